From an optimization exercise on the open Yosys and OpenROAD flow, aimed at a short achievable clock period and few clock cycles; shortcuts taken in it are not production practice.
At most, simulation tests tie the RTL to the original design; equivalence was not proved.
Runs are listed by start time; runs that overlapped did not see each other's results, and the first one shown may already differ from the original design.
Not every run is shown, and edits may drop behaviour that the tests do not exercise.
The RTL of runs 3 to 5 and 8 was laid out without a check of its function.

==> flow/design.v <==
package perf_pkg;
  localparam logic [4-1:0] REG_START       = 4'd0;
  localparam logic [4-1:0] REG_IDLE        = 4'd1;
  localparam logic [4-1:0] REG_CLEAR       = 4'd2;
  localparam logic [4-1:0] REG_AW_COUNT    = 4'd3;
  localparam logic [4-1:0] REG_W_COUNT     = 4'd4;
  localparam logic [4-1:0] REG_B_COUNT     = 4'd5;
  localparam logic [4-1:0] REG_BUSY_CYCLES = 4'd6;
  localparam logic [4-1:0] REG_DATA_WIDTH  = 4'd7;
  localparam logic [4-1:0] REG_G0_BASE     = 4'd8;
  localparam logic [4-1:0] REG_G0_BEATS    = 4'd9;
  localparam logic [4-1:0] REG_G0_STRIDE   = 4'd10;
  localparam logic [4-1:0] REG_G0_NUM      = 4'd11;
  localparam logic [4-1:0] REG_G1_BASE     = 4'd12;
  localparam logic [4-1:0] REG_G1_BEATS    = 4'd13;
  localparam logic [4-1:0] REG_G1_STRIDE   = 4'd14;
  localparam logic [4-1:0] REG_G1_NUM      = 4'd15;
  localparam logic CTRL_IDLE    = 1'b0;
  localparam logic CTRL_RUNNING = 1'b1;
endpackage
module perf_regs (
  input  logic                        clk,
  input  logic                        rst_n,
  input  logic                        reg_we,
  input  logic [4-1:0] reg_addr,
  input  logic [32-1:0]      reg_wdata,
  output logic [32-1:0]      reg_rdata,
  input  logic [1:0]                  busy,
  input  logic [32-1:0]     aw_count,
  input  logic [32-1:0]     w_count,
  input  logic [32-1:0]     b_count,
  input  logic [32-1:0]     busy_cycles,
  output logic [1:0]                  start,
  output logic                        clear,
  output logic                        running,
  output logic [2*20-1:0]   cfg_base,
  output logic [15:0]                 cfg_beats,
  output logic [2*20-1:0]   cfg_stride,
  output logic [31:0]                 cfg_num
);
  logic                    state;
  logic                    cfg_sel;
  logic [20-1:0] rd_base;
  logic [7:0]              rd_beats;
  logic [20-1:0] rd_stride;
  logic [15:0]             rd_num;
  assign cfg_sel = reg_addr[2];
  assign running = (state == perf_pkg::CTRL_RUNNING);
  always_ff @(posedge clk) begin
    if (!rst_n) begin
      state <= perf_pkg::CTRL_IDLE;
      start <= '0;
      clear <= 1'b0;
    end else begin
      start <= '0;
      clear <= 1'b0;
      if (state == perf_pkg::CTRL_IDLE) begin
        if (|start) begin
          state <= perf_pkg::CTRL_RUNNING;
        end else if (reg_we && reg_addr == perf_pkg::REG_START) begin
          start <= reg_wdata[1:0];
        end
        if (reg_we && reg_addr == perf_pkg::REG_CLEAR && reg_wdata[0]) begin
          clear <= 1'b1;
        end
      end else begin
        if (!(|busy)) begin
          state <= perf_pkg::CTRL_IDLE;
        end
      end
    end
  end
  always_ff @(posedge clk) begin
    if (!rst_n) begin
      cfg_base   <= '0;
      cfg_beats  <= '0;
      cfg_stride <= '0;
      cfg_num    <= '0;
    end else if (reg_we && reg_addr[3]) begin
      case (reg_addr[1:0])
        2'd0: cfg_base[cfg_sel*20 +: 20] <= reg_wdata[20-1:0];
        2'd1: cfg_beats[cfg_sel*8 +: 8] <= reg_wdata[7:0];
        2'd2: cfg_stride[cfg_sel*20 +: 20] <= reg_wdata[20-1:0];
        default: cfg_num[cfg_sel*16 +: 16] <= reg_wdata[15:0];
      endcase
    end
  end
  assign rd_base   = cfg_base[cfg_sel*20 +: 20];
  assign rd_beats  = cfg_beats[cfg_sel*8 +: 8];
  assign rd_stride = cfg_stride[cfg_sel*20 +: 20];
  assign rd_num    = cfg_num[cfg_sel*16 +: 16];
  always_comb begin
    reg_rdata = '0;
    case (reg_addr)
      perf_pkg::REG_IDLE:        reg_rdata = 32'(!running);
      perf_pkg::REG_AW_COUNT:    reg_rdata = aw_count;
      perf_pkg::REG_W_COUNT:     reg_rdata = w_count;
      perf_pkg::REG_B_COUNT:     reg_rdata = b_count;
      perf_pkg::REG_BUSY_CYCLES: reg_rdata = busy_cycles;
      perf_pkg::REG_DATA_WIDTH:  reg_rdata = 32'(16);
      perf_pkg::REG_G0_BASE, perf_pkg::REG_G1_BASE:
        reg_rdata = 32'(rd_base);
      perf_pkg::REG_G0_BEATS, perf_pkg::REG_G1_BEATS:
        reg_rdata = 32'(rd_beats);
      perf_pkg::REG_G0_STRIDE, perf_pkg::REG_G1_STRIDE:
        reg_rdata = 32'(rd_stride);
      perf_pkg::REG_G0_NUM, perf_pkg::REG_G1_NUM:
        reg_rdata = 32'(rd_num);
      default: reg_rdata = '0;
    endcase
  end
endmodule
module perf_wr_gen (
  input  logic                    clk,
  input  logic                    rst_n,
  input  logic                    start,
  input  logic [20-1:0] cfg_base,
  input  logic [7:0]              cfg_beats,
  input  logic [20-1:0] cfg_stride,
  input  logic [15:0]             cfg_num,
  output logic                    busy,
  output logic [20-1:0] aw_addr_o,
  output logic [4-2:0]   aw_id,
  output logic [7:0]              aw_len,
  output logic [2:0]              aw_size,
  output logic [1:0]              aw_burst,
  output logic                    aw_valid,
  input  logic                    aw_ready,
  output logic [16-1:0] w_data,
  output logic [(16 / 8)-1:0] w_strb,
  output logic                    w_last,
  output logic                    w_valid,
  input  logic                    w_ready,
  input  logic                    b_valid,
  output logic                    b_ready
);
  localparam int SIZE = $clog2((16 / 8));
  logic [7:0]              beats_q;
  logic [20-1:0] stride_q;
  logic [15:0]             num_q;
  logic [15:0]             aw_cnt;
  logic [15:0]             w_cnt;
  logic [15:0]             b_cnt;
  logic [7:0]              beat_cnt;
  logic [20-1:0] aw_addr;
  logic [20-1:0] w_addr;
  logic [20-1:0] beat_addr;
  logic                    aw_fire;
  logic                    w_fire;
  logic                    b_fire;
  assign aw_fire = aw_valid && aw_ready;
  assign w_fire  = w_valid && w_ready;
  assign b_fire  = b_valid && b_ready;
  assign b_ready = 1'b1;
  assign aw_valid  = busy && (aw_cnt != num_q);
  assign aw_addr_o = aw_addr;
  assign aw_id     = aw_cnt[4-2:0];
  assign aw_len    = beats_q - 8'd1;
  assign aw_size   = 3'(SIZE);
  assign aw_burst  = 2'b01;
  assign w_last    = (beat_cnt == beats_q - 8'd1);
  assign beat_addr = w_addr + 20'(beat_cnt);
  assign w_valid   = busy && (w_cnt != aw_cnt);
  assign w_data    = beat_addr[16-1:0];
  assign w_strb    = '1;
  always_ff @(posedge clk) begin
    if (!rst_n) begin
      busy     <= 1'b0;
      aw_cnt   <= '0;
      w_cnt    <= '0;
      b_cnt    <= '0;
      beat_cnt <= '0;
    end else if (start && !busy) begin
      busy     <= 1'b1;
      aw_cnt   <= '0;
      w_cnt    <= '0;
      b_cnt    <= '0;
      beat_cnt <= '0;
    end else if (busy) begin
      if (aw_fire) begin
        aw_cnt <= aw_cnt + 16'd1;
      end
      if (w_fire) begin
        beat_cnt <= w_last ? 8'd0 : beat_cnt + 8'd1;
        if (w_last) begin
          w_cnt <= w_cnt + 16'd1;
        end
      end
      if (b_fire) begin
        b_cnt <= b_cnt + 16'd1;
      end
      if (num_q == '0 || (b_fire && b_cnt == num_q - 16'd1)) begin
        busy <= 1'b0;
      end
    end
  end
  always_ff @(posedge clk) begin
    if (start && !busy) begin
      beats_q  <= cfg_beats;
      stride_q <= cfg_stride;
      num_q    <= cfg_num;
      aw_addr  <= cfg_base;
      w_addr   <= cfg_base;
    end else begin
      if (aw_fire) begin
        aw_addr <= aw_addr + stride_q;
      end
      if (w_fire && w_last) begin
        w_addr <= w_addr + stride_q;
      end
    end
  end
endmodule
module perf_wr_arbiter (
  input  logic                      clk,
  input  logic                      rst_n,
  input  logic [2*20-1:0] g_aw_addr,
  input  logic [2*(4-1)-1:0] g_aw_id,
  input  logic [15:0]               g_aw_len,
  input  logic [5:0]                g_aw_size,
  input  logic [3:0]                g_aw_burst,
  input  logic [1:0]                g_aw_valid,
  output logic [1:0]                g_aw_ready,
  input  logic [2*16-1:0] g_w_data,
  input  logic [2*(16 / 8)-1:0] g_w_strb,
  input  logic [1:0]                g_w_last,
  input  logic [1:0]                g_w_valid,
  output logic [1:0]                g_w_ready,
  output logic [1:0]                g_b_valid,
  input  logic [1:0]                g_b_ready,
  output logic [20-1:0]   m_aw_addr,
  output logic [4-1:0]     m_aw_id,
  output logic [7:0]                m_aw_len,
  output logic [2:0]                m_aw_size,
  output logic [1:0]                m_aw_burst,
  output logic                      aw_valid,
  input  logic                      aw_ready,
  output logic [16-1:0]   m_w_data,
  output logic [(16 / 8)-1:0]   m_w_strb,
  output logic                      m_w_last,
  output logic                      w_valid,
  input  logic                      w_ready,
  input  logic [4-1:0]     m_b_id,
  input  logic                      b_valid,
  output logic                      b_ready
);
  localparam int GID_W = 4 - 1;
  logic rr_last;
  logic rr_pick;
  logic aw_sel;
  logic aw_lock_sel;
  logic w_owner;
  logic b_sel;
  logic aw_lock;
  logic w_active;
  assign rr_pick = g_aw_valid[!rr_last] ? !rr_last : rr_last;
  assign aw_sel     = aw_lock ? aw_lock_sel : rr_pick;
  assign aw_valid   = !w_active && g_aw_valid[aw_sel];
  assign m_aw_addr  = g_aw_addr[aw_sel*20 +: 20];
  assign m_aw_id    = {aw_sel, g_aw_id[aw_sel*GID_W +: GID_W]};
  assign m_aw_len   = g_aw_len[aw_sel*8 +: 8];
  assign m_aw_size  = g_aw_size[aw_sel*3 +: 3];
  assign m_aw_burst = g_aw_burst[aw_sel*2 +: 2];
  assign m_w_data = g_w_data[w_owner*16 +: 16];
  assign m_w_strb = g_w_strb[w_owner*(16 / 8) +: (16 / 8)];
  assign m_w_last = g_w_last[w_owner];
  assign w_valid  = w_active && g_w_valid[w_owner];
  assign b_sel   = m_b_id[4-1];
  assign b_ready = g_b_ready[b_sel];
  always_comb begin
    for (int i = 0; i < 2; i++) begin
      g_aw_ready[i] = aw_ready && !w_active && (aw_sel == 1'(i));
      g_w_ready[i]  = w_ready && w_active && (w_owner == 1'(i));
      g_b_valid[i]  = b_valid && (b_sel == 1'(i));
    end
  end
  always_ff @(posedge clk) begin
    if (!rst_n) begin
      rr_last     <= '0;
      aw_lock     <= 1'b0;
      aw_lock_sel <= '0;
      w_active    <= 1'b0;
      w_owner     <= '0;
    end else begin
      aw_lock     <= aw_valid && !aw_ready;
      aw_lock_sel <= aw_sel;
      if (aw_valid && aw_ready) begin
        rr_last  <= aw_sel;
        w_active <= 1'b1;
        w_owner  <= aw_sel;
      end else if (w_valid && w_ready && m_w_last) begin
        w_active <= 1'b0;
      end
    end
  end
endmodule
module perf_wr_stats (
  input  logic                    clk,
  input  logic                    rst_n,
  input  logic                    clear,
  input  logic                    running,
  input  logic                    aw_valid,
  input  logic                    aw_ready,
  input  logic                    w_valid,
  input  logic                    w_ready,
  input  logic                    b_valid,
  input  logic                    b_ready,
  output logic [32-1:0] aw_count,
  output logic [32-1:0] w_count,
  output logic [32-1:0] b_count,
  output logic [32-1:0] busy_cycles
);
  logic aw_fire;
  logic w_fire;
  logic b_fire;
  assign aw_fire = aw_valid && aw_ready;
  assign w_fire  = w_valid && w_ready;
  assign b_fire  = b_valid && b_ready;
  always_ff @(posedge clk) begin
    if (!rst_n) begin
      aw_count    <= '0;
      w_count     <= '0;
      b_count     <= '0;
      busy_cycles <= '0;
    end else if (clear) begin
      aw_count    <= '0;
      w_count     <= '0;
      b_count     <= '0;
      busy_cycles <= '0;
    end else begin
      if (aw_fire) begin
        aw_count <= aw_count + 1'b1;
      end
      if (w_fire) begin
        w_count <= w_count + 1'b1;
      end
      if (b_fire) begin
        b_count <= b_count + 1'b1;
      end
      if (running) begin
        busy_cycles <= busy_cycles + 1'b1;
      end
    end
  end
endmodule
module perf_top (
  input  logic                        clk,
  input  logic                        rst_n,
  input  logic                        reg_we,
  input  logic [4-1:0] reg_addr,
  input  logic [32-1:0]      reg_wdata,
  output logic [32-1:0]      reg_rdata,
  output logic [20-1:0]     m_aw_addr,
  output logic [4-1:0]       m_aw_id,
  output logic [7:0]                  m_aw_len,
  output logic [2:0]                  m_aw_size,
  output logic [1:0]                  m_aw_burst,
  output logic                        aw_valid,
  input  logic                        aw_ready,
  output logic [16-1:0]     m_w_data,
  output logic [(16 / 8)-1:0]     m_w_strb,
  output logic                        m_w_last,
  output logic                        w_valid,
  input  logic                        w_ready,
  input  logic [4-1:0]       m_b_id,
  input  logic [1:0]                  m_b_resp,
  input  logic                        b_valid,
  output logic                        b_ready
);
  localparam int GID_W = 4 - 1;
  logic [1:0]                  start;
  logic [1:0]                  busy;
  logic                        clear;
  logic                        running;
  logic [2*20-1:0]   cfg_base;
  logic [15:0]                 cfg_beats;
  logic [2*20-1:0]   cfg_stride;
  logic [31:0]                 cfg_num;
  logic [32-1:0]     aw_count;
  logic [32-1:0]     w_count;
  logic [32-1:0]     b_count;
  logic [32-1:0]     busy_cycles;
  logic [2*20-1:0]   g_aw_addr;
  logic [2*GID_W-1:0]          g_aw_id;
  logic [15:0]                 g_aw_len;
  logic [5:0]                  g_aw_size;
  logic [3:0]                  g_aw_burst;
  logic [1:0]                  g_aw_valid;
  logic [1:0]                  g_aw_ready;
  logic [2*16-1:0]   g_w_data;
  logic [2*(16 / 8)-1:0]   g_w_strb;
  logic [1:0]                  g_w_last;
  logic [1:0]                  g_w_valid;
  logic [1:0]                  g_w_ready;
  logic [1:0]                  g_b_valid;
  logic [1:0]                  g_b_ready;
  perf_regs u_regs (
    .clk(clk), .rst_n(rst_n),
    .reg_we(reg_we), .reg_addr(reg_addr), .reg_wdata(reg_wdata), .reg_rdata(reg_rdata),
    .busy(busy),
    .aw_count(aw_count), .w_count(w_count), .b_count(b_count), .busy_cycles(busy_cycles),
    .start(start), .clear(clear), .running(running),
    .cfg_base(cfg_base), .cfg_beats(cfg_beats), .cfg_stride(cfg_stride), .cfg_num(cfg_num)
  );
  for (genvar i = 0; i < 2; i++) begin : gen_wr
    perf_wr_gen u_gen (
      .clk(clk), .rst_n(rst_n),
      .start(start[i]),
      .cfg_base(cfg_base[i*20 +: 20]),
      .cfg_beats(cfg_beats[i*8 +: 8]),
      .cfg_stride(cfg_stride[i*20 +: 20]),
      .cfg_num(cfg_num[i*16 +: 16]),
      .busy(busy[i]),
      .aw_addr_o(g_aw_addr[i*20 +: 20]),
      .aw_id(g_aw_id[i*GID_W +: GID_W]),
      .aw_len(g_aw_len[i*8 +: 8]),
      .aw_size(g_aw_size[i*3 +: 3]),
      .aw_burst(g_aw_burst[i*2 +: 2]),
      .aw_valid(g_aw_valid[i]), .aw_ready(g_aw_ready[i]),
      .w_data(g_w_data[i*16 +: 16]),
      .w_strb(g_w_strb[i*(16 / 8) +: (16 / 8)]),
      .w_last(g_w_last[i]),
      .w_valid(g_w_valid[i]), .w_ready(g_w_ready[i]),
      .b_valid(g_b_valid[i]), .b_ready(g_b_ready[i])
    );
  end
  perf_wr_arbiter u_arb (
    .clk(clk), .rst_n(rst_n),
    .g_aw_addr(g_aw_addr), .g_aw_id(g_aw_id), .g_aw_len(g_aw_len),
    .g_aw_size(g_aw_size), .g_aw_burst(g_aw_burst),
    .g_aw_valid(g_aw_valid), .g_aw_ready(g_aw_ready),
    .g_w_data(g_w_data), .g_w_strb(g_w_strb), .g_w_last(g_w_last),
    .g_w_valid(g_w_valid), .g_w_ready(g_w_ready),
    .g_b_valid(g_b_valid), .g_b_ready(g_b_ready),
    .m_aw_addr(m_aw_addr), .m_aw_id(m_aw_id), .m_aw_len(m_aw_len),
    .m_aw_size(m_aw_size), .m_aw_burst(m_aw_burst),
    .aw_valid(aw_valid), .aw_ready(aw_ready),
    .m_w_data(m_w_data), .m_w_strb(m_w_strb), .m_w_last(m_w_last),
    .w_valid(w_valid), .w_ready(w_ready),
    .m_b_id(m_b_id), .b_valid(b_valid), .b_ready(b_ready)
  );
  perf_wr_stats u_stats (
    .clk(clk), .rst_n(rst_n), .clear(clear), .running(running),
    .aw_valid(aw_valid), .aw_ready(aw_ready),
    .w_valid(w_valid), .w_ready(w_ready),
    .b_valid(b_valid), .b_ready(b_ready),
    .aw_count(aw_count), .w_count(w_count), .b_count(b_count), .busy_cycles(busy_cycles)
  );
endmodule
==> flow/run.sh <==
#!/bin/bash
# synth_recipe.tcl (not shown) runs the flow's synth.tcl, then flattens the netlist and writes it again
# the make line also repeats each setting of config.mk as NAME=value (left out here)
make -C /OpenROAD-flow-scripts/flow DESIGN_CONFIG=/design/flow/config.mk WORK_HOME=/design/flow/orfs CLKGATE_MAP_FILE= SYNTH_SCRIPT=/design/flow/synth_recipe.tcl finish
==> flow/config.mk <==
export PLATFORM = sky130hd
export DESIGN_NAME = perf_top
export DESIGN_NICKNAME = perf_top
export VERILOG_FILES = /design/flow/design.v
export SDC_FILE = /design/flow/constraint.sdc
export NUM_CORES = 4
export LEC_CHECK = 0
export CAP_MARGIN = 20
export CORE_MARGIN = 2
export CORE_UTILIZATION = 40
export SLEW_MARGIN = 20
==> flow/constraint.sdc <==
create_clock -name core_clock -period 5.5 [get_ports {clk}]
set_input_delay 1.1000 -clock core_clock [delete_from_list [all_inputs] [get_ports {clk}]]
set_output_delay 1.1000 -clock core_clock [all_outputs]
set_load 0.01 [all_outputs]
==> metrics.md, run 1 <==
| Metric | Value |
|---|---|
| DP Area | 0.0314 mm2 |
| Routed vias/inst | between 5 and 6 |
| Seq/Total Area, Yosys | a little over two fifths |
| Register area | approximately 0.012 mm2 |
| Ratio of final minimum period to clock period | between 90 and 100% |
| Die Wd | between 200 and 300 um |
| # fillers | 7163 |
| TritonCTS Buffers | 59 |
| Fin crit period | approximately 5.2 ns |
| Detail Route Antenna Nets | 0 |
| Cts hold-fix bufs | 0 |
| Post-synthesis cell count | around 3300 |
| DR WL/cell | 19.7 um |
| Worst Setup End Kind | primary output |
| Initial DRC count | 2022 |
| CTS Buffer Depth | 3 |
| Mapped Area | slightly below 0.03 mm2 |
| Routed WL | just under 90000 um |
| DR WL met3 | around 5700 um |
| Vias | 24074 |
| Met2 Wirelength | between 30000 and 40000 um |
| Hpwl dp | 64100 um |
| Top Metal Used | met5 |
| First-pass GRT wire length | between 100000 and 150000 um |
| Commonest non-fill, non-tap cell in the layout | nand2_1 |
| Syn Area/Cell | around 8.8 um2 |
| I/O Buffers | between 100 and 150 |
| Starting density of the core | about two fifths |
| Multi-input combinational cell area | 0.0161 mm2 |
| P&R area growth vs syn | 13.3% |
| Share of cells above drive strength 1 | 5.97% |
| Final Cell Area | about 0.033 mm2 |
| Post-CTS resize count | 0 |
| RSZ-0062 raised after global routing | false |
| WP data required | around 4.4 ns |
| Most frequent cells in the layout | 529 x nand2_1, 378 x dfxtp_1, 345 x nor2_1 |
| All-layer global routing usage | 22.6% |
| Kind of critical path | reg -> out |
| Overflow after GRT | 0 |
| Asr flop ratio synth | 0% |
| Sink Count | 538 |
| Post-CTS Setup Bufs | 0 |
| Worst-skew pair later-pin latency | approximately 0.64 ns |
| Die Span Y | about 280 um |
| Distinct cells, synth | 89 |
| Initial antenna violation count | 6 |
| DR DRC count | 0 |
| Synth warn | 4 |
| Vias in the first global route | approximately 22000 |
| Top Ports | about 140 |
| EDFF count, synth | 160 |
| Clock tree root driver cell | clkbuf_16 |
| WL met1 | roughly 40000 um |
| 1st-pass router iterations | 7 |
| H-tree Lvls | 2 |
| CTS tree | built |
| Largest net degree at the start of global routing | 71 |
| Placed cell count | around 4300 |
| Non-Filler Instances | around 4400 |
| HP Class | reg -> reg |
| Worst EP arrival | between 4 and 5 ns |
| Num rows | 99 |
| Relative slew slack | roughly a quarter |
| Max Cap Viol | 0 |
| Finished Core Util | 45.8% |
| Reg2Reg Depth | 9 |
| Status | no timing/DRC/antenna violations |
| Core footprint | ~0.073 mm2 |
| Layout Nets | 3542 |
| Die area | around 0.076 mm2 |
| Fin. max-slew vios | 0 |
| GP Congestion | roughly 0.9 |
| Final number of setup-violating endpoints | 0 |
| Clk_skew | 0.0215 ns |
| Synth Flop Type | dfxtp_1 |
| Critical path launch point type | register |
| Crit-path max FO | 39 |
| Yosys reg bits | between 500 and 600 |
| Setup TNS | 0 ns |
| Hold Path Depth | 0 |
| Fin. Hold Viols | 0 |
| Worst-path clk slew | around 0.06 ns |
| Peak Freq | approximately 0.19 GHz |
| Actual slew at the worst max-slew pin | 1.12 ns |
[final timing paths]
kind | start | end | slack (ns)
max reg2reg | gen_wr[0].u_gen.aw_addr[3] | gen_wr[0].u_gen.aw_addr[19] | 1.97
min | register | gen_wr[0].u_gen.stride_q[11] | 0.46
min reg2reg | register | gen_wr[0].u_gen.stride_q[11] | 0.46
max | gen_wr[1].u_gen.num_q[3] | m_aw_id[2] | 0.27
[metal layers]
| layer | track usage, % | vias to the layer above |
|---|---|---|
| met5 | 0 | - |
| met4 | 5.69 | 4 |
| met3 | 3.64 | 111 |
| met2 | 35.6 | 672 |
| met1 | 32.1 | 11533 |
| li1 | - | 11754 |
[layout make-up]
| class | instances | share of cell area [%] |
|---|---|---|
| Multi-Input combinational cell | 2556 | 48.2 |
| Sequential cell | 538 | 37.1 |
| Clock buffer | 80 | 4.88 |
| Timing Repair Buffer | 155 | 4.46 |
| Tap cell | 959 | 3.60 |
| Inverter | 76 | 0.863 |
| Clock inverter | 28 | 0.825 |
| Antenna cell | 5 | 0.0375 |
[worst max-delay path, stage by stage, from the launching register on]
cell             delay, ns
edfxtp_1              0.53
xnor2_1               0.20
nand4_1               0.12
o41ai_2               0.80
mux2i_1               0.24
o21ai_4               0.21
buf_12                0.22
inv_1                 0.06
buf_4                 0.25
o21ai_0               0.28
clkdlybuf4s50_1       0.58
[logic make-up after synthesis]
logic type      synth area share, %
compound gates                 11.9
fa+ha+maj                      4.75
other cells                  0.0255
mux                            3.49
simple gates                   21.4
buf+inv                        3.52
xor+xnor                       12.8
flops                          42.0
[cells in the mapped netlist, types with 5 or more instances]
library cell  instances  area, um2
buf_1                 8       30.0
xnor2_1             231       2020
o2111ai_1             6       52.6
clkbuf_1            124        465
inv_1                75        282
o21ai_0             148        741
nor2b_1              16        100
or2_2                11       68.8
o21bai_1             11       82.6
o211ai_1             11       82.6
a211o_1               5       43.8
clkbuf_2              7       35.0
nor3b_1               6       45.0
buf_2                24        120
nand2b_1             18        113
and3_1               59        369
dfxtp_1             378       7570
a22oi_1              39        293
a21oi_1             262       1310
nand3_1              94        470
and4_1               20        175
edfxtp_1            160       4800
a211oi_1             10       75.1
fa_1                  6        120
and2_1               16        100
nand3b_1              8       60.1
a31oi_1               7       43.8
mux2i_1              52        521
nand4_1              85        532
or3_1                44        275
nor3_1               64        320
a221oi_1              7       61.3
nor4_1               16        100
a21o_1               21        158
buf_4                 9       67.6
nand2_1             529       1990
ha_1                102       1280
xor2_1              182       1590
o21a_1                9       67.6
mux4_2               21        473
nor2_1              349       1310
a222oi_1              8       80.1
[per-stage QoR]
step / hold slack, ns / setup slack [ns]
6_report: 0.459 / 0.268
5_1_grt: 0.471 / 0.0717
4_1_cts: 0.460 / 0.244
3_5_place_dp: 0.450 / 0.675
3_3_place_gp: 0.441 / 0.680
2_1_floorplan: 0.424 / 1.34
Testbench counts, summed over its fixed seeds: cycles 44,699.
Power of run 1 is not shown: the default activity estimate is doubtful for this run.
==> run 2, diff against run 1 <==
--- a/flow/design.v
+++ b/flow/design.v
@@ -119,115 +119,83 @@
   input  logic [20-1:0] cfg_stride,
   input  logic [15:0]             cfg_num,
   output logic                    busy,
-  output logic [20-1:0] aw_addr_o,
-  output logic [4-2:0]   aw_id,
-  output logic [7:0]              aw_len,
-  output logic [2:0]              aw_size,
-  output logic [1:0]              aw_burst,
-  output logic                    aw_valid,
-  input  logic                    aw_ready,
-  output logic [16-1:0] w_data,
-  output logic [(16 / 8)-1:0] w_strb,
-  output logic                    w_last,
-  output logic                    w_valid,
-  input  logic                    w_ready,
-  input  logic                    b_valid,
-  output logic                    b_ready
+  output logic                    aw_elig,
+  output logic [20-1:0] aw_addr,
+  output logic [4-2:0]   aw_idx,
+  output logic [7:0]              len,
+  output logic                    len0,
+  input  logic                    aw_take,
+  output logic [16-1:0] w_addr,
+  input  logic                    w_take,
+  input  logic                    b_take
 );
-  localparam int SIZE = $clog2((16 / 8));
-  logic [7:0]              beats_q;
+  logic                    act;
+  logic                    track;
   logic [20-1:0] stride_q;
-  logic [15:0]             num_q;
-  logic [15:0]             aw_cnt;
-  logic [15:0]             w_cnt;
-  logic [15:0]             b_cnt;
-  logic [7:0]              beat_cnt;
-  logic [20-1:0] aw_addr;
-  logic [20-1:0] w_addr;
-  logic [20-1:0] beat_addr;
-  logic                    aw_fire;
-  logic                    w_fire;
-  logic                    b_fire;
-  assign aw_fire = aw_valid && aw_ready;
-  assign w_fire  = w_valid && w_ready;
-  assign b_fire  = b_valid && b_ready;
-  assign b_ready = 1'b1;
-  assign aw_valid  = busy && (aw_cnt != num_q);
-  assign aw_addr_o = aw_addr;
-  assign aw_id     = aw_cnt[4-2:0];
-  assign aw_len    = beats_q - 8'd1;
-  assign aw_size   = 3'(SIZE);
-  assign aw_burst  = 2'b01;
-  assign w_last    = (beat_cnt == beats_q - 8'd1);
-  assign beat_addr = w_addr + 20'(beat_cnt);
-  assign w_valid   = busy && (w_cnt != aw_cnt);
-  assign w_data    = beat_addr[16-1:0];
-  assign w_strb    = '1;
+  logic [15:0]             aw_rem;
+  logic                    aw_more;
+  logic                    aw_one;
+  logic [15:0]             b_rem;
+  logic                    b_one;
+  logic                    zero;
+  assign act     = start || busy;
+  assign track   = !act || !rst_n;
+  assign aw_elig = act && aw_more;
   always_ff @(posedge clk) begin
     if (!rst_n) begin
-      busy     <= 1'b0;
-      aw_cnt   <= '0;
-      w_cnt    <= '0;
-      b_cnt    <= '0;
-      beat_cnt <= '0;
+      busy <= 1'b0;
     end else if (start && !busy) begin
-      busy     <= 1'b1;
-      aw_cnt   <= '0;
-      w_cnt    <= '0;
-      b_cnt    <= '0;
-      beat_cnt <= '0;
-    end else if (busy) begin
-      if (aw_fire) begin
-        aw_cnt <= aw_cnt + 16'd1;
-      end
-      if (w_fire) begin
-        beat_cnt <= w_last ? 8'd0 : beat_cnt + 8'd1;
-        if (w_last) begin
-          w_cnt <= w_cnt + 16'd1;
-        end
-      end
-      if (b_fire) begin
-        b_cnt <= b_cnt + 16'd1;
-      end
-      if (num_q == '0 || (b_fire && b_cnt == num_q - 16'd1)) begin
-        busy <= 1'b0;
-      end
+      busy <= 1'b1;
+    end else if (busy && (zero || (b_take && b_one))) begin
+      busy <= 1'b0;
     end
   end
   always_ff @(posedge clk) begin
-    if (start && !busy) begin
-      beats_q  <= cfg_beats;
+    if (track) begin
       stride_q <= cfg_stride;
-      num_q    <= cfg_num;
+      len      <= cfg_beats - 8'd1;
+      len0     <= (cfg_beats == 8'd1);
+      zero     <= (cfg_num == 16'd0);
       aw_addr  <= cfg_base;
-      w_addr   <= cfg_base;
+      aw_idx   <= '0;
+      aw_rem   <= cfg_num;
+      aw_more  <= (cfg_num != 16'd0);
+      aw_one   <= (cfg_num == 16'd1);
+      w_addr   <= cfg_base[16-1:0];
+      b_rem    <= cfg_num;
+      b_one    <= (cfg_num == 16'd1);
     end else begin
-      if (aw_fire) begin
+      if (aw_take) begin
         aw_addr <= aw_addr + stride_q;
-      end
-      if (w_fire && w_last) begin
-        w_addr <= w_addr + stride_q;
+        aw_idx  <= aw_idx + 1'b1;
+        aw_rem  <= aw_rem - 16'd1;
+        aw_more <= !aw_one;
+        aw_one  <= (aw_rem == 16'd2);
+      end
+      if (w_take) begin
+        w_addr <= w_addr + stride_q[16-1:0];
+      end
+      if (b_take) begin
+        b_rem <= b_rem - 16'd1;
+        b_one <= (b_rem == 16'd2);
       end
     end
   end
 endmodule
-module perf_wr_arbiter (
+module perf_wr_arbiter #(
+  parameter int DEPTH = 8
+) (
   input  logic                      clk,
   input  logic                      rst_n,
+  input  logic [1:0]                g_aw_elig,
   input  logic [2*20-1:0] g_aw_addr,
-  input  logic [2*(4-1)-1:0] g_aw_id,
-  input  logic [15:0]               g_aw_len,
-  input  logic [5:0]                g_aw_size,
-  input  logic [3:0]                g_aw_burst,
-  input  logic [1:0]                g_aw_valid,
-  output logic [1:0]                g_aw_ready,
-  input  logic [2*16-1:0] g_w_data,
-  input  logic [2*(16 / 8)-1:0] g_w_strb,
-  input  logic [1:0]                g_w_last,
-  input  logic [1:0]                g_w_valid,
-  output logic [1:0]                g_w_ready,
-  output logic [1:0]                g_b_valid,
-  input  logic [1:0]                g_b_ready,
+  input  logic [2*(4-1)-1:0] g_aw_idx,
+  input  logic [15:0]               g_len,
+  input  logic [1:0]                g_len0,
+  output logic [1:0]                g_aw_take,
+  input  logic [2*16-1:0] g_w_addr,
+  output logic [1:0]                g_w_take,
+  output logic [1:0]                g_b_take,
   output logic [20-1:0]   m_aw_addr,
   output logic [4-1:0]     m_aw_id,
   output logic [7:0]                m_aw_len,
@@ -245,54 +213,98 @@
   output logic                      b_ready
 );
   localparam int GID_W = 4 - 1;
-  logic rr_last;
-  logic rr_pick;
-  logic aw_sel;
-  logic aw_lock_sel;
-  logic w_owner;
-  logic b_sel;
-  logic aw_lock;
-  logic w_active;
-  assign rr_pick = g_aw_valid[!rr_last] ? !rr_last : rr_last;
-  assign aw_sel     = aw_lock ? aw_lock_sel : rr_pick;
-  assign aw_valid   = !w_active && g_aw_valid[aw_sel];
-  assign m_aw_addr  = g_aw_addr[aw_sel*20 +: 20];
-  assign m_aw_id    = {aw_sel, g_aw_id[aw_sel*GID_W +: GID_W]};
-  assign m_aw_len   = g_aw_len[aw_sel*8 +: 8];
-  assign m_aw_size  = g_aw_size[aw_sel*3 +: 3];
-  assign m_aw_burst = g_aw_burst[aw_sel*2 +: 2];
-  assign m_w_data = g_w_data[w_owner*16 +: 16];
-  assign m_w_strb = g_w_strb[w_owner*(16 / 8) +: (16 / 8)];
-  assign m_w_last = g_w_last[w_owner];
-  assign w_valid  = w_active && g_w_valid[w_owner];
-  assign b_sel   = m_b_id[4-1];
-  assign b_ready = g_b_ready[b_sel];
-  always_comb begin
-    for (int i = 0; i < 2; i++) begin
-      g_aw_ready[i] = aw_ready && !w_active && (aw_sel == 1'(i));
-      g_w_ready[i]  = w_ready && w_active && (w_owner == 1'(i));
-      g_b_valid[i]  = b_valid && (b_sel == 1'(i));
+  localparam int PW    = $clog2(DEPTH);
+  logic          last_pick;
+  logic          pick;
+  logic          any;
+  logic          room;
+  logic          aw_load;
+  logic          do_aw;
+  logic          push;
+  logic [DEPTH-1:0] fifo;
+  logic [PW-1:0] wptr;
+  logic [PW-1:0] rptr;
+  logic [PW:0]   fcnt;
+  logic          have;
+  logic          wg;
+  logic          w_load;
+  logic          mid;
+  logic          do_w;
+  logic [7:0]    w_cnt;
+  assign m_aw_size  = 3'd1;
+  assign m_aw_burst = 2'b01;
+  assign m_w_strb   = '1;
+  assign b_ready    = 1'b1;
+  assign any     = |g_aw_elig;
+  assign pick    = (&g_aw_elig) ? !last_pick : g_aw_elig[1];
+  assign room    = (fcnt < (PW+1)'(DEPTH-1));
+  assign aw_load = !aw_valid || aw_ready;
+  assign do_aw   = aw_load && any && room;
+  assign push    = aw_valid && aw_ready;
+  always_ff @(posedge clk) begin
+    if (!rst_n) begin
+      aw_valid  <= 1'b0;
+      last_pick <= 1'b0;
+    end else if (aw_load) begin
+      aw_valid <= any && room;
+      if (do_aw) begin
+        last_pick <= pick;
+      end
+    end
+  end
+  always_ff @(posedge clk) begin
+    if (do_aw) begin
+      m_aw_addr <= g_aw_addr[pick*20 +: 20];
+      m_aw_id   <= {pick, g_aw_idx[pick*GID_W +: GID_W]};
+      m_aw_len  <= g_len[pick*8 +: 8];
     end
   end
+  assign have = (fcnt != '0) || push;
+  assign wg   = (fcnt != '0) ? fifo[rptr] : m_aw_id[4-1];
   always_ff @(posedge clk) begin
     if (!rst_n) begin
-      rr_last     <= '0;
-      aw_lock     <= 1'b0;
-      aw_lock_sel <= '0;
-      w_active    <= 1'b0;
-      w_owner     <= '0;
+      wptr <= '0;
+      rptr <= '0;
+      fcnt <= '0;
     end else begin
-      aw_lock     <= aw_valid && !aw_ready;
-      aw_lock_sel <= aw_sel;
-      if (aw_valid && aw_ready) begin
-        rr_last  <= aw_sel;
-        w_active <= 1'b1;
-        w_owner  <= aw_sel;
-      end else if (w_valid && w_ready && m_w_last) begin
-        w_active <= 1'b0;
+      if (push) wptr <= wptr + 1'b1;
+      if (do_w) rptr <= rptr + 1'b1;
+      fcnt <= fcnt + (PW+1)'(push) - (PW+1)'(do_w);
+    end
+  end
+  always_ff @(posedge clk) begin
+    if (push) fifo[wptr] <= m_aw_id[4-1];
+  end
+  assign w_load = !w_valid || w_ready;
+  assign mid    = w_valid && !m_w_last;
+  assign do_w   = w_load && !mid && have;
+  always_ff @(posedge clk) begin
+    if (!rst_n) begin
+      w_valid <= 1'b0;
+    end else if (w_load) begin
+      w_valid <= mid || have;
+    end
+  end
+  always_ff @(posedge clk) begin
+    if (w_load) begin
+      if (mid) begin
+        m_w_data <= m_w_data + 1'b1;
+        w_cnt    <= w_cnt - 8'd1;
+        m_w_last <= (w_cnt == 8'd1);
+      end else if (have) begin
+        m_w_data <= g_w_addr[wg*16 +: 16];
+        w_cnt    <= g_len[wg*8 +: 8];
+        m_w_last <= g_len0[wg];
       end
     end
   end
+  always_comb begin
+    for (int i = 0; i < 2; i++) begin
+      g_aw_take[i] = do_aw && (pick == 1'(i));
+      g_w_take[i]  = do_w && (wg == 1'(i));
+      g_b_take[i]  = b_valid && (m_b_id[4-1] == 1'(i));
+    end
+  end
 endmodule
 module perf_wr_stats (
   input  logic                    clk,
@@ -380,20 +392,15 @@
   logic [32-1:0]     w_count;
   logic [32-1:0]     b_count;
   logic [32-1:0]     busy_cycles;
+  logic [1:0]                  g_aw_elig;
   logic [2*20-1:0]   g_aw_addr;
-  logic [2*GID_W-1:0]          g_aw_id;
-  logic [15:0]                 g_aw_len;
-  logic [5:0]                  g_aw_size;
-  logic [3:0]                  g_aw_burst;
-  logic [1:0]                  g_aw_valid;
-  logic [1:0]                  g_aw_ready;
-  logic [2*16-1:0]   g_w_data;
-  logic [2*(16 / 8)-1:0]   g_w_strb;
-  logic [1:0]                  g_w_last;
-  logic [1:0]                  g_w_valid;
-  logic [1:0]                  g_w_ready;
-  logic [1:0]                  g_b_valid;
-  logic [1:0]                  g_b_ready;
+  logic [2*GID_W-1:0]          g_aw_idx;
+  logic [15:0]                 g_len;
+  logic [1:0]                  g_len0;
+  logic [1:0]                  g_aw_take;
+  logic [2*16-1:0]   g_w_addr;
+  logic [1:0]                  g_w_take;
+  logic [1:0]                  g_b_take;
   perf_regs u_regs (
     .clk(clk), .rst_n(rst_n),
     .reg_we(reg_we), .reg_addr(reg_addr), .reg_wdata(reg_wdata), .reg_rdata(reg_rdata),
@@ -411,27 +418,22 @@
       .cfg_stride(cfg_stride[i*20 +: 20]),
       .cfg_num(cfg_num[i*16 +: 16]),
       .busy(busy[i]),
-      .aw_addr_o(g_aw_addr[i*20 +: 20]),
-      .aw_id(g_aw_id[i*GID_W +: GID_W]),
-      .aw_len(g_aw_len[i*8 +: 8]),
-      .aw_size(g_aw_size[i*3 +: 3]),
-      .aw_burst(g_aw_burst[i*2 +: 2]),
-      .aw_valid(g_aw_valid[i]), .aw_ready(g_aw_ready[i]),
-      .w_data(g_w_data[i*16 +: 16]),
-      .w_strb(g_w_strb[i*(16 / 8) +: (16 / 8)]),
-      .w_last(g_w_last[i]),
-      .w_valid(g_w_valid[i]), .w_ready(g_w_ready[i]),
-      .b_valid(g_b_valid[i]), .b_ready(g_b_ready[i])
+      .aw_elig(g_aw_elig[i]),
+      .aw_addr(g_aw_addr[i*20 +: 20]),
+      .aw_idx(g_aw_idx[i*GID_W +: GID_W]),
+      .len(g_len[i*8 +: 8]),
+      .len0(g_len0[i]),
+      .aw_take(g_aw_take[i]),
+      .w_addr(g_w_addr[i*16 +: 16]),
+      .w_take(g_w_take[i]),
+      .b_take(g_b_take[i])
     );
   end
   perf_wr_arbiter u_arb (
     .clk(clk), .rst_n(rst_n),
-    .g_aw_addr(g_aw_addr), .g_aw_id(g_aw_id), .g_aw_len(g_aw_len),
-    .g_aw_size(g_aw_size), .g_aw_burst(g_aw_burst),
-    .g_aw_valid(g_aw_valid), .g_aw_ready(g_aw_ready),
-    .g_w_data(g_w_data), .g_w_strb(g_w_strb), .g_w_last(g_w_last),
-    .g_w_valid(g_w_valid), .g_w_ready(g_w_ready),
-    .g_b_valid(g_b_valid), .g_b_ready(g_b_ready),
+    .g_aw_elig(g_aw_elig), .g_aw_addr(g_aw_addr), .g_aw_idx(g_aw_idx),
+    .g_len(g_len), .g_len0(g_len0), .g_aw_take(g_aw_take),
+    .g_w_addr(g_w_addr), .g_w_take(g_w_take), .g_b_take(g_b_take),
     .m_aw_addr(m_aw_addr), .m_aw_id(m_aw_id), .m_aw_len(m_aw_len),
     .m_aw_size(m_aw_size), .m_aw_burst(m_aw_burst),
     .aw_valid(aw_valid), .aw_ready(aw_ready),
==> metrics.md, run 2 <==
| Metric | Value |
|---|---|
| Seq/Total Area, Yosys | 47.8% (was 42.0%) |
| Detail Route Antenna Nets | 0 (unchanged) |
| WP data required | 4.40 ns (about the same) |
| Non-Filler Instances | 4132 (was 4397) |
| Die Wd | 271 um (was 275 um) |
| Xor-xnor portion of the synthesized cell area | 7.24% (was 12.8%) |
| Reg2Reg Depth | 9 (unchanged) |
| Vias | 23322 (was 24074) |
| # fillers | 6631 (was 7163) |
| Core footprint | 0.0704 mm2 (was 0.0728 mm2) |
| HP Class | reg -> reg (unchanged) |
| Crit-path max FO | 22 (was 39) |
| Die area | 0.0735 mm2 (was 0.0758 mm2) |
| Multi-input combinational cell area | 0.0141 mm2 (was 0.0161 mm2) |
| CP max stage delay | 0.56 ns (was 0.80 ns) |
| Most frequent cells in the layout | 552 x nand2_1, 297 x nor2_1, 284 x a21oi_1 (was 529 x nand2_1, 378 x dfxtp_1, 345 x nor2_1) |
| Peak Freq | 0.204 GHz (was 0.191 GHz) |
| Area contributors post-synth | edfxtp_1 28%, dfxtp_1 20%, nand2_1 7.3%, a21oi_1 5.0%, ha_1 4.4% (was dfxtp_1 26%, edfxtp_1 16%, xnor2_1 6.9%, nand2_1 6.7%, xor2_1 5.4%) |
| CP endpoint | reg_rdata[19] (was m_aw_id[2]) |
| CTS Buffer Depth | 3 (unchanged) |
| Clk_skew | 0.0214 ns (was 0.0215 ns) |
| Placed cell count | 4012 (was 4283) |
| Ratio of final minimum period to clock period | 89.3% (was 95.1%) |
| DR DRC count | 0 (unchanged) |
| Synth warn | 4 (unchanged) |
| Starting density of the core | 40.6% (was 40.4%) |
| Simple-gate share of the synthesized area | 19.6% (was 21.4%) |
| Cts hold-fix bufs | 0 (unchanged) |
| Reg2Reg Launch Point | gen_wr[1].u_gen.stride_q[0] (was gen_wr[0].u_gen.aw_addr[3]) |
| Share of cells above drive strength 1 | 6.33% (was 5.97%) |
| Synth top area share | 28.1% (was 25.7%) |
| Worst Setup End Kind | primary output (unchanged) |
| I/O Buffers | 113 (unchanged) |
| Finished Core Util | 46.6% (was 45.8%) |
| Initial antenna violation count | 1 (was 6) |
| Main combinational cell family by area after synthesis | simple AND/OR/NAND/NOR gates (unchanged) |
| Post-synthesis adder-cell area fraction | 4.73% (was 4.75%) |
| Multiplexer share of the synthesized area | 4.38% (was 3.49%) |
| Worst-skew pair later-pin latency | 0.64 ns (about the same) |
| Asr flop ratio synth | 0% (unchanged) |
| Commonest non-fill, non-tap cell in the layout | nand2_1 (unchanged) |
| First-pass GRT wire length | 131000 um (was 133000 um) |
| Initial DRC count | 2185 (was 2022) |
| Worst path slowest cell | clkdlybuf4s50_1 (was o41ai_2) |
| Overflow after GRT | 0 (unchanged) |
| CP Cell Sequence | clkdlybuf4s50_1 > nor2b_1 > and2_1 > buf_12 > mux4_2 > nand2_1 > nand3_1 > clkdlybuf4s50_1 (was xnor2_1 > nand4_1 > o41ai_2 > mux2i_1 > o21ai_4 > buf_12 > inv_1 > buf_4 > o21ai_0 > clkdlybuf4s50_1) |
| All-layer global routing usage | 22.6% (about the same) |
| Max Cap Viol | 0 (unchanged) |
| Fin. max-slew vios | 0 (unchanged) |
| Num rows | 97 (was 99) |
| Status | no timing/DRC/antenna violations (unchanged) |
| Setup TNS | 0 ns (unchanged) |
| Sink Count | 548 (was 538) |
| GP Congestion | 0.972 (was 0.901) |
| Post-CTS Setup Bufs | 0 (unchanged) |
| R2R Path End | gen_wr[1].u_gen.aw_addr[18] (was gen_wr[0].u_gen.aw_addr[19]) |
| Routed WL | 84800 um (was 86600 um) |
| Critical path launch point type | input port (was register) |
| DR WL/cell | 20.5 um (was 19.7 um) |
| Crit path from | reg_addr[1] (was gen_wr[1].u_gen.num_q[3]) |
| Commonest cells post-synth | 553 x nand2_1, 302 x nor2_1, 284 x a21oi_1 (was 529 x nand2_1, 378 x dfxtp_1, 349 x nor2_1) |
| Clock tree root driver cell | clkbuf_16 (unchanged) |
| Worst-path clk slew | 0.06 ns (about the same) |
| CTS tree | built (unchanged) |
| Final number of setup-violating endpoints | 0 (unchanged) |
| Most common cell in the synthesized netlist | nand2_1 (unchanged) |
| Hpwl dp | 62500 um (was 64100 um) |
| Yosys reg bits | 548 (was 538) |
| P&R area growth vs syn | 14.9% (was 13.3%) |
| Fin. Hold Viols | 0 (unchanged) |
| Synth Flop Type | dfxtp_1 (unchanged) |
| 1st-pass router iterations | 5 (was 7) |
| Syn Area/Cell | 9.29 um2 (was 8.81 um2) |
| Worst EP arrival | 3.81 ns (was 4.13 ns) |
| Register area | 0.0136 mm2 (was 0.0124 mm2) |
| Post-CTS resize count | 0 (unchanged) |
| Die Span Y | 271 um (was 275 um) |
| Distinct cells, synth | 83 (was 89) |
| Fin crit period | 4.91 ns (was 5.23 ns) |
| Area leader, netlist | edfxtp_1 (was dfxtp_1) |
| Routed vias/inst | 5.64 (was 5.48) |
| EDFF count, synth | 267 (was 160) |
| Relative slew slack | 26.0% (was 25.0%) |
| RSZ-0062 raised after global routing | false (unchanged) |
| Crit path top cell by count | clkdlybuf4s50_1 |
| TritonCTS Buffers | 61 (was 59) |
| Largest net degree at the start of global routing | 106 (was 71) |
| Top Ports | 139 (unchanged) |
| Reg2reg setup slack | 2.41 ns (was 1.97 ns) |
| Actual slew at the worst max-slew pin | 1.11 ns (was 1.12 ns) |
| Mapped Area | 0.0285 mm2 (was 0.0294 mm2) |
| Layout Nets | 3290 (was 3542) |
| Compound-Gate Fraction of Synth Area | 12.9% (was 11.9%) |
| Post-synthesis cell count | 3072 (was 3339) |
| Kind of critical path | in -> out (was reg -> out) |
| H-tree Lvls | 2 (unchanged) |
| Vias in the first global route | 22649 (was 22146) |
run 2: metal layers:
| metal | routed length (um) | global-route usage (%) | share of wire (%) |
|---|---|---|---|
| met1 | 37700 | 31.2 | 44 |
| met2 | 39800 | 37.4 | 47 |
| met3 | 5360 | 3.02 | 6.3 |
| met4 | 1940 | 5.80 | 2.3 |
| met5 | 10 | 0 | 0.012 |
run 2: final cells by class:
cell class	instances	area share, %
Tap cell	940	3.59
Antenna cell	2	0.0153
Timing Repair Buffer	149	4.51
Clock buffer	81	5.30
Sequential cell	548	41.6
Inverter	74	0.855
Multi-Input combinational cell	2303	42.9
Clock inverter	35	1.27
run 2: logic make-up (layout without fill, tap and decap cells):
| kind of cell | after synthesis | after routing |
|---|---|---|
| compound gates | 619 | 619 |
| xor+xnor | 236 | 236 |
| fa+ha+maj | 105 | 105 |
| buf+inv | 227 | 339 |
| flops | 548 | 548 |
| mux | 96 | 96 |
| other cells | 2 | 10 |
| simple gates | 1239 | 1239 |
run 2: metrics by stage:
step / worst slack (ns) / instance area [um2] / hold WS (ns)
final: 0.588 / 32800 / 0.460
after global routing: 0.563 / 32800 / 0.475
after CTS: 0.641 / 32800 / 0.461
after detailed placement: 0.672 / 30600 / 0.447
after global placement: 0.670 / 30600 / 0.440
after floorplan: 1.89 / 28600 / 0.425
run 2: worst max-delay path, delay by kind of cell:
kind | cells | cell delay (ns)
buffers and inverters | 3 | 1.27
AND/OR/NAND/NOR | 4 | 0.89
multiplexers | 1 | 0.53
run 2: worst min-delay path by stage:
stage	start	endpoint	slack (ns)	depth (start not counted)
floorplan	register	gen_wr[0].u_gen.stride_q[0]	0.42	0
global placement	register	gen_wr[0].u_gen.stride_q[14]	0.44	0
detailed placement	register	gen_wr[1].u_gen.stride_q[5]	0.45	0
CTS	register	gen_wr[1].u_gen.stride_q[5]	0.46	0
global route	register	gen_wr[1].u_gen.stride_q[5]	0.48	0
finish	register	gen_wr[1].u_gen.stride_q[5]	0.46	0
Testbench counts for the RTL of run 2, summed over its fixed seeds: cycles 39,203.
Power of run 2 is not shown: the default activity estimate is doubtful for this run.
==> run 3, diff against run 2 <==
--- a/flow/design.v
+++ b/flow/design.v
@@ -231,13 +231,16 @@
   logic          mid;
   logic          do_w;
   logic [7:0]    w_cnt;
+  logic          w_vr;
+  logic          need_aw;
+  logic          w_fire;
   assign m_aw_size  = 3'd1;
   assign m_aw_burst = 2'b01;
   assign m_w_strb   = '1;
   assign b_ready    = 1'b1;
   assign any     = |g_aw_elig;
   assign pick    = (&g_aw_elig) ? !last_pick : g_aw_elig[1];
-  assign room    = (fcnt < (PW+1)'(DEPTH-1));
+  assign room    = (fcnt < (PW+1)'(DEPTH));
   assign aw_load = !aw_valid || aw_ready;
   assign do_aw   = aw_load && any && room;
   assign push    = aw_valid && aw_ready;
@@ -259,30 +262,40 @@
       m_aw_len  <= g_len[pick*8 +: 8];
     end
   end
-  assign have = (fcnt != '0) || push;
-  assign wg   = (fcnt != '0) ? fifo[rptr] : m_aw_id[4-1];
+  assign have = (fcnt != '0) || do_aw;
+  assign wg   = (fcnt != '0) ? fifo[rptr] : pick;
   always_ff @(posedge clk) begin
     if (!rst_n) begin
       wptr <= '0;
       rptr <= '0;
       fcnt <= '0;
     end else begin
-      if (push) wptr <= wptr + 1'b1;
+      if (do_aw) wptr <= wptr + 1'b1;
       if (do_w) rptr <= rptr + 1'b1;
-      fcnt <= fcnt + (PW+1)'(push) - (PW+1)'(do_w);
+      fcnt <= fcnt + (PW+1)'(do_aw) - (PW+1)'(do_w);
     end
   end
   always_ff @(posedge clk) begin
-    if (push) fifo[wptr] <= m_aw_id[4-1];
+    if (do_aw) fifo[wptr] <= pick;
   end
-  assign w_load = !w_valid || w_ready;
-  assign mid    = w_valid && !m_w_last;
-  assign do_w   = w_load && !mid && have;
+  assign w_valid = w_vr && (!need_aw || aw_ready);
+  assign w_fire  = w_valid && w_ready;
+  assign w_load  = !w_vr || w_fire;
+  assign mid     = w_vr && !m_w_last;
+  assign do_w    = w_load && !mid && have;
   always_ff @(posedge clk) begin
     if (!rst_n) begin
-      w_valid <= 1'b0;
-    end else if (w_load) begin
-      w_valid <= mid || have;
+      w_vr    <= 1'b0;
+      need_aw <= 1'b0;
+    end else begin
+      if (w_load) begin
+        w_vr <= mid || have;
+      end
+      if (do_w) begin
+        need_aw <= (fcnt == '0) || ((fcnt == (PW+1)'(1)) && aw_valid && !aw_ready);
+      end else if (push) begin
+        need_aw <= 1'b0;
+      end
     end
   end
   always_ff @(posedge clk) begin
--- a/flow/config.mk
+++ b/flow/config.mk
@@ -8,4 +8,5 @@
 export CAP_MARGIN = 20
 export CORE_MARGIN = 2
 export CORE_UTILIZATION = 40
+export SETUP_SLACK_MARGIN = 2.2
 export SLEW_MARGIN = 20
==> metrics.md, run 3 <==
| Metric | Value |
|---|---|
| Status | no timing/DRC/antenna violations (unchanged) |
| Simple-gate share of the synthesized area | 19.1% (was 19.6%) |
| Levels on crit path | 9 (was 8) |
| Largest net degree at the start of global routing | 82 (was 106) |
| N_diodes | 0 (was 2) |
| Syn Area/Cell | 9.39 um2 (was 9.29 um2) |
| 1st-pass router iterations | 5 (unchanged) |
| Main combinational cell family by area after synthesis | simple AND/OR/NAND/NOR gates (unchanged) |
| WP data required | 4.40 ns (about the same) |
| Asr flop ratio synth | 0% (unchanged) |
| Commonest non-fill, non-tap cell in the layout | nand2_1 (unchanged) |
| Seq/Total Area, Yosys | 48.3% (was 47.8%) |
| Layout Nets | 3278 (was 3290) |
| Commonest cells post-synth | 561 x nand2_1, 294 x nor2_1, 282 x dfxtp_1 (was 553 x nand2_1, 302 x nor2_1, 284 x a21oi_1) |
| Initial DRC count | 1957 (was 2185) |
| Multi-input combinational cell area | 0.0143 mm2 (was 0.0141 mm2) |
| Sink Count | 549 (was 548) |
| DR DRC count | 0 (unchanged) |
| Setup TNS | 0 ns (unchanged) |
| Fin. Hold Viols | 0 (unchanged) |
| Critical path launch point type | input port (unchanged) |
| RSZ-0062 raised after global routing | true (was false) |
| Ratio of final minimum period to clock period | 69.5% (was 89.3%) |
| Initial antenna violation count | 2 (was 1) |
| CTS tree | built (unchanged) |
| Post-synthesis adder-cell area fraction | 4.73% (about the same) |
| Peak Freq | 0.262 GHz (was 0.204 GHz) |
| Hold Path Depth | 0 (unchanged) |
| Worst-skew pair later-pin latency | 0.65 ns (was 0.64 ns) |
| Post-synthesis cell count | 3012 (was 3072) |
| Detail Route Antenna Nets | 0 (unchanged) |
| Routed WL | 85900 um (was 84800 um) |
| Final number of setup-violating endpoints | 0 (unchanged) |
| P&R area growth vs syn | 17.9% (was 14.9%) |
| Overflow after GRT | 0 (unchanged) |
| Compound-Gate Fraction of Synth Area | 13.0% (was 12.9%) |
| Max Cap Viol | 0 (unchanged) |
| EDFF count, synth | 267 (unchanged) |
| GP Congestion | 0.907 (was 0.972) |
| Yosys reg bits | 549 (was 548) |
| Fin. max-slew vios | 0 (unchanged) |
| CP Cell Sequence | buf_8 > clkinvlp_4 > buf_6 > nor2_4 > buf_12 > buf_8 > mux4_2 > a211o_1 > buf_2 (was clkdlybuf4s50_1 > nor2b_1 > and2_1 > buf_12 > mux4_2 > nand2_1 > nand3_1 > clkdlybuf4s50_1) |
| Worst-path clk slew | 0.06 ns (about the same) |
| Synth Flop Type | dfxtp_1 (unchanged) |
| CTS Buffer Depth | 3 (unchanged) |
| Crit-path max FO | 7 (was 22) |
| Mapped Area | 0.0283 mm2 (was 0.0285 mm2) |
| Fin crit period | 3.82 ns (was 4.91 ns) |
| WL met1 | 37200 um (was 37700 um) |
| Die Span Y | 270 um (was 271 um) |
| Clock tree root driver cell | clkbuf_16 (unchanged) |
| Die area | 0.0729 mm2 (was 0.0735 mm2) |
| Register area | 0.0137 mm2 (was 0.0136 mm2) |
| Num rows | 97 (unchanged) |
| Worst path slowest cell | a211o_1 (was clkdlybuf4s50_1) |
| All-layer global routing usage | 23.1% (was 22.6%) |
| Most common cell in the synthesized netlist | nand2_1 (unchanged) |
| Synth top area share | 28.3% (was 28.1%) |
| Actual slew at the worst max-slew pin | 1.04 ns (was 1.11 ns) |
| Top Ports | 139 (unchanged) |
| Clk_skew | 0.0351 ns (was 0.0214 ns) |
| Vias | 23027 (was 23322) |
| I/O Buffers | 113 (unchanged) |
| Buf/Inv on CP | 6 (was 3) |
| Routed vias/inst | 5.59 (was 5.64) |
| Worst EP arrival | 2.72 ns (was 3.81 ns) |
| HP Class | reg -> reg (unchanged) |
| Synth warn | 4 (unchanged) |
| First-pass GRT wire length | 133000 um (was 131000 um) |
| # fillers | 6556 (was 6631) |
| Hpwl dp | 62200 um (was 62500 um) |
| Reg2Reg Depth | 8 (was 9) |
| Share of cells above drive strength 1 | 10.7% (was 6.33%) |
| TritonCTS Buffers | 60 (was 61) |
| Crit path max-delay family | buffers and inverters (unchanged) |
| Distinct cells, synth | 85 (was 83) |
| Die Wd | 270 um (was 271 um) |
| Kind of critical path | in -> out (unchanged) |
| Relative slew slack | 30.3% (was 26.0%) |
| CP max stage delay | 0.36 ns (was 0.56 ns) |
| Xor-xnor portion of the synthesized cell area | 7.89% (was 7.24%) |
| Worst Setup End Kind | primary output (unchanged) |
| Vias in the first global route | 22763 (was 22649) |
| Multiplexer share of the synthesized area | 3.86% (was 4.38%) |
| Area contributors post-synth | edfxtp_1 28%, dfxtp_1 20%, nand2_1 7.4%, a21oi_1 4.5%, ha_1 4.4% (was edfxtp_1 28%, dfxtp_1 20%, nand2_1 7.3%, a21oi_1 5.0%, ha_1 4.4%) |
| Starting density of the core | 40.4% (was 40.6%) |
| Most frequent cells in the layout | 544 x nand2_1, 286 x nor2_1, 282 x dfxtp_1 (was 552 x nand2_1, 297 x nor2_1, 284 x a21oi_1) |
| Cts hold-fix bufs | 0 (unchanged) |
| H-tree Lvls | 2 (unchanged) |
| Top Metal Used | met5 (unchanged) |
| DR WL/cell | 20.9 um (was 20.5 um) |
| Met2 Wirelength | 40900 um (was 39800 um) |
| Crit path top cell by count | buf_8 (was clkdlybuf4s50_1) |
| DR WL met3 | 4580 um (was 5360 um) |
| Core footprint | 0.0700 mm2 (was 0.0704 mm2) |
| Area leader, netlist | edfxtp_1 (unchanged) |
-- run 3: timing repair --
action,CTS,global route
gates resized for setup,229,45
gates cloned,8,0
setup buffers,34,1
pin swaps,16,17
hold endpoints to repair,0,0
setup endpoints to repair,103,124
-- run 3: path summary, 6_finish.rpt --
kind	from	to	slack (ns)
min reg2reg	register	gen_wr[1].u_gen.stride_q[2]	0.47
max reg2reg	u_arb.fcnt[3]	u_arb.m_w_data[12]	2.36
max	reg_addr[3]	reg_rdata[3]	1.68
min	register	gen_wr[1].u_gen.stride_q[2]	0.47
-- run 3: cell families (layout without fill, tap and decap cells) --
family                     after synthesis  after routing
DFF                                    549            549
xor gates and xnor gates               255            255
muxes                                   81             81
AOI/OAI and AO/OA                      606            606
adders and majority gates              104            104
and+or+nand+nor                       1198           1200
other                                    2              8
buffers and inverters                  217            374
-- run 3: cell type report --
cell class / count / area share [%]
Clock inverter: 18 / 0.390
Sequential cell: 549 / 41.0
Timing Repair Buffer: 190 / 5.80
Clock buffer: 95 / 5.62
Inverter: 71 / 0.867
Multi-Input combinational cell: 2254 / 42.8
Tap cell: 940 / 3.53
-- run 3: metrics by stage --
stage / hold slack, ns / utilization (%) / setup WS (ns) / instance area [um2] / instances
after floorplan: 0.425 / - / 2.19 / 28500 / 3018
final: 0.469 / 47.6 / 1.68 / 33300 / 4117
after CTS: 0.460 / 47.4 / 1.74 / 33200 / 4116
after global routing: 0.475 / 47.6 / 1.69 / 33300 / 4117
after global placement: 0.446 / 43.5 / 0.520 / 30400 / 3961
after detailed placement: 0.451 / 43.5 / 0.495 / 30400 / 3961
-- run 3: per-layer routing --
layer  up-vias  GRT usage, %
met5         -             0
met4         4          8.49
met3       151          3.09
met2       701          38.7
met1     11223          30.3
li1      10948             -
Power of run 3 is not shown: the default activity estimate is doubtful for this run.
==> run 4, diff against run 3 <==
--- a/flow/config.mk
+++ b/flow/config.mk
@@ -5,8 +5,9 @@
 export SDC_FILE = /design/flow/constraint.sdc
 export NUM_CORES = 4
 export LEC_CHECK = 0
+export ABC_CLOCK_PERIOD_IN_PS = 3000
 export CAP_MARGIN = 20
 export CORE_MARGIN = 2
 export CORE_UTILIZATION = 40
-export SETUP_SLACK_MARGIN = 2.2
+export SETUP_SLACK_MARGIN = 2.5
 export SLEW_MARGIN = 20
==> metrics.md, run 4 <==
| Metric | Value |
|---|---|
| Initial antenna violation count | 1 (was 2) |
| Register area | 0.0137 mm2 (unchanged) |
| First-pass GRT wire length | 133000 um (about the same) |
| Detail Route Antenna Nets | 0 (unchanged) |
| Worst Setup End Kind | primary output (unchanged) |
| Clk_skew | 0.0366 ns (was 0.0351 ns) |
| Syn Area/Cell | 9.39 um2 (unchanged) |
| Num rows | 97 (unchanged) |
| Worst path slowest cell | a211o_4 (was a211o_1) |
| Relative slew slack | 27.8% (was 30.3%) |
| CP max stage delay | 0.37 ns (was 0.36 ns) |
| Overflow after GRT | 0 (unchanged) |
| Crit-path max FO | 4 (was 7) |
| Starting density of the core | 40.4% (unchanged) |
| Top Ports | 139 (unchanged) |
| Distinct cells, synth | 85 (unchanged) |
| Most frequent cells in the layout | 541 x nand2_1, 286 x nor2_1, 282 x dfxtp_1 (was 544 x nand2_1, 286 x nor2_1, 282 x dfxtp_1) |
| Area contributors post-synth | edfxtp_1 28%, dfxtp_1 20%, nand2_1 7.4%, a21oi_1 4.5%, ha_1 4.4% (unchanged) |
| DR DRC count | 0 (unchanged) |
| Fin. max-slew vios | 0 (unchanged) |
| Multi-input combinational cell area | 0.0145 mm2 (was 0.0143 mm2) |
| DR WL/cell | 21.1 um (was 20.9 um) |
| Die Wd | 270 um (unchanged) |
| Worst-skew pair later-pin latency | 0.62 ns (was 0.65 ns) |
| Routed WL | 87200 um (was 85900 um) |
| Actual slew at the worst max-slew pin | 1.08 ns (was 1.04 ns) |
| Vias in the first global route | 22489 (was 22763) |
| WP data required | 4.40 ns (about the same) |
| Hpwl dp | 61500 um (was 62200 um) |
| Fin. Hold Viols | 0 (unchanged) |
| Dpl ws | 0.478 ns (was 0.495 ns) |
| Kind of critical path | in -> out (unchanged) |
| Core footprint | 0.0700 mm2 (unchanged) |
| H-tree Lvls | 3 (was 2) |
| Peak Freq | 0.271 GHz (was 0.262 GHz) |
| Ratio of final minimum period to clock period | 67.2% (was 69.5%) |
| Setup TNS | 0 ns (unchanged) |
| P&R area growth vs syn | 20.0% (was 17.9%) |
| Post-synthesis cell count | 3012 (unchanged) |
| Area leader, netlist | edfxtp_1 (unchanged) |
| CP Cell Sequence | buf_12 > clkinvlp_4 > nand2_4 > nor2_4 > buf_6 > buf_6 > a22oi_2 > nand2_1 > a211o_4 > buf_6 (was buf_8 > clkinvlp_4 > buf_6 > nor2_4 > buf_12 > buf_8 > mux4_2 > a211o_1 > buf_2) |
| Vias | 23411 (was 23027) |
| Synth top area share | 28.3% (unchanged) |
| Layout Nets | 3295 (was 3278) |
| 1st-pass router iterations | 6 (was 5) |
| Met2 usage | 36.7% (was 38.7%) |
| EDFF count, synth | 267 (unchanged) |
| Final worst slack | 1.81 ns (was 1.68 ns) |
| Busiest grt layer | met2 (unchanged) |
| Met3 GRT Util | 3.35% (was 3.09%) |
| GP Congestion | 0.913 (was 0.907) |
| Critical path launch point type | input port (unchanged) |
| RSZ-0062 raised after global routing | true (unchanged) |
| Synth warn | 4 (unchanged) |
| Clock tree root driver cell | clkbuf_16 (unchanged) |
| GR Layer Usage met1 | 32.1% (was 30.3%) |
| Crit path top cell by count | buf_6 (was buf_8) |
| Final Cell Area | 0.0340 mm2 (was 0.0333 mm2) |
| Largest net degree at the start of global routing | 83 (was 82) |
| Asr flop ratio synth | 0% (unchanged) |
| Worst EP arrival | 2.59 ns (was 2.72 ns) |
| Die Span Y | 270 um (unchanged) |
| I/O Buffers | 113 (unchanged) |
| Share of cells above drive strength 1 | 11.8% (was 10.7%) |
| Synth Flop Type | dfxtp_1 (unchanged) |
| Finished Core Util | 48.5% (was 47.6%) |
| Commonest non-fill, non-tap cell in the layout | nand2_1 (unchanged) |
| Initial DRC count | 2163 (was 1957) |
| TritonCTS Buffers | 66 (was 60) |
| Seq/Total Area, Yosys | 48.3% (unchanged) |
| Final number of setup-violating endpoints | 0 (unchanged) |
| All-layer global routing usage | 23.4% (was 23.1%) |
| Sink Count | 549 (unchanged) |
| Worst-path clk slew | 0.06 ns (about the same) |
| Fin crit period | 3.69 ns (was 3.82 ns) |
| DP Area | 0.0305 mm2 (was 0.0304 mm2) |
| CTS Buffer Depth | 3 (unchanged) |
| Commonest cells post-synth | 561 x nand2_1, 294 x nor2_1, 282 x dfxtp_1 (unchanged) |
| # fillers | 6436 (was 6556) |
| Mapped Area | 0.0283 mm2 (unchanged) |
| Routed vias/inst | 5.66 (was 5.59) |
| Die area | 0.0729 mm2 (unchanged) |
| Yosys reg bits | 549 (unchanged) |
| Status | no timing/DRC/antenna violations (unchanged) |
| Most common cell in the synthesized netlist | nand2_1 (unchanged) |
| CTS tree | built (unchanged) |
| Max Cap Viol | 0 (unchanged) |
| HP Class | reg -> reg (unchanged) |
## run 4: cell counts after synthesis
Identical to the previous run, type by type.
## run 4: metrics by stage
stage	hold WS (ns)	std cells
CTS	0.463	4126
global placement	0.438	3956
detailed placement	0.446	3958
finish	0.465	4135
global route	0.465	4134
floorplan	0.425	3018
## run 4: repair_timing
item	in CTS	in global routing
pin swaps	41	28
setup endpoints to repair	340	187
gates resized for setup	289	35
setup buffers	39	7
gates cloned	10	1
hold buffers	0	0
## run 4: worst paths after layout
check	slack [ns]	endpoint	depth (start not counted)	start
worst min-delay path	0.47	gen_wr[1].u_gen.stride_q[11]	0	register
worst min register to register	0.47	gen_wr[1].u_gen.stride_q[11]	0	register
worst max register to register	2.65	gen_wr[0].u_gen.aw_addr[13]	7	gen_wr[0].u_gen.stride_q[6]
worst max-delay path	1.81	reg_rdata[5]	10	reg_addr[3]
## run 4: layer usage
layer	routed length [um]	part of all wire [%]
met1	37800	43
met2	39600	45
met3	6400	7.3
met4	3370	3.9
met5	0	0
## run 4: logic make-up (layout without fill, tap and decap cells)
logic type / after synthesis / count (layout) / share of synthesized area, %
simple gates: 1198 / 1199 / 19.1
compound gates: 606 / 606 / 13.0
flops: 549 / 549 / 48.3
xor+xnor: 255 / 255 / 7.89
buf+inv: 217 / 392 / 3.12
fa+ha+maj: 104 / 104 / 4.73
mux: 81 / 81 / 3.86
other cells: 2 / 9 / 0.0265
## run 4: area by class of cell
cell class | instances | share of cell area (%)
flip-flops and latches | 549 | 40.2
diodes | 1 | 0.00737
well taps | 940 | 3.46
clock inverters | 29 | 0.807
multi-input cells | 2253 | 42.6
clock buffers | 90 | 5.41
inverters | 71 | 0.903
repair buffers | 202 | 6.53
## run 4: worst max-delay path, delay by kind of cell
family	cells	cell delay, ns
buffers and inverters	5	0.61
AO/OA/AOI/OAI	2	0.56
AND/OR/NAND/NOR	3	0.31
Power of run 4 is not shown: the default activity estimate is doubtful for this run.
==> run 5, diff against run 4 <==
--- a/flow/config.mk
+++ b/flow/config.mk
@@ -8,6 +8,6 @@
 export ABC_CLOCK_PERIOD_IN_PS = 3000
 export CAP_MARGIN = 20
 export CORE_MARGIN = 2
-export CORE_UTILIZATION = 40
+export CORE_UTILIZATION = 60
 export SETUP_SLACK_MARGIN = 2.5
 export SLEW_MARGIN = 20
==> metrics.md, run 5 <==
| Metric | Value |
|---|---|
| CTS Buffer Depth | 3 (unchanged) |
| First-pass GRT wire length | 128000 um (was 133000 um) |
| Crit-path max FO | 5 (was 4) |
| Die Span Y | 221 um (was 270 um) |
| Fin. max-slew vios | 0 (unchanged) |
| H-tree Lvls | 2 (was 3) |
| Kind of critical path | in -> out (unchanged) |
| All-layer global routing usage | 33.2% (was 23.4%) |
| # fillers | 3502 (was 6436) |
| P&R area growth vs syn | 16.8% (was 20.0%) |
| Area leader, netlist | edfxtp_1 (unchanged) |
| Syn Area/Cell | 9.39 um2 (unchanged) |
| EDFF count, synth | 267 (unchanged) |
| Peak Freq | 0.265 GHz (was 0.271 GHz) |
| CP Cell Sequence | buf_12 > clkinvlp_4 > buf_6 > nor2_4 > buf_8 > mux4_2 > a211o_1 > buf_2 (was buf_12 > clkinvlp_4 > nand2_4 > nor2_4 > buf_6 > buf_6 > a22oi_2 > nand2_1 > a211o_4 > buf_6) |
| Initial antenna violation count | 1 (unchanged) |
| 1st-pass router iterations | 6 (unchanged) |
| Largest net degree at the start of global routing | 107 (was 83) |
| Worst-path clk slew | 0.06 ns (about the same) |
| Critical path launch point type | input port (unchanged) |
| Core footprint | 0.0466 mm2 (was 0.0700 mm2) |
| Status | no timing/DRC/antenna violations (unchanged) |
| TritonCTS Buffers | 57 (was 66) |
| Worst Setup End Kind | primary output (unchanged) |
| Final number of setup-violating endpoints | 0 (unchanged) |
| Worst-skew pair later-pin latency | 0.63 ns (was 0.62 ns) |
| Synth Flop Type | dfxtp_1 (unchanged) |
| HP Class | reg -> reg (unchanged) |
| DR WL/cell | 21.9 um (was 21.1 um) |
| Worst path slowest cell | a211o_1 (was a211o_4) |
| Fin. Hold Viols | 0 (unchanged) |
| CP max stage delay | 0.40 ns (was 0.37 ns) |
| Hpwl dp | 59100 um (was 61500 um) |
| Die Wd | 221 um (was 270 um) |
| Seq/Total Area, Yosys | 48.3% (unchanged) |
| Busiest grt layer | met2 (unchanged) |
| Ratio of final minimum period to clock period | 68.7% (was 67.2%) |
| Clk_skew | 0.0294 ns (was 0.0366 ns) |
| Most frequent cells in the layout | 542 x nand2_1, 285 x nor2_1, 282 x dfxtp_1 (was 541 x nand2_1, 286 x nor2_1, 282 x dfxtp_1) |
| Worst EP arrival | 2.68 ns (was 2.59 ns) |
| DR DRC count | 0 (unchanged) |
| RSZ-0062 raised after global routing | true (unchanged) |
| Sink Count | 549 (unchanged) |
| Num rows | 79 (was 97) |
| Share of cells above drive strength 1 | 11.6% (was 11.8%) |
| CTS tree | built (unchanged) |
| Vias | 23502 (was 23411) |
| I/O Buffers | 113 (unchanged) |
| Synth top area share | 28.3% (unchanged) |
| Commonest non-fill, non-tap cell in the layout | nand2_1 (unchanged) |
| Die area | 0.0489 mm2 (was 0.0729 mm2) |
| Mapped Area | 0.0283 mm2 (unchanged) |
| Fin crit period | 3.78 ns (was 3.69 ns) |
| Post-synthesis cell count | 3012 (unchanged) |
| Buf/Inv on CP | 5 (unchanged) |
| Routed WL | 82800 um (was 87200 um) |
| Clock tree root driver cell | clkbuf_16 (unchanged) |
| Detail Route Antenna Nets | 0 (unchanged) |
| Vias in the first global route | 22458 (was 22489) |
| Yosys reg bits | 549 (unchanged) |
| Layout Nets | 3273 (was 3295) |
| Relative slew slack | 24.0% (was 27.8%) |
| Commonest cells post-synth | 561 x nand2_1, 294 x nor2_1, 282 x dfxtp_1 (unchanged) |
| Met3 GRT Util | 7.12% (was 3.35%) |
| Asr flop ratio synth | 0% (unchanged) |
| Overflow after GRT | 0 (unchanged) |
| Initial DRC count | 2369 (was 2163) |
| GR Layer Usage met1 | 44.6% (was 32.1%) |
| WP data required | 4.40 ns (about the same) |
| Met2 usage | 51.6% (was 36.7%) |
| Distinct cells, synth | 85 (unchanged) |
| GP Congestion | 0.946 (was 0.913) |
| Setup TNS | 0 ns (unchanged) |
| Routed vias/inst | 6.22 (was 5.66) |
| Synth warn | 4 (unchanged) |
| Most common cell in the synthesized netlist | nand2_1 (unchanged) |
| Crit path max-delay family | buffers and inverters (unchanged) |
| Actual slew at the worst max-slew pin | 1.14 ns (was 1.08 ns) |
| Area contributors post-synth | edfxtp_1 28%, dfxtp_1 20%, nand2_1 7.4%, a21oi_1 4.5%, ha_1 4.4% (unchanged) |
| Starting density of the core | 60.8% (was 40.4%) |
| Top Ports | 139 (unchanged) |
| Max Cap Viol | 0 (unchanged) |
| Worst hold slack | 0.442 ns (was 0.465 ns) |
## run 5: area by class of cell
type                    count  area (um2)  area share [%]
clock inverters            26         272           0.821
well taps                 607         759            2.30
inverters                  71         287           0.867
repair buffers            190        1970            5.95
diodes                      1        2.50         0.00757
multi-input cells        2252       14400            43.6
clock buffers              81        1710            5.18
flip-flops and latches    549       13700            41.3
## run 5: worst paths after layout
| kind | slack (ns) | to | cells past startpoint | from |
|---|---|---|---|---|
| max reg2reg | 2.55 | gen_wr[0].u_gen.aw_addr[18] | 7 | gen_wr[0].u_gen.stride_q[10] |
| min | 0.44 | gen_wr[0].u_gen.stride_q[9] | 0 | register |
| max | 1.72 | reg_rdata[7] | 8 | reg_addr[3] |
| min reg2reg | 0.44 | gen_wr[0].u_gen.stride_q[9] | 0 | register |
## run 5: cell families after synthesis
group | count (synthesis) | synth area share, %
AO/OA/AOI/OAI | 606 | 13.0
flip-flops | 549 | 48.3
XOR/XNOR | 255 | 7.89
buffers and inverters | 217 | 3.12
adder cells (fa/ha/maj) | 104 | 4.73
multiplexers | 81 | 3.86
other | 2 | 0.0265
AND/OR/NAND/NOR | 1198 | 19.1
## run 5: routing by layer
metal | vias to the layer above | routed length, um
met1 | 11355 | 34100
met4 | 0 | 3800
met5 | - | 0
met2 | 1006 | 37400
met3 | 204 | 7450
li1 | 10937 | -
## run 5: stage by stage
stage	cell area [um2]	util, %	std cells	setup slack (ns)
finish	33100	71.0	3777	1.72
global route	33100	71.0	3777	1.69
global placement	30100	64.6	3623	0.571
detailed placement	30100	64.6	3623	0.507
floorplan	28700	-	3018	2.12
CTS	32700	70.3	3765	1.76
## run 5: repair_timing
action	CTS	global route
setup buffers	32	10
gates resized for setup	250	41
hold buffers	0	0
pin swaps	40	14
cloned	3	0
endpoints found under the setup margin	149	88
Power of run 5 is not shown: the default activity estimate is doubtful for this run.
==> run 6, diff against run 5 <==
--- a/flow/design.v
+++ b/flow/design.v
@@ -40,10 +40,6 @@
 );
   logic                    state;
   logic                    cfg_sel;
-  logic [20-1:0] rd_base;
-  logic [7:0]              rd_beats;
-  logic [20-1:0] rd_stride;
-  logic [15:0]             rd_num;
   assign cfg_sel = reg_addr[2];
   assign running = (state == perf_pkg::CTRL_RUNNING);
   always_ff @(posedge clk) begin
@@ -85,30 +81,27 @@
       endcase
     end
   end
-  assign rd_base   = cfg_base[cfg_sel*20 +: 20];
-  assign rd_beats  = cfg_beats[cfg_sel*8 +: 8];
-  assign rd_stride = cfg_stride[cfg_sel*20 +: 20];
-  assign rd_num    = cfg_num[cfg_sel*16 +: 16];
+  logic [15:0] dec;
   always_comb begin
-    reg_rdata = '0;
-    case (reg_addr)
-      perf_pkg::REG_IDLE:        reg_rdata = 32'(!running);
-      perf_pkg::REG_AW_COUNT:    reg_rdata = aw_count;
-      perf_pkg::REG_W_COUNT:     reg_rdata = w_count;
-      perf_pkg::REG_B_COUNT:     reg_rdata = b_count;
-      perf_pkg::REG_BUSY_CYCLES: reg_rdata = busy_cycles;
-      perf_pkg::REG_DATA_WIDTH:  reg_rdata = 32'(16);
-      perf_pkg::REG_G0_BASE, perf_pkg::REG_G1_BASE:
-        reg_rdata = 32'(rd_base);
-      perf_pkg::REG_G0_BEATS, perf_pkg::REG_G1_BEATS:
-        reg_rdata = 32'(rd_beats);
-      perf_pkg::REG_G0_STRIDE, perf_pkg::REG_G1_STRIDE:
-        reg_rdata = 32'(rd_stride);
-      perf_pkg::REG_G0_NUM, perf_pkg::REG_G1_NUM:
-        reg_rdata = 32'(rd_num);
-      default: reg_rdata = '0;
-    endcase
+    for (int i = 0; i < 16; i++) begin
+      dec[i] = (reg_addr == 4'(i));
+    end
   end
+  assign reg_rdata =
+      ({32{dec[perf_pkg::REG_IDLE]}}        & 32'(!running))
+    | ({32{dec[perf_pkg::REG_AW_COUNT]}}    & aw_count)
+    | ({32{dec[perf_pkg::REG_W_COUNT]}}     & w_count)
+    | ({32{dec[perf_pkg::REG_B_COUNT]}}     & b_count)
+    | ({32{dec[perf_pkg::REG_BUSY_CYCLES]}} & busy_cycles)
+    | ({32{dec[perf_pkg::REG_DATA_WIDTH]}}  & 32'(16))
+    | ({32{dec[perf_pkg::REG_G0_BASE]}}     & 32'(cfg_base[0 +: 20]))
+    | ({32{dec[perf_pkg::REG_G1_BASE]}}     & 32'(cfg_base[20 +: 20]))
+    | ({32{dec[perf_pkg::REG_G0_BEATS]}}    & 32'(cfg_beats[0 +: 8]))
+    | ({32{dec[perf_pkg::REG_G1_BEATS]}}    & 32'(cfg_beats[8 +: 8]))
+    | ({32{dec[perf_pkg::REG_G0_STRIDE]}}   & 32'(cfg_stride[0 +: 20]))
+    | ({32{dec[perf_pkg::REG_G1_STRIDE]}}   & 32'(cfg_stride[20 +: 20]))
+    | ({32{dec[perf_pkg::REG_G0_NUM]}}      & 32'(cfg_num[0 +: 16]))
+    | ({32{dec[perf_pkg::REG_G1_NUM]}}      & 32'(cfg_num[16 +: 16]));
 endmodule
 module perf_wr_gen (
   input  logic                    clk,
@@ -183,7 +176,7 @@
   end
 endmodule
 module perf_wr_arbiter #(
-  parameter int DEPTH = 8
+  parameter int DEPTH = 2
 ) (
   input  logic                      clk,
   input  logic                      rst_n,
@@ -222,9 +215,9 @@
   logic          do_aw;
   logic          push;
   logic [DEPTH-1:0] fifo;
-  logic [PW-1:0] wptr;
-  logic [PW-1:0] rptr;
   logic [PW:0]   fcnt;
+  logic          fnz;
+  logic [PW:0]   fcnt_nx;
   logic          have;
   logic          wg;
   logic          w_load;
@@ -262,21 +255,30 @@
       m_aw_len  <= g_len[pick*8 +: 8];
     end
   end
-  assign have = (fcnt != '0) || do_aw;
-  assign wg   = (fcnt != '0) ? fifo[rptr] : pick;
+  assign have    = fnz || do_aw;
+  assign wg      = fnz ? fifo[0] : pick;
+  assign fcnt_nx = fcnt + (PW+1)'(do_aw) - (PW+1)'(do_w);
   always_ff @(posedge clk) begin
     if (!rst_n) begin
-      wptr <= '0;
-      rptr <= '0;
       fcnt <= '0;
+      fnz  <= 1'b0;
     end else begin
-      if (do_aw) wptr <= wptr + 1'b1;
-      if (do_w) rptr <= rptr + 1'b1;
-      fcnt <= fcnt + (PW+1)'(do_aw) - (PW+1)'(do_w);
+      fcnt <= fcnt_nx;
+      fnz  <= (fcnt_nx != '0);
     end
   end
   always_ff @(posedge clk) begin
-    if (do_aw) fifo[wptr] <= pick;
+    for (int i = 0; i < DEPTH; i++) begin
+      if (do_w) begin
+        if (do_aw && (fcnt == (PW+1)'(i + 1))) begin
+          fifo[i] <= pick;
+        end else if (i < DEPTH - 1) begin
+          fifo[i] <= fifo[(i + 1) % DEPTH];
+        end
+      end else if (do_aw && (fcnt == (PW+1)'(i))) begin
+        fifo[i] <= pick;
+      end
+    end
   end
   assign w_valid = w_vr && (!need_aw || aw_ready);
   assign w_fire  = w_valid && w_ready;
--- a/flow/config.mk
+++ b/flow/config.mk
@@ -8,6 +8,6 @@
 export ABC_CLOCK_PERIOD_IN_PS = 3000
 export CAP_MARGIN = 20
 export CORE_MARGIN = 2
-export CORE_UTILIZATION = 60
+export CORE_UTILIZATION = 40
 export SETUP_SLACK_MARGIN = 2.5
 export SLEW_MARGIN = 20
==> metrics.md, run 6 <==
| Metric | Value |
|---|---|
| Crit path top cell by count | buf_12 |
| Crit path max-delay family | buffers and inverters (unchanged) |
| Initial antenna violation count | 1 (unchanged) |
| Layout Nets | 3202 (was 3273) |
| Die Span Y | 266 um (was 221 um) |
| Relative slew slack | 33.4% (was 24.0%) |
| First-pass GRT wire length | 133000 um (was 128000 um) |
| Syn Area/Cell | 9.43 um2 (was 9.39 um2) |
| Synth top area share | 28.6% (was 28.3%) |
| CTS tree | built (unchanged) |
| Main combinational cell family by area after synthesis | simple AND/OR/NAND/NOR gates (unchanged) |
| Clock tree root driver cell | clkbuf_16 (unchanged) |
| Fin. Hold Viols | 0 (unchanged) |
| Initial DRC count | 2171 (was 2369) |
| Worst path slowest cell | a221oi_2 (was a211o_1) |
| Xor-xnor portion of the synthesized cell area | 7.98% (was 7.89%) |
| Ratio of final minimum period to clock period | 67.6% (was 68.7%) |
| Most frequent cells in the layout | 500 x nand2_1, 274 x dfxtp_1, 261 x edfxtp_1 (was 542 x nand2_1, 285 x nor2_1, 282 x dfxtp_1) |
| Largest net degree at the start of global routing | 113 (was 107) |
| Kind of critical path | in -> out (unchanged) |
| Synth warn | 4 (unchanged) |
| Sink Count | 536 (was 549) |
| Routed WL | 87800 um (was 82800 um) |
| TritonCTS Buffers | 59 (was 57) |
| Critical path launch point type | input port (unchanged) |
| Share of cells above drive strength 1 | 12.3% (was 11.6%) |
| P&R area growth vs syn | 20.6% (was 16.8%) |
| Detail Route Antenna Nets | 0 (unchanged) |
| Vias | 22647 (was 23502) |
| Worst EP arrival | 2.62 ns (was 2.68 ns) |
| Multiplexer share of the synthesized area | 1.73% (was 3.86%) |
| Mapped Area | 0.0274 mm2 (was 0.0283 mm2) |
| Synth Flop Type | dfxtp_1 (unchanged) |
| Num rows | 96 (was 79) |
| Simple-gate share of the synthesized area | 18.6% (was 19.1%) |
| Overflow after GRT | 0 (unchanged) |
| Seq/Total Area, Yosys | 48.7% (was 48.3%) |
| Die area | 0.0707 mm2 (was 0.0489 mm2) |
| Area contributors post-synth | edfxtp_1 29%, dfxtp_1 20%, nand2_1 6.9%, xor2_1 4.3%, ha_1 4.2% (was edfxtp_1 28%, dfxtp_1 20%, nand2_1 7.4%, a21oi_1 4.5%, ha_1 4.4%) |
| Starting density of the core | 40.2% (was 60.8%) |
| I/O Buffers | 113 (unchanged) |
| Yosys reg bits | 536 (was 549) |
| Dpl ws | 0.611 ns (was 0.507 ns) |
| Commonest non-fill, non-tap cell in the layout | nand2_1 (unchanged) |
| Core footprint | 0.0682 mm2 (was 0.0466 mm2) |
| HP Class | reg -> reg (unchanged) |
| Most common cell in the synthesized netlist | nand2_1 (unchanged) |
| Post-synthesis cell count | 2909 (was 3012) |
| Compound-Gate Fraction of Synth Area | 15.6% (was 13.0%) |
| Routed vias/inst | 5.67 (was 6.22) |
| Buf/Inv on CP | 4 (was 5) |
| Commonest cells post-synth | 505 x nand2_1, 275 x dfxtp_1, 269 x nor2_1 (was 561 x nand2_1, 294 x nor2_1, 282 x dfxtp_1) |
| Worst Setup End Kind | primary output (unchanged) |
| All-layer global routing usage | 24.4% (was 33.2%) |
| 1st-pass router iterations | 7 (was 6) |
| Final number of setup-violating endpoints | 0 (unchanged) |
| Fin. max-slew vios | 0 (unchanged) |
| Setup TNS | 0 ns (unchanged) |
| Crit-path max FO | 5 (unchanged) |
| Actual slew at the worst max-slew pin | 0.999 ns (was 1.14 ns) |
| Die Wd | 266 um (was 221 um) |
| Peak Freq | 0.269 GHz (was 0.265 GHz) |
| Area leader, netlist | edfxtp_1 (unchanged) |
| Worst-skew pair later-pin latency | 0.64 ns (was 0.63 ns) |
| CTS Buffer Depth | 3 (unchanged) |
| GP Congestion | 0.913 (was 0.946) |
| Status | no timing/DRC/antenna violations (unchanged) |
| Max Cap Viol | 0 (unchanged) |
| Distinct cells, synth | 77 (was 85) |
| DR DRC count | 0 (unchanged) |
| Fin crit period | 3.72 ns (was 3.78 ns) |
| Worst-path clk slew | 0.06 ns (about the same) |
| CP max stage delay | 0.25 ns (was 0.40 ns) |
| WP data required | 4.40 ns (about the same) |
| RSZ-0062 raised after global routing | true (unchanged) |
| Top Ports | 139 (unchanged) |
| Final worst slack | 1.78 ns (was 1.72 ns) |
| CP Cell Sequence | buf_8 > buf_12 > nand2b_4 > nor2_4 > buf_12 > a22o_1 > a221oi_2 > nand4_1 > buf_2 (was buf_12 > clkinvlp_4 > buf_6 > nor2_4 > buf_8 > mux4_2 > a211o_1 > buf_2) |
| Clk_skew | 0.0315 ns (was 0.0294 ns) |
| Vias in the first global route | 22104 (was 22458) |
| DR WL/cell | 22.0 um (was 21.9 um) |
| Asr flop ratio synth | 0% (unchanged) |
| H-tree Lvls | 2 (unchanged) |
| EDFF count, synth | 261 (was 267) |
| Hpwl dp | 61700 um (was 59100 um) |
| N_diodes | 0 (was 1) |
| Post-synthesis adder-cell area fraction | 4.44% (was 4.73%) |
[run 6: cell count changes after synthesis, sizes merged, moves of 22 or more]
cell	change
mux4	-22
nor2	-26
a21oi	-95
nor2b	+24
nand2	-56
a21boi	+110
a22oi	+31
[run 6: what timing repair did]
action                                 CTS  global route
setup buffers                           58            11
hold buffers                             0             0
endpoints found under the hold margin    0             0
cloned                                  12             2
setup endpoints to repair              277            58
pin swaps                               49            56
resized for setup                      275            58
[run 6: cells by family after synthesis]
kind of cell | count (synthesis)
compound gates | 644
xor+xnor | 250
fa+ha+maj | 95
buf+inv | 205
flops | 536
mux | 47
other cells | 2
simple gates | 1130
[run 6: area by class of cell]
type | count | area (um2)
clock inverter | 12 | 113
multi-input combinational | 2176 | 14000
clock buffer | 99 | 1820
inverter | 59 | 231
tap | 882 | 1100
sequential | 536 | 13300
timing repair buffer | 227 | 2470
fill | 6308 | 35100
[run 6: per-layer routing]
metal / global-route usage [%] / vias to the layer above / part of all wire (%)
li1: - / 10676 / -
met3: 3.60 / 161 / 6.6
met1: 33.3 / 11011 / 44
met5: 0 / - / 0.0080
met4: 7.61 / 2 / 3.2
met2: 39.9 / 797 / 46
[run 6: final timing paths]
path / from / to / slack [ns] / depth (start not counted)
min reg2reg: gen_wr[0].u_gen.aw_idx[1] / gen_wr[0].u_gen.aw_idx[1] / 0.50 / 2
min: gen_wr[0].u_gen.aw_idx[1] / gen_wr[0].u_gen.aw_idx[1] / 0.50 / 2
max: reg_addr[2] / reg_rdata[14] / 1.78 / 9
max reg2reg: gen_wr[1].u_gen.stride_q[0] / gen_wr[1].u_gen.aw_addr[18] / 2.59 / 9
[run 6: per-stage QoR]
stage	hold WS [ns]	utilization, %	cell area [um2]	cells
after floorplan	0.429	-	27800	2915
after global placement	0.477	43.4	29600	3797
after detailed placement	0.490	43.4	29600	3797
after CTS	0.498	47.9	32700	3978
after global routing	0.517	48.5	33100	3991
final	0.499	48.5	33100	3991
[run 6: worst register-to-register path, cell delays in order (launching register included)]
cell	delay, ns
edfxtp_1	0.42
ha_1	0.25
fa_1	0.45
a211oi_2	0.28
o211ai_1	0.24
a31o_2	0.27
a21oi_1	0.28
o21ai_0	0.16
mux2i_1	0.18
o22ai_1	0.10
Testbench counts for the RTL of run 6, summed over its fixed seeds: cycles 38,142.
Power of run 6 is not shown: the default activity estimate is doubtful for this run.
==> run 7, diff against run 6 <==
--- a/flow/config.mk
+++ b/flow/config.mk
@@ -8,6 +8,6 @@
 export ABC_CLOCK_PERIOD_IN_PS = 3000
 export CAP_MARGIN = 20
 export CORE_MARGIN = 2
-export CORE_UTILIZATION = 40
-export SETUP_SLACK_MARGIN = 2.5
+export CORE_UTILIZATION = 50
+export SETUP_SLACK_MARGIN = 4.0
 export SLEW_MARGIN = 20
==> metrics.md, run 7 <==
| Metric | Value |
|---|---|
| Relative slew slack | 55.5% (was 33.4%) |
| Fin crit period | 3.71 ns (was 3.72 ns) |
| RSZ-0062 raised after global routing | true (unchanged) |
| Setup TNS | 0 ns (unchanged) |
| Sink Count | 536 (unchanged) |
| Distinct cells, synth | 77 (unchanged) |
| Share of cells above drive strength 1 | 39.0% (was 12.3%) |
| Kind of critical path | in -> out (unchanged) |
| WP data required | 4.40 ns (about the same) |
| Synth Flop Type | dfxtp_1 (unchanged) |
| Asr flop ratio synth | 0% (unchanged) |
| Dpl ws | 0.731 ns (was 0.611 ns) |
| Crit path max-delay family | buffers and inverters (unchanged) |
| Ratio of final minimum period to clock period | 67.4% (was 67.6%) |
| Die area | 0.0567 mm2 (was 0.0707 mm2) |
| Worst-skew pair later-pin latency | 0.65 ns (was 0.64 ns) |
| Top Ports | 139 (unchanged) |
| Starting density of the core | 50.8% (was 40.2%) |
| Final worst slack | 1.79 ns (was 1.78 ns) |
| Commonest cells post-synth | 505 x nand2_1, 275 x dfxtp_1, 269 x nor2_1 (unchanged) |
| Critical path launch point type | input port (unchanged) |
| CTS tree | built (unchanged) |
| CP Cell Sequence | buf_12 > nand2b_4 > buf_6 > buf_6 > nor2_4 > a22o_1 > a221oi_2 > nand4_1 > buf_2 (was buf_8 > buf_12 > nand2b_4 > nor2_4 > buf_12 > a22o_1 > a221oi_2 > nand4_1 > buf_2) |
| Buf/Inv on CP | 4 (unchanged) |
| DR DRC count | 0 (unchanged) |
| Status | no timing/DRC/antenna violations (unchanged) |
| CTS Buffer Depth | 3 (unchanged) |
| Seq/Total Area, Yosys | 48.7% (unchanged) |
| Fin. Hold Viols | 0 (unchanged) |
| # fillers | 3536 (was 6308) |
| Die Wd | 238 um (was 266 um) |
| GR Layer Usage met1 | 45.5% (was 33.3%) |
| Actual slew at the worst max-slew pin | 0.666 ns (was 0.999 ns) |
| Most common cell in the synthesized netlist | nand2_1 (unchanged) |
| Worst hold slack | 0.500 ns (was 0.499 ns) |
| Core footprint | 0.0540 mm2 (was 0.0682 mm2) |
| Synth warn | 4 (unchanged) |
| Area contributors post-synth | edfxtp_1 29%, dfxtp_1 20%, nand2_1 6.9%, xor2_1 4.3%, ha_1 4.2% (unchanged) |
| Worst EP arrival | 2.61 ns (was 2.62 ns) |
| Post-synthesis cell count | 2909 (unchanged) |
| HP Class | reg -> reg (unchanged) |
| Synth top area share | 28.6% (unchanged) |
| Busiest grt layer | met2 (unchanged) |
| Num rows | 85 (was 96) |
| Yosys reg bits | 536 (unchanged) |
| Vias | 26066 (was 22647) |
| Non-Filler Instances | 4216 (was 3991) |
| I/O Buffers | 113 (unchanged) |
| Mapped Area | 0.0274 mm2 (unchanged) |
| Met3 GRT Util | 6.06% (was 3.60%) |
| Most frequent cells in the layout | 419 x nand2_1, 261 x edfxtp_1, 223 x dfxtp_1, 223 x buf_4, 200 x nor2_1 (was 500 x nand2_1, 274 x dfxtp_1, 261 x edfxtp_1) |
| EDFF count, synth | 261 (unchanged) |
| H-tree Lvls | 2 (unchanged) |
| Placed cell count | 3611 (was 3797) |
| Peak Freq | 0.270 GHz (was 0.269 GHz) |
| Commonest non-fill, non-tap cell in the layout | nand2_1 (unchanged) |
| All-layer global routing usage | 35.6% (was 24.4%) |
| Worst Setup End Kind | primary output (unchanged) |
| P&R area growth vs syn | 49.1% (was 20.6%) |
| Reg2reg setup slack | 2.83 ns (was 2.59 ns) |
| Worst path slowest cell | a221oi_2 (unchanged) |
| Max Cap Viol | 0 (unchanged) |
| Initial DRC count | 2598 (was 2171) |
| Clk_skew | 0.0203 ns (was 0.0315 ns) |
| Hpwl dp | 61500 um (was 61700 um) |
| Vias in the first global route | 24720 (was 22104) |
| Crit path top cell by count | buf_6 (was buf_12) |
| Crit-path max FO | 6 (was 5) |
| Initial antenna violation count | 1 (unchanged) |
| Die Span Y | 238 um (was 266 um) |
| First-pass GRT wire length | 152000 um (was 133000 um) |
| Layout Nets | 3614 (was 3202) |
| Syn Area/Cell | 9.43 um2 (unchanged) |
| Area leader, netlist | edfxtp_1 (unchanged) |
| DR WL/cell | 26.1 um (was 22.0 um) |
| Clock tree root driver cell | clkbuf_16 (unchanged) |
| Final number of setup-violating endpoints | 0 (unchanged) |
| Detail Route Antenna Nets | 0 (unchanged) |
| Met2 usage | 58.6% (was 39.9%) |
| 1st-pass router iterations | 6 (was 7) |
| Worst-path clk slew | 0.06 ns (about the same) |
| GP Congestion | 0.913 (about the same) |
| Routed WL | 110000 um (was 87800 um) |
| Fin. max-slew vios | 0 (unchanged) |
| Overflow after GRT | 0 (unchanged) |
| Largest net degree at the start of global routing | 127 (was 113) |
| TritonCTS Buffers | 59 (unchanged) |
| Routed vias/inst | 6.18 (was 5.67) |
| CP max stage delay | 0.26 ns (was 0.25 ns) |
-- run 7: cell counts after synthesis --
Identical to the previous run, type by type.
-- run 7: cells by family after synthesis --
logic type | Yosys count | share of synthesized area, %
other cells | 2 | 0.0274
simple gates | 1130 | 18.6
mux | 47 | 1.73
compound gates | 644 | 15.6
fa+ha+maj | 95 | 4.44
buf+inv | 205 | 2.96
flops | 536 | 48.7
xor+xnor | 250 | 7.98
-- run 7: routing by layer --
| metal | wire length (um) | vias to the layer above |
|---|---|---|
| li1 | - | 11582 |
| met2 | 51100 | 1350 |
| met1 | 42400 | 12736 |
| met3 | 9170 | 398 |
| met5 | 0 | - |
| met4 | 7290 | 0 |
-- run 7: timing repair --
item | 4_1_cts | 5_1_grt
pin swaps | 243 | 266
gates resized for setup | 1202 | 523
hold endpoints to repair | 0 | 0
setup endpoints to repair | 815 | 775
gates cloned | 55 | 15
setup buffers | 264 | 161
hold buffers | 0 | 0
-- run 7: final cells by class --
cell class / instances / area, um2 / share of cell area (%)
Clock inverter: 19 / 156 / 0.383
Sequential cell: 536 / 13500 / 32.9
Timing Repair inverter: 5 / 56.3 / 0.138
Multi-Input combinational cell: 2202 / 17500 / 42.8
Antenna cell: 1 / 2.50 / 0.00612
Inverter: 59 / 294 / 0.719
Tap cell: 696 / 871 / 2.13
Clock buffer: 90 / 1750 / 4.27
Timing Repair Buffer: 608 / 6800 / 16.6
-- run 7: path summary, 6_finish.rpt --
path / end / cells past startpoint / startpoint
worst min-delay path: gen_wr[1].u_gen.stride_q[4] / 0 / register
worst max register to register: gen_wr[1].u_gen.aw_addr[16] / 9 / gen_wr[1].u_gen.stride_q[0]
worst max-delay path: reg_rdata[11] / 9 / reg_addr[0]
worst min register to register: gen_wr[1].u_gen.stride_q[4] / 0 / register
-- run 7: per-stage QoR --
| step | cell area (um2) | utilization [%] |
|---|---|---|
| 2_1_floorplan | 28100 | - |
| 3_3_place_gp | 29500 | 54.7 |
| 3_5_place_dp | 29500 | 54.7 |
| 4_1_cts | 37400 | 69.2 |
| 5_1_grt | 40900 | 75.7 |
| 6_report | 40900 | 75.7 |
Power of run 7 is not shown: the default activity estimate is doubtful for this run.
==> run 8, diff against run 7 <==
--- a/flow/design.v
+++ b/flow/design.v
@@ -81,27 +81,61 @@
       endcase
     end
   end
+  logic [16*32-1:0] src;
+  always_comb begin
+    src = '0;
+    for (int b = 0; b < 32; b++) begin
+      src[16*b + perf_pkg::REG_IDLE]        = (b == 0) ? !running : 1'b0;
+      src[16*b + perf_pkg::REG_AW_COUNT]    = aw_count[b];
+      src[16*b + perf_pkg::REG_W_COUNT]     = w_count[b];
+      src[16*b + perf_pkg::REG_B_COUNT]     = b_count[b];
+      src[16*b + perf_pkg::REG_BUSY_CYCLES] = busy_cycles[b];
+      if (b < 20) begin
+        src[16*b + perf_pkg::REG_G0_BASE]   = cfg_base[b];
+        src[16*b + perf_pkg::REG_G1_BASE]   = cfg_base[20 + b];
+        src[16*b + perf_pkg::REG_G0_STRIDE] = cfg_stride[b];
+        src[16*b + perf_pkg::REG_G1_STRIDE] = cfg_stride[20 + b];
+      end
+      if (b < 8) begin
+        src[16*b + perf_pkg::REG_G0_BEATS]  = cfg_beats[b];
+        src[16*b + perf_pkg::REG_G1_BEATS]  = cfg_beats[8 + b];
+      end
+      if (b < 16) begin
+        src[16*b + perf_pkg::REG_G0_NUM]    = cfg_num[b];
+        src[16*b + perf_pkg::REG_G1_NUM]    = cfg_num[16 + b];
+      end
+    end
+  end
+  for (genvar b = 0; b < 32; b++) begin : gen_rd
+    perf_rd_bit #(
+      .MASK({(b < 16) ? 1'b1 : 1'b0, (b < 20) ? 1'b1 : 1'b0, (b < 8) ? 1'b1 : 1'b0,
+             (b < 20) ? 1'b1 : 1'b0,
+             (b < 16) ? 1'b1 : 1'b0, (b < 20) ? 1'b1 : 1'b0, (b < 8) ? 1'b1 : 1'b0,
+             (b < 20) ? 1'b1 : 1'b0,
+             1'b0, 4'b1111, 1'b0, (b == 0) ? 1'b1 : 1'b0, 1'b0}),
+      .ONE(16'((b == 4) ? (1 << perf_pkg::REG_DATA_WIDTH) : 0))
+    ) u_bit (
+      .addr(reg_addr),
+      .src(src[16*b +: 16]),
+      .rdata(reg_rdata[b])
+    );
+  end
+endmodule
+module perf_rd_bit #(
+  parameter logic [15:0] MASK = '1,
+  parameter logic [15:0] ONE  = '0
+) (
+  input  logic [4-1:0] addr,
+  input  logic [15:0]                 src,
+  output logic                        rdata
+);
   logic [15:0] dec;
   always_comb begin
     for (int i = 0; i < 16; i++) begin
-      dec[i] = (reg_addr == 4'(i));
+      dec[i] = (addr == 4'(i));
     end
   end
-  assign reg_rdata =
-      ({32{dec[perf_pkg::REG_IDLE]}}        & 32'(!running))
-    | ({32{dec[perf_pkg::REG_AW_COUNT]}}    & aw_count)
-    | ({32{dec[perf_pkg::REG_W_COUNT]}}     & w_count)
-    | ({32{dec[perf_pkg::REG_B_COUNT]}}     & b_count)
-    | ({32{dec[perf_pkg::REG_BUSY_CYCLES]}} & busy_cycles)
-    | ({32{dec[perf_pkg::REG_DATA_WIDTH]}}  & 32'(16))
-    | ({32{dec[perf_pkg::REG_G0_BASE]}}     & 32'(cfg_base[0 +: 20]))
-    | ({32{dec[perf_pkg::REG_G1_BASE]}}     & 32'(cfg_base[20 +: 20]))
-    | ({32{dec[perf_pkg::REG_G0_BEATS]}}    & 32'(cfg_beats[0 +: 8]))
-    | ({32{dec[perf_pkg::REG_G1_BEATS]}}    & 32'(cfg_beats[8 +: 8]))
-    | ({32{dec[perf_pkg::REG_G0_STRIDE]}}   & 32'(cfg_stride[0 +: 20]))
-    | ({32{dec[perf_pkg::REG_G1_STRIDE]}}   & 32'(cfg_stride[20 +: 20]))
-    | ({32{dec[perf_pkg::REG_G0_NUM]}}      & 32'(cfg_num[0 +: 16]))
-    | ({32{dec[perf_pkg::REG_G1_NUM]}}      & 32'(cfg_num[16 +: 16]));
+  assign rdata = |(dec & ((src & MASK) | ONE));
 endmodule
 module perf_wr_gen (
   input  logic                    clk,
==> flow/flow/run.sh (new file) <==
#!/bin/bash
# Standard ORFS layout, with the register-port pins (reg_addr, reg_rdata)
# kept together on the left edge of the die so that the combinational read
# path from reg_addr to reg_rdata stays short.
set -e
echo "export IO_CONSTRAINTS = $PWD/flow/io.tcl" >> config.mk
bash standard.sh > standard.log 2>&1
==> flow/flow/io.tcl (new file) <==
set_io_pin_constraint -region left:* -pin_names {reg_rdata[0] reg_rdata[1] reg_rdata[2] reg_rdata[3] reg_rdata[4] reg_rdata[5] reg_rdata[6] reg_rdata[7] reg_rdata[8] reg_rdata[9] reg_rdata[10] reg_rdata[11] reg_rdata[12] reg_rdata[13] reg_rdata[14] reg_rdata[15] reg_addr[0] reg_addr[1] reg_addr[2] reg_addr[3] reg_rdata[16] reg_rdata[17] reg_rdata[18] reg_rdata[19] reg_rdata[20] reg_rdata[21] reg_rdata[22] reg_rdata[23] reg_rdata[24] reg_rdata[25] reg_rdata[26] reg_rdata[27] reg_rdata[28] reg_rdata[29] reg_rdata[30] reg_rdata[31]}
set_io_pin_constraint -group -order -pin_names {reg_rdata[0] reg_rdata[1] reg_rdata[2] reg_rdata[3] reg_rdata[4] reg_rdata[5] reg_rdata[6] reg_rdata[7] reg_rdata[8] reg_rdata[9] reg_rdata[10] reg_rdata[11] reg_rdata[12] reg_rdata[13] reg_rdata[14] reg_rdata[15] reg_addr[0] reg_addr[1] reg_addr[2] reg_addr[3] reg_rdata[16] reg_rdata[17] reg_rdata[18] reg_rdata[19] reg_rdata[20] reg_rdata[21] reg_rdata[22] reg_rdata[23] reg_rdata[24] reg_rdata[25] reg_rdata[26] reg_rdata[27] reg_rdata[28] reg_rdata[29] reg_rdata[30] reg_rdata[31]}
==> flow/standard.sh (new file) <==
#!/bin/bash
# synth_recipe.tcl (not shown) runs the flow's synth.tcl, then flattens the netlist and writes it again
# the make line also repeats each setting of config.mk as NAME=value (left out here)
make -C /OpenROAD-flow-scripts/flow DESIGN_CONFIG=/design/flow/config.mk WORK_HOME=/design/flow/orfs CLKGATE_MAP_FILE= SYNTH_SCRIPT=/design/flow/synth_recipe.tcl "${@:-finish}"
--- a/flow/config.mk
+++ b/flow/config.mk
@@ -11,3 +11,6 @@
 export CORE_UTILIZATION = 50
 export SETUP_SLACK_MARGIN = 4.0
 export SLEW_MARGIN = 20
+export SYNTH_HIERARCHICAL = 1
+export SYNTH_MINIMUM_KEEP_SIZE = 0
+export IO_CONSTRAINTS = /design/flow/flow/io.tcl
removed: flow/run.sh
==> metrics.md, run 8 <==
| Metric | Value |
|---|---|
| CTS Buffer Depth | 3 (unchanged) |
| Vias in the first global route | 28421 (was 24720) |
| Max Cap Viol | 0 (unchanged) |
| Actual slew at the worst max-slew pin | 1.11 ns (was 0.666 ns) |
| Die Wd | 254 um (was 238 um) |
| CTS tree | built (unchanged) |
| Mapped Area | 0.0312 mm2 (was 0.0274 mm2) |
| WP data required | 4.40 ns (about the same) |
| DR DRC count | 0 (unchanged) |
| Non-Filler Instances | 4659 (was 4216) |
| I/O Buffers | 113 (unchanged) |
| Crit-path max FO | 9 (was 6) |
| GP Congestion | 0.941 (was 0.913) |
| Final number of setup-violating endpoints | 0 (unchanged) |
| H-tree Lvls | 2 (unchanged) |
| RSZ-0062 raised after global routing | true (unchanged) |
| Relative slew slack | 26.0% (was 55.5%) |
| DR WL/cell | 30.7 um (was 26.1 um) |
| Fin. max-slew vios | 0 (unchanged) |
| Syn Area/Cell | 9.65 um2 (was 9.43 um2) |
| Hpwl dp | 69800 um (was 61500 um) |
| Worst-skew pair later-pin latency | 0.67 ns (was 0.65 ns) |
| Clock tree root driver cell | clkbuf_16 (unchanged) |
| Initial antenna violation count | 6 (was 1) |
| Routed vias/inst | 6.59 (was 6.18) |
| Worst-path clk slew | 0.06 ns (about the same) |
| Sink Count | 536 (unchanged) |
| Initial DRC count | 3640 (was 2598) |
| Kind of critical path | in -> out (unchanged) |
| Vias | 30726 (was 26066) |
| First-pass GRT wire length | 186000 um (was 152000 um) |
| Share of cells above drive strength 1 | 45.6% (was 39.0%) |
| Status | no timing/DRC/antenna violations (unchanged) |
| Num rows | 91 (was 85) |
| HP Class | reg -> reg (unchanged) |
| 1st-pass router iterations | 6 (unchanged) |
| Most frequent cells in the layout | 281 x buf_4, 275 x nand2_1, 261 x edfxtp_1 (was 419 x nand2_1, 261 x edfxtp_1, 223 x dfxtp_1, 223 x buf_4, 200 x nor2_1) |
| Peak Freq | 0.284 GHz (was 0.270 GHz) |
| Fin crit period | 3.52 ns (was 3.71 ns) |
| Die area | 0.0643 mm2 (was 0.0567 mm2) |
| Clk_skew | 0.0336 ns (was 0.0203 ns) |
| # fillers | 3618 (was 3536) |
| Starting density of the core | 50.5% (was 50.8%) |
| Layout Nets | 3913 (was 3614) |
| Overflow after GRT | 0 (unchanged) |
| Top Ports | 139 (unchanged) |
| Setup TNS | 0 ns (unchanged) |
| Ratio of final minimum period to clock period | 63.9% (was 67.4%) |
| TritonCTS Buffers | 60 (was 59) |
| Register area | 0.0134 mm2 (was 0.0135 mm2) |
| Post-synthesis cell count | 3228 (was 2909) |
| Synth warn | 16 (was 4) |
| Critical path launch point type | input port (unchanged) |
| Largest net degree at the start of global routing | 48 (was 127) |
| Multi-input combinational cell area | 0.0218 mm2 (was 0.0175 mm2) |
| Cts hold-fix bufs | 0 (unchanged) |
| Core footprint | 0.0617 mm2 (was 0.0540 mm2) |
| All-layer global routing usage | 39.0% (was 35.6%) |
| Worst Setup End Kind | primary output (unchanged) |
| Commonest non-fill, non-tap cell in the layout | buf_4 (was nand2_1) |
| Detail Route Antenna Nets | 0 (unchanged) |
| Worst EP arrival | 2.42 ns (was 2.61 ns) |
| Die Span Y | 254 um (was 238 um) |
| Fin. Hold Viols | 0 (unchanged) |
| Placed cell count | 3941 (was 3611) |
| P&R area growth vs syn | 54.2% (was 49.1%) |
| Routed WL | 143000 um (was 110000 um) |
-- run 8: changes by cell type in the layout (fill, tap and decap cells not counted), moves of 37 or more --
cell	before	now
a21boi_1	73	0
a21oi_2	57	115
a22oi_1	57	2
buf_16	35	72
buf_4	223	281
inv_1	40	105
mux2_4	2	43
mux2i_1	33	199
nand2_1	419	275
nand3_1	26	71
nor2_1	200	104
or4_4	6	54
xor2_1	129	57
-- run 8: repair_timing --
| item | CTS | global route |
|---|---|---|
| setup buffers | 337 | 148 |
| pin swaps | 221 | 196 |
| cloned | 93 | 27 |
| hold endpoints to repair | 0 | 0 |
| resized for setup | 1261 | 407 |
| setup endpoints to repair | 820 | 745 |
-- run 8: area by class of cell --
type | instances | area share (%)
flip-flops and latches | 536 | 28.0
diodes | 1 | 0.00521
repair inverters | 9 | 0.362
multi-input cells | 2322 | 45.3
inverters | 121 | 1.04
well taps | 837 | 2.18
repair buffers | 721 | 18.7
clock inverters | 25 | 0.633
clock buffers | 87 | 3.76
-- run 8: metrics by stage --
stage	utilization (%)	hold slack (ns)	setup WS (ns)	area, um2
final	77.9	0.470	1.98	48100
after global placement	54.2	0.433	0.937	33400
after detailed placement	54.2	0.449	0.878	33400
after floorplan	-	0.419	2.41	33500
after CTS	71.8	0.465	2.04	44300
after global routing	77.9	0.481	2.01	48100
-- run 8: path summary, 6_finish.rpt --
kind	to	from	cells past startpoint	slack, ns
setup / recovery	reg_rdata[15]	reg_addr[2]	6	1.98
hold / removal	gen_wr[1].u_gen.stride_q[18]	register	0	0.47
setup reg to reg	gen_wr[0].u_gen.aw_addr[19]	gen_wr[0].u_gen.stride_q[4]	8	2.81
hold reg to reg	gen_wr[1].u_gen.stride_q[18]	register	0	0.47
-- run 8: metal layers --
metal	vias up	global-route usage (%)	part of all wire (%)
met1	15094	46.3	35
li1	12960	-	-
met2	1984	65.3	46
met5	-	0	0.042
met3	680	6.04	9.8
met4	8	26.5	9.6
-- run 8: critical path: stages --
cell and delay, ns:
buf_16 0.14, buf_16 0.16, or3b_4 0.40, o22ai_4 0.24, a311o_2 0.23, buf_6 0.12
Power of run 8 is not shown: the default activity estimate is doubtful for this run.
==> run 9, diff against run 8 <==
--- a/flow/design.v
+++ b/flow/design.v
@@ -129,13 +129,9 @@
   input  logic [15:0]                 src,
   output logic                        rdata
 );
-  logic [15:0] dec;
-  always_comb begin
-    for (int i = 0; i < 16; i++) begin
-      dec[i] = (addr == 4'(i));
-    end
-  end
-  assign rdata = |(dec & ((src & MASK) | ONE));
+  logic [15:0] v;
+  assign v     = (src & MASK) | ONE;
+  assign rdata = v[addr];
 endmodule
 module perf_wr_gen (
   input  logic                    clk,
==> flow/run.sh (new file) <==
#!/bin/bash
# synth_recipe.tcl (not shown) runs the flow's synth.tcl, then flattens the netlist and writes it again
# the make line also repeats each setting of config.mk as NAME=value (left out here)
make -C /OpenROAD-flow-scripts/flow DESIGN_CONFIG=/design/flow/config.mk WORK_HOME=/design/flow/orfs CLKGATE_MAP_FILE= SYNTH_SCRIPT=/design/flow/synth_recipe.tcl finish
--- a/flow/config.mk
+++ b/flow/config.mk
@@ -13,4 +13,3 @@
 export SLEW_MARGIN = 20
 export SYNTH_HIERARCHICAL = 1
 export SYNTH_MINIMUM_KEEP_SIZE = 0
-export IO_CONSTRAINTS = /design/flow/flow/io.tcl
removed: flow/flow/run.sh
removed: flow/flow/io.tcl
removed: flow/standard.sh
==> metrics.md, run 9 <==
| Metric | Value |
|---|---|
| Status | no timing/DRC/antenna violations (unchanged) |
| Routed vias/inst | 6.29 (was 6.59) |
| Worst-path clk slew | 0.06 ns (about the same) |
| Setup TNS | 0 ns (unchanged) |
| Top Ports | 139 (unchanged) |
| Initial antenna violation count | 1 (was 6) |
| Detail Route Antenna Nets | 0 (unchanged) |
| CTS Buffer Depth | 3 (unchanged) |
| RSZ-0062 raised after global routing | true (unchanged) |
| Core footprint | 0.0605 mm2 (was 0.0617 mm2) |
| Max Cap Viol | 0 (unchanged) |
| Routed WL | 121000 um (was 143000 um) |
| Layout Nets | 3726 (was 3913) |
| Hpwl dp | 63600 um (was 69800 um) |
| CTS tree | built (unchanged) |
| Clock tree root driver cell | clkbuf_16 (unchanged) |
| GP Congestion | 0.947 (was 0.941) |
| HP Class | reg -> reg (unchanged) |
| Vias | 27769 (was 30726) |
| Die Wd | 252 um (was 254 um) |
| H-tree Lvls | 2 (unchanged) |
| Clk_skew | 0.0224 ns (was 0.0336 ns) |
| Die area | 0.0633 mm2 (was 0.0643 mm2) |
| Synth warn | 10 (was 16) |
| Fin. max-slew vios | 0 (unchanged) |
| Fin. Hold Viols | 0 (unchanged) |
| Worst EP arrival | 2.38 ns (was 2.42 ns) |
| Kind of critical path | in -> out (unchanged) |
| Cts hold-fix bufs | 0 (unchanged) |
| I/O Buffers | 113 (unchanged) |
| TritonCTS Buffers | 58 (was 60) |
| DR WL/cell | 27.5 um (was 30.7 um) |
| Critical path launch point type | input port (unchanged) |
| All-layer global routing usage | 34.1% (was 39.0%) |
| Commonest non-fill, non-tap cell in the layout | nand2_1 (was buf_4) |
| Initial DRC count | 2995 (was 3640) |
| Worst Setup End Kind | primary output (unchanged) |
| Overflow after GRT | 0 (unchanged) |
| Mapped Area | 0.0306 mm2 (was 0.0312 mm2) |
| Most frequent cells in the layout | 269 x nand2_1, 261 x edfxtp_1, 246 x buf_4 (was 281 x buf_4, 275 x nand2_1, 261 x edfxtp_1) |
| Crit-path max FO | 14 (was 9) |
| Largest net degree at the start of global routing | 64 (was 48) |
| First-pass GRT wire length | 165000 um (was 186000 um) |
| Peak Freq | 0.287 GHz (was 0.284 GHz) |
| Share of cells above drive strength 1 | 43.6% (was 45.6%) |
| Num rows | 90 (was 91) |
| Post-synthesis cell count | 3084 (was 3228) |
| P&R area growth vs syn | 49.0% (was 54.2%) |
| Relative slew slack | 55.5% (was 26.0%) |
| Ratio of final minimum period to clock period | 63.3% (was 63.9%) |
| Vias in the first global route | 26497 (was 28421) |
| 1st-pass router iterations | 6 (unchanged) |
| Starting density of the core | 50.7% (was 50.5%) |
| Actual slew at the worst max-slew pin | 0.668 ns (was 1.11 ns) |
| Sink Count | 536 (unchanged) |
| Worst-skew pair later-pin latency | 0.65 ns (was 0.67 ns) |
| Fin crit period | 3.48 ns (was 3.52 ns) |
| Syn Area/Cell | 9.94 um2 (was 9.65 um2) |
| WP data required | 4.40 ns (about the same) |
| Final number of setup-violating endpoints | 0 (unchanged) |
| DR DRC count | 0 (unchanged) |
| Die Span Y | 252 um (was 254 um) |
==> run 9: cell types whose count changed in the layout (fill, tap and decap cells not counted), sizes merged, moves of 39 or more <==
| cell | previous run | this run |
|---|---|---|
| o31ai | 57 | 13 |
| or4 | 67 | 14 |
| buf | 668 | 610 |
| nor2 | 160 | 236 |
| xnor2 | 96 | 139 |
| inv | 126 | 79 |
| xor2 | 69 | 108 |
| a21oi | 210 | 136 |
==> run 9: metal layers <==
metal / global-route usage [%] / up-vias / routed length, um
li1: - / 12137 / -
met1: 43.6 / 13652 / 45200
met2: 56.9 / 1509 / 57200
met3: 4.93 / 471 / 9690
met4: 16.7 / 0 / 9320
met5: 0 / - / 0
==> run 9: through the flow <==
stage               util [%]  hold WS (ns)  cells  setup slack (ns)  area (um2)
floorplan                  -         0.419   3090              2.50       32600
global placement        54.1         0.445   3764             0.997       32700
detailed placement      54.1         0.447   3764             0.982       32700
CTS                     69.5         0.461   4248              2.11       42000
global route            75.5         0.478   4415              2.03       45700
finish                  75.5         0.466   4415              2.02       45700
==> run 9: path summary, 6_finish.rpt <==
path                                       end  depth (start not counted)  slack, ns                   startpoint
hold / removal    gen_wr[1].u_gen.stride_q[10]                          0       0.47                     register
setup reg to reg   gen_wr[1].u_gen.aw_addr[18]                          9       2.99  gen_wr[1].u_gen.stride_q[0]
hold reg to reg   gen_wr[1].u_gen.stride_q[10]                          0       0.47                     register
setup / recovery                  reg_rdata[5]                          7       2.02                  reg_addr[0]
==> run 9: layout make-up <==
class / instances / area, um2
fill: 3675 / 14800
sequential: 536 / 13400
timing repair buffer: 657 / 7850
multi-input combinational: 2246 / 20900
tap: 782 / 978
timing repair inverter: 10 / 190
antenna: 1 / 2.50
clock inverter: 24 / 213
clock buffer: 84 / 1790
inverter: 75 / 328
==> run 9: worst max-delay path: stages <==
cell	delay, ns
buf_16	0.16
buf_6	0.14
mux2i_1	0.13
nand3b_1	0.14
o211ai_1	0.12
a21oi_2	0.36
buf_2	0.21
==> run 9: repair_timing <==
action | CTS | global route
resized for setup | 1117 | 419
pin swaps | 243 | 232
gates cloned | 69 | 31
setup buffers | 307 | 135
endpoints found under the setup margin | 823 | 821
Testbench counts for the RTL of run 9, summed over its fixed seeds: cycles 38,142.
Power of run 9 is not shown: the default activity estimate is doubtful for this run.

## separate check: timing with driven ports
The results above use ideal ports. As a check the final layouts listed here were re-extracted and re-timed, cells and wires unchanged.
Step 1 assumes that a clkbuf_16 drives the clock port and a buf_2 every other input.
Step 2 also shifts input and output timing later by t, the mid clock arrival at the registers, as if the neighbouring blocks saw the same clock.
Slacks: ideal / step 1 / step 2; pairs: ideal / step 1.
run | t (ns) | setup WS [ns] | hold WS [ns] | cell pins on the clock port's net
run 1 | 0.684 | 0.268 / 0.208 / 0.581 | 0.459 / 0.459 / 0.459 | 1
run 2 | 0.696 | 0.588 / 0.553 / 0.553 | 0.460 / 0.460 / 0.460 | 1
run 3 | 0.697 | 1.677 / 1.617 / 1.617 | 0.469 / 0.469 / 0.469 | 1
run 4 | 0.664 | 1.806 / 1.689 / 1.689 | 0.465 / 0.465 / 0.465 | 1
run 5 | 0.672 | 1.723 / 1.562 / 1.562 | 0.442 / 0.442 / 0.442 | 1
run 6 | 0.682 | 1.781 / 1.722 / 1.722 | 0.499 / 0.499 / 0.499 | 1
run 7 | 0.708 | 1.793 / 1.731 / 1.731 | 0.500 / 0.500 / 0.500 | 1
run 8 | 0.726 | 1.984 / 1.364 / 1.364 | 0.470 / 0.470 / 0.470 | 1
run 9 | 0.714 | 2.017 / 1.530 / 1.530 | 0.466 / 0.466 / 0.466 | 1
After both steps every run listed still meets setup and hold. For run 8, which loses most, drivers alone change the setup slack by -0.620 ns; drivers and shift together by -0.620 ns.
